From an optimization exercise on the open Yosys and OpenROAD flow, aimed at small area; shortcuts taken in it are not production practice.
Function was checked by simulation only, so behaviour that the tests miss may differ from the original.
Runs are listed by start time; runs that overlapped did not see each other's results, and the first one shown may already differ from the original design.
Not every run is shown, and edits may drop behaviour that the tests do not exercise.
Power is estimated from default activity; no workload was simulated.

<file path="flow/run.sh">
#!/bin/bash
# synth_recipe.tcl (not shown) runs the flow's synth.tcl, then flattens the netlist and writes it again
# the make line also repeats each setting of config.mk as NAME=value (left out here)
make -C /OpenROAD-flow-scripts/flow DESIGN_CONFIG=/design/flow/config.mk WORK_HOME=/design/flow/orfs CLKGATE_MAP_FILE= SYNTH_SCRIPT=/design/flow/synth_recipe.tcl finish
</file>
<file path="flow/design.v">
package chacha20_pkg;
    localparam int WORD_W          = 32;
    localparam int WORDS_PER_BLOCK = 16;
    localparam int BLOCK_W         = WORD_W * WORDS_PER_BLOCK;
endpackage
import chacha20_pkg::*;
module chacha20_word_deserializer
(
    input  logic               clk,
    input  logic               load,
    input  logic               shift,
    input  logic               hold,
    input  logic [BLOCK_W-1:0] d,
    input  logic [WORD_W-1:0]  din,
    output logic [BLOCK_W-1:0] q
);
    logic [BLOCK_W-1:0] shifted;
    assign shifted = {din, q[BLOCK_W-1:WORD_W]};
    always_ff @(posedge clk) begin
        q <= ({BLOCK_W{load}}  & d)
           | ({BLOCK_W{shift}} & shifted)
           | ({BLOCK_W{hold}}  & q);
    end
endmodule
import chacha20_pkg::*;
module chacha20_stream_host
#(
    parameter int TIMEOUT_CYCLES = 1024,
    parameter int CNT_W          = 16
) (
    input  logic               clk,
    input  logic               rst,
    input  logic               blk_valid,
    output logic               blk_ready,
    input  logic [BLOCK_W-1:0] blk_data,
    output logic               res_valid,
    input  logic               res_ready,
    output logic [BLOCK_W-1:0] res_data,
    output logic               res_timeout,
    output logic               ws_start,
    output logic [WORD_W-1:0]  ws_data,
    input  logic [WORD_W-1:0]  ws_result,
    input  logic               ws_done,
    output logic               busy
);
    localparam int          TOTAL_W   = 10;   
    localparam logic [TOTAL_W-1:0] SEND_LAST = TOTAL_W'(WORDS_PER_BLOCK - 1);
    logic               b, p1, p0, rt;
    logic [TOTAL_W-1:0] cnt;
    logic               last;
    logic               st_start, st_send, st_wait, st_hold, st_ready;
    logic               load, shift, hold;
    assign st_ready = !b && p0;
    assign st_start = b && !p1 && !p0;
    assign st_send  = b && !p1 && p0;
    assign st_wait  = b && p1 && p0;
    assign st_hold  = b && p1 && !p0;
    assign last     = (cnt == SEND_LAST);
    assign blk_ready   = st_ready;
    assign ws_start    = st_start;
    assign busy        = b;
    assign res_valid   = st_hold;
    assign res_timeout = rt;
    assign load  = st_ready && blk_valid;
    assign shift = st_send || (st_wait && (ws_done || !last));
    assign hold  = b && !p0;
    chacha20_word_deserializer u_deser (
        .clk   (clk),
        .load  (load),
        .shift (shift),
        .hold  (hold),
        .d     (blk_data),
        .din   (ws_result),
        .q     (res_data)
    );
    assign ws_data = res_data[WORD_W-1:0];
    always_ff @(posedge clk) begin
        cnt <= st_start ? '0 : cnt + TOTAL_W'(1);
    end
    always_ff @(posedge clk or posedge rst) begin
        if (rst) begin
            b  <= 1'b0;
            p1 <= 1'b0;
            p0 <= 1'b0;
            rt <= 1'b0;
        end else begin
            if (!b) begin
                if (!p0) begin
                    p0 <= 1'b1;
                end else if (blk_valid) begin
                    b  <= 1'b1;
                    p0 <= 1'b0;
                end
            end else begin
                case ({p1, p0})
                    2'b00: p0 <= 1'b1;
                    2'b01: if (last) p1 <= 1'b1;
                    2'b11: begin
                        if (ws_done || last) begin
                            p0 <= 1'b0;
                            rt <= !ws_done;
                        end
                    end
                    default: begin
                        if (res_ready) begin
                            b  <= 1'b0;
                            p1 <= 1'b0;
                            rt <= 1'b0;
                        end
                    end
                endcase
            end
        end
    end
endmodule
</file>
<file path="flow/constraint.sdc">
create_clock -name core_clock -period 5.0 [get_ports {clk}]
set_input_delay 1.0000 -clock core_clock [delete_from_list [all_inputs] [get_ports {clk}]]
set_output_delay 1.0000 -clock core_clock [all_outputs]
set_load 0.01 [all_outputs]
</file>
<file path="flow/config.mk">
export PLATFORM = sky130hd
export DESIGN_NAME = chacha20_stream_host
export DESIGN_NICKNAME = chacha20_stream_host
export VERILOG_FILES = /design/flow/design.v
export SDC_FILE = /design/flow/constraint.sdc
export NUM_CORES = 4
export LEC_CHECK = 0
export CAP_MARGIN = 20
export CORE_MARGIN = 2
export CORE_UTILIZATION = 40
export SLEW_MARGIN = 20
</file>
==> summary.md, run 1 <==
| Metric | Value |
|---|---|
| Flops & latches, synth | 526 |
| Share of the synthesized area in the top cell type | 51.11% |
| Row cnt | 82 |
| Ys flop type | dfxtp_1 |
| Count of cell types in the netlist | 26 |
| Exit stage | I/O pin placement |
| Syn_nets | 2430 |
| Post-Synthesis Cell Area | 20440 sq um |
| Post-synth top area cell | dfxtp_1 |
| Initial Utilization | 40.67% |
| Die H | 230.1 microns |
| Number of flops mapped to enable cells by yosys | 0 |
| First error message | [ERROR PPL-0024] Number of IO pins (1098) exceeds maximum number of available positions (826). Increase the die perimeter from 920.32um to 1493.28um. |
| Synth warnings | 2 |
| FFs w/ async S/R, synth | 0.7605% |
| Syn Inst Count | 1876 |
| Largest cells by area after synthesis | dfxtp_1, a221o_1, and3_1, clkbuf_1, buf_2 |
| Status | did not finish |
| Syn avg cell area | 10.90 sq um |
| Sequential fraction of the synthesis area | 51.60% |
| Most frequent cells after synthesis | dfxtp_1, a221o_1, and3_1 |
| Count leader, synth | dfxtp_1 |
| Die W | 230.1 microns |
==> cell families after synthesis <==
group / count (synthesis) / synth area share [%]
DFF: 526 / 51.60
buffers and inverters: 266 / 5.771
AOI/OAI and AO/OA: 523 / 25.39
and+or+nand+nor: 548 / 16.59
xor gates and xnor gates: 8 / 0.3427
adders and majority gates: 5 / 0.3060
==> run 2: changes to the inputs <==
--- a/flow/config.mk
+++ b/flow/config.mk
@@ -6,6 +6,6 @@
 export NUM_CORES = 4
 export LEC_CHECK = 0
 export CAP_MARGIN = 20
-export CORE_MARGIN = 2
-export CORE_UTILIZATION = 40
+export CORE_AREA = 4 4 386 386
+export DIE_AREA = 0 0 390 390
 export SLEW_MARGIN = 20
==> run 2 against run 1 <==
Net effect:
- the run now finishes clean
- synthesized area unchanged
- synthesized cell count unchanged
==> summary.md, run 2 <==
| Metric | Value |
|---|---|
| Status | timing/DRC/antenna clean |
| Pleak | 14.97 nW |
| Worst Skew | 0.03196 ns |
| DR vias/cell | 4.537 |
| Setup-failing EPs final | 0 |
| Post-CTS Hold Buffers | 0 |
| Hold Crit Class | reg -> reg |
| Syn Inst Count | 1876 |
| Most frequent cells after synthesis | dfxtp_1, a221o_1, and3_1 |
| All-Layer GR Usage | 19.44% |
| Sink Count | 526 |
| Vias in the first global route | 20550 |
| H-tree levels | 3 |
| Routed WL per cell | 32.53 microns |
| Largest cells by area after synthesis | dfxtp_1, a221o_1, and3_1, clkbuf_1, buf_2 |
| CP required | 4.00 ns |
| Initial Utilization | 14.16% |
| Post-route worst setup slack | 0.9671 ns |
| Upper clock frequency limit | 248.0 MHz |
| Layout area overhead | 73.98% |
| PnR Total Power | 0.02522 W |
| Syn_nets | 2430 |
| Crit path kind | reg -> out |
| Pwr/cell area | 709.2 nW/um^2 |
| Most frequent cells in the layout | clkdlybuf4s50_1, dfxtp_1, and3_1, a221o_1, clkbuf_16 |
| Count of cell types in the netlist | 26 |
| Resize count post-CTS | 0 |
| Fin crit share | 80.66% |
| Clk root buf | clkbuf_16 |
| DRC | 0 |
| First-pass GRT wire length | 202000 microns |
| Top reg by flops | u_deser.q |
| Count leader, synth | dfxtp_1 |
| FFs w/ async S/R, synth | 0.7605% |
| Syn avg cell area | 10.90 sq um |
| Slew Viols, Final | 0 |
| Initial drt markers | 2087 |
| Largest regs | u_deser.q x512, cnt x10 |
| First-pass DRT Iterations | 7 |
| Antenna viol nets, final | 0 |
| Flops & latches, synth | 526 |
| Core ar. | 144400 sq um |
| Crit Path Max Fanout | 85 |
| Setup TNS | 0 ns |
| Clock latency on the worst-skew pair | 0.65 ns |
| Max cap viols | 0 |
| IO Count | 1098 |
| Share of cells above drive strength 1 | 5.164% |
| Post-CTS setup buffers | 0 |
| Post-synth top area cell | dfxtp_1 |
| Row cnt | 139 |
| Startpoint class of the critical path | flip-flop |
| Hold Violations, Final | 0 |
| Total congestion overflow | 0 |
| CTS Buf Count | 69 |
| Critical path arrival | 3.03 ns |
| Share of the synthesized area in the top cell type | 51.11% |
| Largest register FFs | 512 |
| Die W | 390 microns |
| # port buffers | 1097 |
| Via count | 21950 |
| Sequential fraction of the synthesis area | 51.60% |
| Largest net degree at the start of global routing | 267 |
| Most common cell after layout, fill and taps aside | clkdlybuf4s50_1 |
| Tmin final | 4.033 ns |
| Max-slew headroom | 30.29% |
| Number of flops mapped to enable cells by yosys | 0 |
| Synth warnings | 2 |
| DP HPWL | 127100 microns |
| Placer Congestion | 0.9149 |
| Total wire length | 157300 microns |
| CTS clk-pin slew, worst paths | 0.06 ns |
| RSZ-0062 raised after global routing | no |
| Die H | 390 microns |
| Worst-Margin Slew | 1.046 ns |
| IR drop worst, VDD | 0.3940 mV |
| Pre-CTS setup slack | 1.626 ns |
| Ys flop type | dfxtp_1 |
| Initial antenna violation count | 158 |
| Clock buffer depth | 3 |
| CTS tree | done |
| Worst Setup End Kind | primary output |
| Die area | 152100 sq um |
| Layout Nets | 3372 |
| Post-Synthesis Cell Area | 20440 sq um |
| Post-layout util | 24.64% |
==> run 2: area by class of cell <==
cell class	count	area, sq um
clock buffer	92	1923
multi-input combinational	1084	8738
clock inverter	27	350.3
timing repair buffer	1132	11430
fill	15410	108800
inverter	5	18.77
antenna	68	170.2
sequential	526	10550
tap	1903	2381
==> run 2: cells by family (layout without fill, tap and decap cells) <==
group,after synthesis,count (layout),share of synthesized area (%)
flops,526,526,51.60
compound gates,523,523,25.39
fa+ha+maj,5,5,0.3060
other cells,0,68,0
simple gates,548,548,16.59
buf+inv,266,1256,5.771
xor+xnor,8,8,0.3427
==> run 2: metrics by stage <==
step                hold slack (ns)  instance area, sq um  instances
floorplan                    0.4264                 20440       1876
global placement             0.4336                 33060       4647
finish                       0.4608                 35570       4837
detailed placement           0.4502                 33100       4649
global route                 0.4788                 35410       4775
CTS                          0.4622                 35370       4768
==> run 2: critical path, stage by stage (launching register included) <==
cell and delay (ns):
dfrtp_4 0.77, inv_1 0.26, nand2_1 0.11, nor2_1 0.53, clkdlybuf4s50_1 0.72
==> run 2: routing by layer <==
| metal | global-route usage [%] | routed length, microns | vias to the layer above |
|---|---|---|---|
| met5 | 0 | 811 | - |
| met4 | 5.766 | 5172 | 122 |
| met3 | 11.49 | 21310 | 289 |
| met2 | 31.89 | 72920 | 1268 |
| met1 | 21.07 | 57130 | 10670 |
| li1 | - | - | 9596 |
==> run 2: worst paths after layout <==
check                           endpoint  slack (ns)  cells past startpoint   start
min                               cnt[0]        0.46                      1  cnt[0]
max                             ws_start        0.97                      4      p0
min reg2reg                       cnt[0]        0.46                      1  cnt[0]
max in group asynchronous             p0        4.27                      2     rst
min in group asynchronous             rt        0.55                      2     rst
max reg2reg                u_deser.q[82]        1.93                      5      p0
==> run 2: report_power, final <==
part | switching (W) | leakage, nW | internal (W)
clock network | 0.00214 | 1.11 | 0.00298
logic | 0.00541 | 9.46 | 0.00598
registers | 0.00247 | 4.40 | 0.00624
total | 0.0100 | 15.0 | 0.0152
==> run 3: changes to the inputs <==
--- a/flow/design.v
+++ b/flow/design.v
@@ -4,6 +4,18 @@
     localparam int BLOCK_W         = WORD_W * WORDS_PER_BLOCK;
 endpackage
 import chacha20_pkg::*;
+module chacha20_bit_select
+(
+    input  logic load,
+    input  logic d,
+    input  logic shift,
+    input  logic s,
+    input  logic hold,
+    input  logic q,
+    output logic y
+);
+    assign y = (load & d) | (shift & s) | (hold & q);
+endmodule
 module chacha20_word_deserializer
 (
     input  logic               clk,
@@ -15,11 +27,21 @@
     output logic [BLOCK_W-1:0] q
 );
     logic [BLOCK_W-1:0] shifted;
+    logic [BLOCK_W-1:0] q_next;
     assign shifted = {din, q[BLOCK_W-1:WORD_W]};
+    for (genvar i = 0; i < BLOCK_W; i++) begin : g_bit
+        chacha20_bit_select u_sel (
+            .load  (load),
+            .d     (d[i]),
+            .shift (shift),
+            .s     (shifted[i]),
+            .hold  (hold),
+            .q     (q[i]),
+            .y     (q_next[i])
+        );
+    end
     always_ff @(posedge clk) begin
-        q <= ({BLOCK_W{load}}  & d)
-           | ({BLOCK_W{shift}} & shifted)
-           | ({BLOCK_W{hold}}  & q);
+        q <= q_next;
     end
 endmodule
 import chacha20_pkg::*;
--- a/flow/config.mk
+++ b/flow/config.mk
@@ -9,3 +9,4 @@
 export CORE_AREA = 4 4 386 386
 export DIE_AREA = 0 0 390 390
 export SLEW_MARGIN = 20
+export SYNTH_HIERARCHICAL = 1
==> run 3 against run 2 <==
Net effect:
- die area stayed put
- final area is 4.9% lower
- cell count shrank 1.2%
- non-clock buffer count increased by 8
- critical path depth down 1
- power down 8.0%
- global-route usage decreased by 7.1 points
- count of clock-buffer cells in the layout grew 3
- synthesized area fell by 11%
- maximum frequency increased by 5.3%
- register-to-register slack got worse by 0.03 ns
- critical endpoint unchanged
- largest power group unchanged
==> summary.md, run 3 <==
| Metric | Value |
|---|---|
| First-pass DRT Iterations | 13 |
| Max layer used | met5 |
| Via count | 20360 |
| Post-CTS Hold Buffers | 0 |
| Flops & latches, synth | 526 |
| Clock share of power | 19.2% |
| First-pass GRT wire length | 139500 microns |
| Top reg by flops | u_deser.q |
| Largest net degree at the start of global routing | 151 |
| CP bufs+invs | 1 |
| Post-synth top area cell | dfxtp_1 |
| Die W | 390 microns |
| FFs w/ async S/R, synth | 0.7605% |
| Sw Ratio | 39.22% |
| Placer Congestion | 0.9381 |
| Pre-CTS setup slack | 1.748 ns |
| Syn avg cell area | 11.06 sq um |
| Status | timing/DRC/antenna clean |
| Share of the synthesized area in the top cell type | 57.25% |
| Count leader, synth | dfxtp_1 |
| Routed WL per cell | 21.65 microns |
| Met3 WL post-DR | 11120 microns |
| Wl on met1 | 42120 microns |
| Sequential cell fraction of total power | 37.2% |
| Ys flop type | dfxtp_1 |
| Total congestion overflow | 0 |
| Die H | 390 microns |
| Clock buffer depth | 3 |
| Post-Synthesis Cell Area | 18250 sq um |
| Post-layout util | 23.43% |
| Initial Utilization | 12.64% |
| DRC | 0 |
| Core ar. | 144400 sq um |
| Sink Count | 526 |
| Worst hold slack | 0.4659 ns |
| IO Count | 1098 |
| Post-CTS setup buffers | 0 |
| Most frequent cells after synthesis | dfxtp_1, inv_1, a222oi_1 |
| Largest regs | u_deser.q x512, cnt x10 |
| Largest cells by area after synthesis | dfxtp_1, a222oi_1, inv_1, buf_4, dfrtp_1 |
| Resize count post-CTS | 0 |
| Pleak | 15.29 nW |
| Crit path largest cell delay | 0.73 ns |
| Setup-failing EPs final | 0 |
| Slowest CP cell | clkdlybuf4s50_1 |
| Multi-input logic area | 5532 sq um |
| Initial antenna violation count | 15 |
| Count of cell types in the netlist | 30 |
| Fin crit share | 76.60% |
| Seq. cell area | 10550 sq um |
| Most frequent cells in the layout | clkdlybuf4s50_1, dfxtp_1, inv_1 |
| Post-route worst setup slack | 1.170 ns |
| IR drop worst, VDD | 0.3705 mV |
| Setup TNS | 0 ns |
| Number of flops mapped to enable cells by yosys | 0 |
| Worst Setup End Kind | primary output |
| Share of cells above drive strength 1 | 4.920% |
| Vias in the first global route | 19090 |
| Worst Skew | 0.01836 ns |
| Clk root buf | clkbuf_16 |
| RSZ-0062 raised after global routing | no |
| Pint | 0.01410 W |
| CP required | 4.00 ns |
| # port buffers | 1097 |
| Layout area overhead | 85.32% |
| Die area | 152100 sq um |
| Initial drt markers | 3915 |
| Design Area, Final | 33830 sq um |
| Critical path arrival | 2.83 ns |
| Max-slew headroom | 23.97% |
| Sequential fraction of the synthesis area | 57.80% |
| Layout Nets | 3373 |
| DP HPWL | 79130 microns |
| Crit path max-delay family | simple AND/OR/NAND/NOR gates |
| Tmin final | 3.830 ns |
| Row cnt | 139 |
| Total wire length | 103400 microns |
| Upper clock frequency limit | 261.1 MHz |
| Met2 wire length | 46260 microns |
| Syn_nets | 2205 |
| Max cap viols | 0 |
| CTS Buf Count | 60 |
| Hold Violations, Final | 0 |
| Pwr/cell area | 685.8 nW/um^2 |
| Hold Crit Class | reg -> reg |
| Worst-Margin Slew | 1.140 ns |
| DR vias/cell | 4.263 |
| Antenna viol nets, final | 0 |
| Slew Viols, Final | 0 |
| H-tree levels | 2 |
| Startpoint class of the critical path | flip-flop |
| All-Layer GR Usage | 12.38% |
| Critical Path, Cell by Cell | nand2b_1 -> nor2_1 -> clkdlybuf4s50_1 |
| Most common cell after layout, fill and taps aside | clkdlybuf4s50_1 |
| Layout filler cell count | 15480 |
| CTS tree | done |
| Clock latency on the worst-skew pair | 0.64 ns |
| Synth warnings | 8 |
| Largest register FFs | 512 |
| Dpl cell area | 31840 sq um |
| Gate power share | 43.6% |
| CTS clk-pin slew, worst paths | 0.06 ns |
| Switching power | 0.009099 W |
| Syn Inst Count | 1651 |
| Crit Path Max Fanout | 12 |
| Crit path kind | reg -> out |
[run 3: cell count changes after synthesis, moves of 2 or more]
cell / change
buf_2: -48
xor2_1: -4
a222oi_1: +512
a221o_1: -512
or3_1: +4
nand2_1: -4
nor2_1: -6
o21ai_0: +4
o31ai_1: +2
clkbuf_1: -179
and3_1: -512
inv_1: +514
[run 3: metal layers]
layer  vias to the layer above  track usage [%]
met5                         -           0.9250
li1                       8969                -
met2                      1284            18.77
met1                      9925            16.50
met4                         4            4.876
met3                       182            3.431
[run 3: Yosys stat by module (local to each module, per instance)]
module                      flops+latches  cell area (sq um)  copies in the design
chacha20_bit_select                     0              13.76                   512
chacha20_word_deserializer            512              10250                     1
chacha20_stream_host                   14              955.9                     1
[run 3: worst reg2reg max path, stage by stage, from the launching register on]
cell and delay [ns]:
dfxtp_1 0.37, ha_1 0.20, nand3_1 0.24, or3_1 0.49, o311a_4 0.57, buf_12 0.29
buf_12 0.39, a222oi_1 0.37, inv_1 0.08
[run 3: cells by family (layout without fill, tap and decap cells)]
kind of cell / count (synthesis) / after routing / synth area share (%)
AO/OA/AOI/OAI: 532 / 532 / 28.72
AND/OR/NAND/NOR: 32 / 32 / 0.9529
flip-flops: 526 / 526 / 57.80
adder cells (fa/ha/maj): 5 / 5 / 0.3427
buffers and inverters: 553 / 1768 / 12.04
XOR/XNOR: 3 / 3 / 0.1440
other: 0 / 8 / 0
[run 3: stage by stage]
stage / std cells / total power [W]
global placement: 4660 / 0.01854
finish: 4777 / 0.02320
floorplan: 1651 / 0.01221
CTS: 4769 / 0.02329
detailed placement: 4660 / 0.01869
global route: 4776 / 0.02440
[run 3: worst paths after layout]
kind / startpoint / end / slack (ns) / cells after the start
max reg2reg: cnt[0] / u_deser.q[361] / 1.90 / 8
max in group asynchronous: rst / rt / 4.29 / 2
min in group asynchronous: rst / b / 0.55 / 2
max: b / ws_start / 1.17 / 3
min reg2reg: cnt[0] / cnt[0] / 0.47 / 1
min: cnt[0] / cnt[0] / 0.47 / 1
[run 3: layout make-up]
cell class / count / share of cell area (%)
tap: 1903 / 7.039
multi-input combinational: 572 / 16.35
clock buffer: 95 / 5.334
clock inverter: 14 / 0.4698
antenna: 8 / 0.05918
sequential: 526 / 31.19
timing repair buffer: 1140 / 33.79
inverter: 519 / 5.770
[run 3: power groups by stage]
stage               sequential [W]  combinational (W)  clock [W]
floorplan                  0.00839            0.00382          0
global placement           0.00856            0.00998          0
detailed placement         0.00858             0.0101          0
CTS                        0.00852             0.0101    0.00461
global route               0.00880             0.0109    0.00475
finish                     0.00862             0.0101    0.00446
==> run 4: changes to the inputs <==
==> flow/flow/run.sh (new file) <==
#!/bin/bash
# The standard layout (standard.sh: standard synthesis and ORFS steps),
# with two changes:
#  - ports are buffered with the smallest buffer, sky130_fd_sc_hd__buf_1,
#    instead of the one buffer_ports picks by default;
#  - clock tree synthesis inserts no dummy loads.
# The make output goes to flow_make.log; each ORFS step writes its own log
# under orfs/logs/.
set -euo pipefail
bash standard.sh \
  "BUFFER_PORTS_ARGS=-buffer_cell sky130_fd_sc_hd__buf_1" \
  "CTS_ARGS=-sink_clustering_enable -repair_clock_nets -dont_use_dummy_load" \
  finish > flow_make.log 2>&1
==> flow/standard.sh (new file) <==
#!/bin/bash
# synth_recipe.tcl (not shown) runs the flow's synth.tcl, then flattens the netlist and writes it again
# the make line also repeats each setting of config.mk as NAME=value (left out here)
make -C /OpenROAD-flow-scripts/flow DESIGN_CONFIG=/design/flow/config.mk WORK_HOME=/design/flow/orfs CLKGATE_MAP_FILE= SYNTH_SCRIPT=/design/flow/synth_recipe.tcl "${@:-finish}"
removed: flow/run.sh
==> run 4 against run 3 <==
Net effect:
- setup slack improved by 0.45 ns
- critical path depth is the same
- clock power decreased by 16%
- critical endpoint unchanged
- still clean
- sequential power about the same
- final area down 22%
- count of clock-buffer cells in the layout fell by 35
- largest power group is now registers
- cell count down 0.88%
==> summary.md, run 4 <==
| Metric | Value |
|---|---|
| Status | timing/DRC/antenna clean |
| DR vias/cell | 4.272 |
| DRC | 0 |
| Pleak | 12.22 nW |
| Synth warnings | 8 |
| Syn Inst Count | 1651 |
| Worst Setup End Kind | primary output |
| Share of cells above drive strength 1 | 4.212% |
| Worst hold slack | 0.2413 ns |
| Max-slew headroom | 35.57% |
| Placer Congestion | 1.029 |
| Syn avg cell area | 11.06 sq um |
| Flops & latches, synth | 526 |
| Origin of the critical flop-to-flop path | cnt[0] |
| Die area | 152100 sq um |
| Vias in the first global route | 18410 |
| IO Count | 1098 |
| Hold Crit Class | in -> async |
| Post-CTS setup buffers | 0 |
| Dpl cell area | 25020 sq um |
| Resize count post-CTS | 0 |
| Most common cell after layout, fill and taps aside | buf_1 |
| Crit Path Max Fanout | 12 |
| Via count | 20230 |
| Xor/xnor share of the synthesized area | 0.1440% |
| Reg2Reg Depth | 7 |
| All-Layer GR Usage | 11.88% |
| Pre-CTS setup slack | 1.923 ns |
| Total congestion overflow | 0 |
| Worst Skew | 0.03265 ns |
| First-pass DRT Iterations | 13 |
| Max cap viols | 0 |
| Setup-failing EPs final | 0 |
| Largest cells by area after synthesis | dfxtp_1, a222oi_1, inv_1, buf_4, dfrtp_1 |
| Number of flops mapped to enable cells by yosys | 0 |
| Layout area overhead | 45.37% |
| Crit path max-delay family | simple AND/OR/NAND/NOR gates |
| Ys flop type | dfxtp_1 |
| Clk root buf | clkbuf_16 |
| Routed WL per cell | 21.07 microns |
| Hold Violations, Final | 0 |
| R2R Setup Slk | 1.92 ns |
| Fin crit share | 67.55% |
| Clock buffer depth | 3 |
| Die W | 390 microns |
| Largest family of logic cells by synthesized area | compound AO/OA/AOI/OAI gates |
| Post-route worst setup slack | 1.622 ns |
| Critical path arrival | 2.38 ns |
| Worst setup endpoint | ws_start |
| Crit path kind | reg -> out |
| DP HPWL | 77610 microns |
| Largest register FFs | 512 |
| Critical path origin | b |
| Critical Path, Cell by Cell | nand2b_1 -> nor2_1 -> buf_1 |
| Clock latency on the worst-skew pair | 0.64 ns |
| Mux share of post-synthesis cell area | 0% |
| Upper clock frequency limit | 296.1 MHz |
| # port buffers | 1097 |
| Worst-Margin Slew | 0.9664 ns |
| Slew Viols, Final | 0 |
| RSZ-0062 raised after global routing | no |
| Top reg by flops | u_deser.q |
| Initial drt markers | 4079 |
| Design Area, Final | 26530 sq um |
| H-tree levels | 2 |
| Critical path depth in cells | 3 |
| Syn_nets | 2205 |
| IR drop worst, VDD | 0.3129 mV |
| Setup TNS | 0 ns |
| Count leader, synth | dfxtp_1 |
| Post-Synthesis Cell Area | 18250 sq um |
| Largest net degree at the start of global routing | 146 |
| Initial antenna violation count | 15 |
| Layout Nets | 3381 |
| Share of the synthesized area in the top cell type | 57.25% |
| Post-CTS Hold Buffers | 0 |
| Most frequent cells in the layout | buf_1, dfxtp_1, inv_1 |
| Count of cell types in the netlist | 30 |
| Most frequent cells after synthesis | dfxtp_1, inv_1, a222oi_1 |
| CTS Buf Count | 60 |
| FFs w/ async S/R, synth | 0.7605% |
| First-pass GRT wire length | 133500 microns |
| Crit path largest cell delay | 0.66 ns |
| Sink Count | 526 |
| Antenna viol nets, final | 0 |
| Adder-Cell Fraction of Synth Area | 0.3427% |
| Total wire length | 99770 microns |
| Sequential fraction of the synthesis area | 57.80% |
| Post-synth top area cell | dfxtp_1 |
| Startpoint class of the critical path | flip-flop |
| R2r endpoint | u_deser.q[364] |
| CTS clk-pin slew, worst paths | 0.06 ns |
| CP bufs+invs | 1 |
| CP required | 4.00 ns |
| Slowest CP cell | nor2_1 |
| CTS tree | done |
| Simple-Gate Fraction of Synth Area | 0.9528% |
| Core ar. | 144400 sq um |
| Tmin final | 3.378 ns |
| Row cnt | 139 |
| Compound-Gate Fraction of Synth Area | 28.72% |
| Die H | 390 microns |
| Initial Utilization | 12.64% |
| Largest regs | u_deser.q x512, cnt x10 |
| Pwr/cell area | 748.7 nW/um^2 |
[run 4: cell types whose count changed in the layout (fill, tap and decap cells not counted), moves of 2 or more]
cell | previous run | this run
clkbuf_1 | 19 | 0
buf_1 | 0 | 1097
buf_4 | 33 | 43
clkbuf_8 | 15 | 0
buf_12 | 10 | 8
inv_6 | 2 | 0
clkinv_2 | 7 | 0
bufinv_16 | 3 | 0
clkdlybuf4s50_1 | 1097 | 0
[run 4: cell families (layout without fill, tap and decap cells)]
| kind of cell | count (synthesis) | count (layout) |
|---|---|---|
| compound gates | 532 | 532 |
| xor+xnor | 3 | 3 |
| other cells | 0 | 7 |
| fa+ha+maj | 5 | 5 |
| buf+inv | 553 | 1727 |
| simple gates | 32 | 32 |
| flops | 526 | 526 |
[run 4: Yosys stat by module, one instance, submodules excluded]
module	area (sq um)	flops+latches	cells
chacha20_stream_host	955.9	14	115
chacha20_bit_select	13.76	0	2
chacha20_word_deserializer	10250	512	512
[run 4: worst min path at each step]
stage | cells past startpoint | slack [ns] | to
2_1_floorplan | 1 | 0.43 | cnt[0]
3_3_place_gp | 1 | 0.45 | cnt[0]
3_5_place_dp | 1 | 0.45 | cnt[0]
4_1_cts | 2 | 0.16 | b
5_1_grt | 2 | 0.21 | b
6_report | 2 | 0.24 | b
[run 4: worst register-to-register path, cell delays in order, from the launching register on]
cell and delay, ns:
dfxtp_1 0.37, ha_1 0.20, nand3_1 0.24, or3_1 0.48, o311a_4 0.61, buf_12 0.34, a222oi_1 0.67, inv_1 0.08
[run 4: power by group]
part	total [W]	internal [W]	switching, W
clock network	0.00374	0.00208	0.00167
logic	0.00747	0.00269	0.00478
registers	0.00865	0.00621	0.00244
[run 4: layout make-up]
| class | instances | area, sq um |
|---|---|---|
| clock buffers | 60 | 1501 |
| repair buffers | 1148 | 4601 |
| diodes | 7 | 17.52 |
| well taps | 1903 | 2381 |
| fillers | 16240 | 117800 |
| flip-flops and latches | 526 | 10550 |
| multi-input cells | 572 | 5532 |
| inverters | 519 | 1952 |
[run 4: routing by layer]
metal | track usage [%] | share of wire [%] | up-vias
li1 | - | - | 8949
met1 | 15.90 | 41 | 9859
met2 | 18.01 | 45 | 1263
met3 | 3.474 | 11 | 147
met4 | 4.447 | 3.1 | 8
met5 | 0 | 0.044 | -
[run 4: per-stage QoR]
stage               power [W]  util (%)  instances
floorplan             0.01221         -       1651
global placement      0.01594     17.33       4668
detailed placement    0.01607     17.33       4668
CTS                   0.01993     18.37       4728
global route          0.02106     18.38       4732
finish                0.01987     18.38       4735
==> run 5: changes to the inputs <==
--- a/flow/design.v
+++ b/flow/design.v
@@ -66,7 +66,7 @@
     output logic               busy
 );
     localparam int          TOTAL_W   = 10;   
-    localparam logic [TOTAL_W-1:0] SEND_LAST = TOTAL_W'(WORDS_PER_BLOCK - 1);
+    localparam logic [TOTAL_W-1:0] SEND_LAST = 10'd145;
     logic               b, p1, p0, rt;
     logic [TOTAL_W-1:0] cnt;
     logic               last;
@@ -96,8 +96,10 @@
         .q     (res_data)
     );
     assign ws_data = res_data[WORD_W-1:0];
+    logic cnt_fb;
+    assign cnt_fb = cnt[9] ^ cnt[6] ^ (cnt[8:0] == 9'd0);
     always_ff @(posedge clk) begin
-        cnt <= st_start ? '0 : cnt + TOTAL_W'(1);
+        cnt <= st_start ? '0 : {cnt[8:0], cnt_fb};
     end
     always_ff @(posedge clk or posedge rst) begin
         if (rst) begin
--- a/flow/config.mk
+++ b/flow/config.mk
@@ -6,7 +6,8 @@
 export NUM_CORES = 4
 export LEC_CHECK = 0
 export CAP_MARGIN = 20
-export CORE_AREA = 4 4 386 386
-export DIE_AREA = 0 0 390 390
+export CORE_AREA = 4 4 316 316
+export CTS_BUF_LIST = sky130_fd_sc_hd__clkbuf_8
+export DIE_AREA = 0 0 320 320
 export SLEW_MARGIN = 20
 export SYNTH_HIERARCHICAL = 1
==> run 5 against run 4 <==
Net effect:
- die area fell by 33%
- critical path depth did not move
- clock skew rose by 0.031 ns
- sequential power fell by 5.1%
- still clean
==> summary.md, run 5 <==
| Metric | Value |
|---|---|
| Row cnt | 114 |
| Largest net degree at the start of global routing | 172 |
| Largest cells by area after synthesis | dfxtp_1, a222oi_1, inv_1, buf_4, dfrtp_1 |
| Max-slew headroom | 31.73% |
| Die H | 320 microns |
| Hold Violations, Final | 0 |
| Sink Count | 526 |
| Via count | 20370 |
| Sequential fraction of the synthesis area | 58.02% |
| Vias in the first global route | 18390 |
| Syn Inst Count | 1635 |
| # port buffers | 1097 |
| Top reg by flops | u_deser.q |
| Tmin final | 2.864 ns |
| Layout area overhead | 40.59% |
| Pwr/cell area | 707.5 nW/um^2 |
| Most common cell after layout, fill and taps aside | buf_1 |
| Initial antenna violation count | 27 |
| Worst Setup End Kind | primary output |
| Flops & latches, synth | 526 |
| Synth warnings | 8 |
| First-pass DRT Iterations | 17 |
| Resize count post-CTS | 0 |
| IR drop worst, VDD | 0.3616 mV |
| Share of cells above drive strength 1 | 3.583% |
| Clock latency on the worst-skew pair | 0.63 ns |
| CTS clk-pin slew, worst paths | 0.06 ns |
| Layout Nets | 3346 |
| Die area | 102400 sq um |
| Post-CTS Hold Buffers | 0 |
| Clk root buf | clkbuf_16 |
| CTS tree | done |
| Largest register FFs | 512 |
| Max cap viols | 0 |
| Clock buffer depth | 3 |
| CP required | 4.00 ns |
| Ys flop type | dfxtp_1 |
| Placer Congestion | 0.9765 |
| Crit path kind | reg -> out |
| DR vias/cell | 4.991 |
| Syn_nets | 2188 |
| CTS Buf Count | 58 |
| Count leader, synth | dfxtp_1 |
| Most frequent cells after synthesis | dfxtp_1, inv_1, a222oi_1 |
| Initial drt markers | 4734 |
| Count of cell types in the netlist | 27 |
| Initial Utilization | 18.83% |
| IO Count | 1098 |
| Startpoint class of the critical path | flip-flop |
| Total wire length | 98560 microns |
| Syn avg cell area | 11.12 sq um |
| All-Layer GR Usage | 17.55% |
| Worst Skew | 0.06329 ns |
| Dpl cell area | 24080 sq um |
| DP HPWL | 77430 microns |
| Routed WL per cell | 24.15 microns |
| Number of flops mapped to enable cells by yosys | 0 |
| Antenna viol nets, final | 0 |
| Largest family of logic cells by synthesized area | compound AO/OA/AOI/OAI gates |
| Critical path arrival | 1.86 ns |
| First-pass GRT wire length | 133900 microns |
| Upper clock frequency limit | 349.2 MHz |
| Design Area, Final | 25560 sq um |
| Simple-Gate Fraction of Synth Area | 0.9908% |
| Core ar. | 96570 sq um |
| Die W | 320 microns |
| Share of the synthesized area in the top cell type | 57.47% |
| Compound-Gate Fraction of Synth Area | 28.60% |
| Post-Synthesis Cell Area | 18180 sq um |
| Mux share of post-synthesis cell area | 0.06193% |
| Xor/xnor share of the synthesized area | 0% |
| Slew Viols, Final | 0 |
| Status | timing/DRC/antenna clean |
| PnR Total Power | 0.01809 W |
| Total congestion overflow | 0 |
| Setup TNS | 0 ns |
| Fin crit share | 57.28% |
| Crit Path Max Fanout | 13 |
| Most frequent cells in the layout | buf_1, dfxtp_1, inv_1 |
| FFs w/ async S/R, synth | 0.7605% |
| Worst-Margin Slew | 1.024 ns |
| Largest regs | u_deser.q x512, cnt x10 |
| RSZ-0062 raised after global routing | no |
| Adder-Cell Fraction of Synth Area | 0.2752% |
| Setup-failing EPs final | 0 |
| Hold Crit Class | in -> async |
| Post-synth top area cell | dfxtp_1 |
| Pleak | 12.15 nW |
| Post-CTS setup buffers | 0 |
| DRC | 0 |
| H-tree levels | 2 |
[run 5: changes by cell type after synthesis, moves of 3 or more]
cell | previous run | this run
nor2b_1 | 2 | 11
a21oi_1 | 6 | 1
o21ai_0 | 7 | 3
or3_1 | 4 | 0
nor2_1 | 9 | 6
[run 5: cell families (layout without fill, tap and decap cells)]
kind of cell / after synthesis / after routing
and+or+nand+nor: 30 / 30
adders and majority gates: 4 / 4
AOI/OAI and AO/OA: 523 / 523
muxes: 1 / 1
DFF: 526 / 526
other: 0 / 14
buffers and inverters: 551 / 1707
[run 5: per-layer routing]
metal  vias up  part of all wire, %  track usage, %
met2      1425                   42           24.74
met4        10                  2.7           5.896
met1      9948                   42           24.71
met5         -                0.062               0
li1       8837                    -               -
met3       148                   13           6.208
[run 5: area by class of cell]
| class | instances | area (sq um) |
|---|---|---|
| diodes | 14 | 35.03 |
| clock buffers | 58 | 1451 |
| fillers | 10520 | 71000 |
| inverters | 517 | 1944 |
| multi-input cells | 558 | 5469 |
| flip-flops and latches | 526 | 10550 |
| well taps | 1276 | 1597 |
| repair buffers | 1132 | 4518 |
[run 5: power by group]
part / total, W / internal [W] / switching (W)
sequential: 0.00821 / 0.00609 / 0.00212
clock: 0.00364 / 0.00201 / 0.00163
combinational: 0.00624 / 0.00223 / 0.00401
total: 0.0181 / 0.0103 / 0.00775
[run 5: worst paths after layout]
kind | start | end | slack, ns | cells after the start
hold / removal | rst | p0 | 0.28 | 2
max in group asynchronous | rst | rt | 4.55 | 2
hold reg to reg | cnt[1] | cnt[2] | 0.46 | 1
setup reg to reg | b | u_deser.q[287] | 2.22 | 6
setup / recovery | b | ws_start | 2.14 | 3
min in group core_clock | cnt[1] | cnt[2] | 0.46 | 1
[run 5: stage by stage]
stage | worst slack [ns] | instances | hold WS [ns] | util [%]
2_1_floorplan | -1.801 | 1635 | 0.4388 | -
3_5_place_dp | 2.188 | 4009 | 0.4596 | 24.93
6_report | 2.136 | 4081 | 0.2814 | 26.47
4_1_cts | 2.034 | 4067 | 0.1977 | 26.44
3_3_place_gp | 2.222 | 4009 | 0.4461 | 24.93
5_1_grt | 1.959 | 4074 | 0.2359 | 26.46
[run 5: critical path: stages, from the launching register on]
cell and delay (ns):
dfrtp_1 0.64, nor3b_1 0.24, buf_4 0.21, buf_1 0.20
[run 5: Yosys stat by module (local to each module, per instance)]
| module | flip-flops and latches | cells | copies in the design | area (sq um) |
|---|---|---|---|---|
| chacha20_word_deserializer | 512 | 512 | 1 | 10250 |
| chacha20_stream_host | 14 | 99 | 1 | 887.1 |
| chacha20_bit_select | 0 | 2 | 512 | 13.76 |
==> run 6: changes to the inputs <==
==> flow/flow/run.sh (replaced) <==
#!/bin/bash
# The standard layout (standard.sh: standard synthesis and ORFS steps),
# with two changes:
#  - ports are buffered with the smallest buffer, sky130_fd_sc_hd__buf_1,
#    instead of the one buffer_ports picks by default;
#  - clock tree synthesis uses sky130_fd_sc_hd__clkbuf_8, clusters of up to
#    20 sinks within 60 um, and inserts no dummy loads.
# The make output goes to flow_make.log; each ORFS step writes its own log
# under orfs/logs/.
set -euo pipefail
bash standard.sh \
  "BUFFER_PORTS_ARGS=-buffer_cell sky130_fd_sc_hd__buf_1" \
  "CTS_ARGS=-sink_clustering_enable -repair_clock_nets -dont_use_dummy_load -buf_list sky130_fd_sc_hd__clkbuf_8 -sink_clustering_size 20 -sink_clustering_max_diameter 60" \
  finish > flow_make.log 2>&1
--- a/flow/config.mk
+++ b/flow/config.mk
@@ -6,8 +6,7 @@
 export NUM_CORES = 4
 export LEC_CHECK = 0
 export CAP_MARGIN = 20
-export CORE_AREA = 4 4 316 316
-export CTS_BUF_LIST = sky130_fd_sc_hd__clkbuf_8
-export DIE_AREA = 0 0 320 320
+export CORE_AREA = 4 4 396 396
+export DIE_AREA = 0 0 400 400
 export SLEW_MARGIN = 20
 export SYNTH_HIERARCHICAL = 1
==> run 6 against run 5 <==
Net effect:
- still clean on timing, DRC and antenna
- setup slack got worse by 0.16 ns
- register-to-register slack about the same
- wire length decreased by 0.46%
- core utilization decreased by 9.6 points
- combinational power decreased by 2%
- clock skew increased by 0.018 ns
- global-route usage decreased by 6.6 points
- die area increased by 56%
- via count about the same
- power decreased by 6.6%
- non-clock buffer count increased by 6
- critical path type unchanged
- critical endpoint unchanged
- largest cell class unchanged
- highest routed layer unchanged
==> summary.md, run 6 <==
| Metric | Value |
|---|---|
| Post-CTS setup buffers | 0 |
| IR drop worst, VDD | 0.2637 mV |
| DP HPWL | 76160 microns |
| Clock buffer depth | 3 |
| Crit Path Max Fanout | 13 |
| FFs w/ async S/R, synth | 0.7605% |
| Layout filler cell count | 17270 |
| Sequential fraction of the synthesis area | 58.02% |
| Clk root buf | clkbuf_8 |
| CTS Buf Count | 47 |
| Gate power share | 36.4% |
| Slew Viols, Final | 0 |
| H-tree levels | 2 |
| Layout Nets | 3341 |
| Pleak | 11.80 nW |
| Number of flops mapped to enable cells by yosys | 0 |
| Sequential cell fraction of total power | 50.1% |
| Pwr/cell area | 656.7 nW/um^2 |
| Total congestion overflow | 0 |
| Layout area overhead | 41.41% |
| Share of cells above drive strength 1 | 3.410% |
| Pre-CTS setup slack | 1.969 ns |
| Fin crit share | 60.55% |
| CTS clk-pin slew, worst paths | 0.09 ns |
| Sink Count | 526 |
| Largest register FFs | 512 |
| Post-CTS Hold Buffers | 0 |
| Post-Synthesis Cell Area | 18180 sq um |
| Placer Congestion | 0.9707 |
| Startpoint class of the critical path | flip-flop |
| Core ar. | 152300 sq um |
| Syn_nets | 2188 |
| Largest regs | u_deser.q x512, cnt x10 |
| Antenna viol nets, final | 0 |
| Status | timing/DRC/antenna clean |
| Count leader, synth | dfxtp_1 |
| Design Area, Final | 25710 sq um |
| Clock share of power | 13.5% |
| RSZ-0062 raised after global routing | no |
| Max cap viols | 0 |
| First-pass DRT Iterations | 12 |
| Flops & latches, synth | 526 |
| Syn avg cell area | 11.12 sq um |
| Die area | 160000 sq um |
| Routed WL per cell | 20.35 microns |
| Switching power | 0.007735 W |
| Resize count post-CTS | 0 |
| Initial antenna violation count | 12 |
| Most common cell after layout, fill and taps aside | buf_1 |
| Largest net degree at the start of global routing | 165 |
| First-pass GRT wire length | 129600 microns |
| Initial Utilization | 11.94% |
| Row cnt | 143 |
| Worst-Margin Slew | 1.020 ns |
| Crit path kind | reg -> out |
| Pint | 0.009151 W |
| Via count | 20390 |
| # port buffers | 1097 |
| All-Layer GR Usage | 10.92% |
| Tmin final | 3.028 ns |
| Upper clock frequency limit | 330.3 MHz |
| Total wire length | 98110 microns |
| Synth warnings | 8 |
| CP required | 4.00 ns |
| Setup-failing EPs final | 0 |
| Max-slew headroom | 32.03% |
| Clock latency on the worst-skew pair | 0.73 ns |
| Initial drt markers | 5221 |
| Worst hold slack | 0.1833 ns |
| Largest cells by area after synthesis | dfxtp_1, a222oi_1, inv_1, buf_4, dfrtp_1 |
| Worst Setup End Kind | primary output |
| Syn Inst Count | 1635 |
| Sw Ratio | 45.81% |
| CTS tree | done |
| Dpl cell area | 25050 sq um |
| Setup TNS | 0 ns |
| Post-route worst setup slack | 1.972 ns |
| Post-synth top area cell | dfxtp_1 |
| Top reg by flops | u_deser.q |
| Post-layout util | 16.89% |
| R2R Setup Slk | 2.21 ns |
| Worst Skew | 0.08133 ns |
| Most frequent cells in the layout | buf_1, dfxtp_1, inv_1 |
| Hold Crit Class | in -> async |
| DR vias/cell | 4.229 |
| Count of cell types in the netlist | 27 |
| Critical path arrival | 2.03 ns |
| DRC | 0 |
| Ys flop type | dfxtp_1 |
| IO Count | 1098 |
| Die H | 400 microns |
| Hold Violations, Final | 0 |
| Share of the synthesized area in the top cell type | 57.47% |
| Most frequent cells after synthesis | dfxtp_1, inv_1, a222oi_1 |
| Die W | 400 microns |
| Vias in the first global route | 18100 |
## run 6: final cells by class
type / instances / area [sq um] / share of cell area, %
Sequential cell: 526 / 10550 / 41.03
Timing Repair Buffer: 1138 / 4551 / 17.70
Tap cell: 2030 / 2540 / 9.878
Antenna cell: 5 / 12.51 / 0.04866
Multi-Input combinational cell: 558 / 5469 / 21.27
Clock buffer: 47 / 646.9 / 2.516
Inverter: 517 / 1944 / 7.562
## run 6: critical path: stages (launching register included)
cell	delay (ns)
dfrtp_1	0.61
nor3b_1	0.27
buf_4	0.22
buf_1	0.25
## run 6: Yosys stat by module, one instance, submodules excluded
module / area (sq um) / cells
chacha20_word_deserializer: 10250 / 512
chacha20_bit_select: 13.76 / 2
chacha20_stream_host: 887.1 / 99
## run 6: worst paths after layout
kind | start | end | cells past startpoint
min in group core_clock | u_deser.q[246] | u_deser.q[214] | 2
min reg2reg | u_deser.q[246] | u_deser.q[214] | 2
min | rst | b | 2
max in group asynchronous | rst | p1 | 2
max | b | ws_start | 3
max reg2reg | cnt[9] | u_deser.q[36] | 6
## run 6: power groups by stage
stage,Clock [W],Combinational [W],Sequential (W)
3_5_place_dp,0,0.00606,0.00841
3_3_place_gp,0,0.00596,0.00835
5_1_grt,0.00252,0.00675,0.00858
4_1_cts,0.00240,0.00607,0.00832
6_report,0.00229,0.00614,0.00846
2_1_floorplan,0,0.00291,0.00818
## run 6: kinds of logic after synthesis
family | after synthesis | synth area share (%)
and+or+nand+nor | 30 | 0.9909
adders and majority gates | 4 | 0.2752
AOI/OAI and AO/OA | 523 | 28.60
buffers and inverters | 551 | 12.05
muxes | 1 | 0.06192
DFF | 526 | 58.02
## run 6: per-layer routing
layer | GRT usage, % | wire (microns)
met5 | 0.4002 | 136
met4 | 3.190 | 2415
met3 | 5.133 | 15150
met2 | 15.10 | 41050
met1 | 14.91 | 39360
## run 6: stage by stage
| step | instances | total power (W) |
|---|---|---|
| 2_1_floorplan | 1635 | 0.01109 |
| 3_3_place_gp | 4769 | 0.01431 |
| 3_5_place_dp | 4769 | 0.01447 |
| 4_1_cts | 4816 | 0.01680 |
| 5_1_grt | 4818 | 0.01785 |
| 6_report | 4821 | 0.01689 |
==> run 7: changes to the inputs <==
--- a/flow/design.v
+++ b/flow/design.v
@@ -67,25 +67,19 @@
 );
     localparam int          TOTAL_W   = 10;   
     localparam logic [TOTAL_W-1:0] SEND_LAST = 10'd145;
-    logic               b, p1, p0, rt;
+    logic               rdy, st, sd, wt, rv, rt;
     logic [TOTAL_W-1:0] cnt;
     logic               last;
-    logic               st_start, st_send, st_wait, st_hold, st_ready;
     logic               load, shift, hold;
-    assign st_ready = !b && p0;
-    assign st_start = b && !p1 && !p0;
-    assign st_send  = b && !p1 && p0;
-    assign st_wait  = b && p1 && p0;
-    assign st_hold  = b && p1 && !p0;
-    assign last     = (cnt == SEND_LAST);
-    assign blk_ready   = st_ready;
-    assign ws_start    = st_start;
-    assign busy        = b;
-    assign res_valid   = st_hold;
+    assign last = (cnt == SEND_LAST);
+    assign blk_ready   = rdy;
+    assign ws_start    = st;
+    assign busy        = st | sd | wt | rv;
+    assign res_valid   = rv;
     assign res_timeout = rt;
-    assign load  = st_ready && blk_valid;
-    assign shift = st_send || (st_wait && (ws_done || !last));
-    assign hold  = b && !p0;
+    assign load  = rdy && blk_valid;
+    assign shift = sd || (wt && (ws_done || !last));
+    assign hold  = st || rv;
     chacha20_word_deserializer u_deser (
         .clk   (clk),
         .load  (load),
@@ -99,41 +93,23 @@
     logic cnt_fb;
     assign cnt_fb = cnt[9] ^ cnt[6] ^ (cnt[8:0] == 9'd0);
     always_ff @(posedge clk) begin
-        cnt <= st_start ? '0 : {cnt[8:0], cnt_fb};
+        cnt <= st ? '0 : {cnt[8:0], cnt_fb};
     end
     always_ff @(posedge clk or posedge rst) begin
         if (rst) begin
-            b  <= 1'b0;
-            p1 <= 1'b0;
-            p0 <= 1'b0;
-            rt <= 1'b0;
+            rdy <= 1'b0;
+            st  <= 1'b0;
+            sd  <= 1'b0;
+            wt  <= 1'b0;
+            rv  <= 1'b0;
+            rt  <= 1'b0;
         end else begin
-            if (!b) begin
-                if (!p0) begin
-                    p0 <= 1'b1;
-                end else if (blk_valid) begin
-                    b  <= 1'b1;
-                    p0 <= 1'b0;
-                end
-            end else begin
-                case ({p1, p0})
-                    2'b00: p0 <= 1'b1;
-                    2'b01: if (last) p1 <= 1'b1;
-                    2'b11: begin
-                        if (ws_done || last) begin
-                            p0 <= 1'b0;
-                            rt <= !ws_done;
-                        end
-                    end
-                    default: begin
-                        if (res_ready) begin
-                            b  <= 1'b0;
-                            p1 <= 1'b0;
-                            rt <= 1'b0;
-                        end
-                    end
-                endcase
-            end
+            rdy <= !busy && !load;
+            st  <= load;
+            sd  <= st || (sd && !last);
+            wt  <= (sd && last) || (wt && !ws_done && !last);
+            rv  <= (wt && (ws_done || last)) || (rv && !res_ready);
+            rt  <= (wt && !ws_done && last) || (rt && !res_ready);
         end
     end
 endmodule
==> flow/flow/run.sh (replaced) <==
#!/bin/bash
# The standard layout (standard.sh: standard synthesis and ORFS steps),
# with two changes:
#  - ports are buffered with the smallest buffer, sky130_fd_sc_hd__buf_1,
#    instead of the one buffer_ports picks by default;
#  - clock tree synthesis: sky130_fd_sc_hd__clkbuf_16 at the root and in the
#    tree, sky130_fd_sc_hd__clkbuf_8 at the leaves, clusters of up to 16
#    sinks within 50 um, and no dummy loads.
# The make output goes to flow_make.log; each ORFS step writes its own log
# under orfs/logs/.
set -euo pipefail
bash standard.sh \
  "BUFFER_PORTS_ARGS=-buffer_cell sky130_fd_sc_hd__buf_1" \
  "CTS_ARGS=-sink_clustering_enable -repair_clock_nets -dont_use_dummy_load -buf_list sky130_fd_sc_hd__clkbuf_8 -root_buf sky130_fd_sc_hd__clkbuf_16 -tree_buf sky130_fd_sc_hd__clkbuf_16 -sink_clustering_size 16 -sink_clustering_max_diameter 50" \
  finish > flow_make.log 2>&1
==> run 7 against run 6 <==
Net effect:
- worst hold slack better by 0.084 ns
- still clean
- synthesized area down 0.31%
- first-iteration DRC count is 1.9% lower
- sequential share of layout area shrank 0.36 points
==> summary.md, run 7 <==
| Metric | Value |
|---|---|
| Initial antenna violation count | 6 |
| R2R Setup Slk | 2.10 ns |
| Hold Violations, Final | 0 |
| Flops & latches, synth | 528 |
| Die area | 160000 sq um |
| Via count | 20470 |
| Worst-Margin Slew | 1.018 ns |
| Max-slew headroom | 32.16% |
| Pint | 0.01080 W |
| Pwr/cell area | 775.8 nW/um^2 |
| Fin crit share | 66.69% |
| Largest register FFs | 512 |
| CP required | 4.00 ns |
| First-pass GRT wire length | 133500 microns |
| Slew Viols, Final | 0 |
| Clk root buf | clkbuf_16 |
| Critical path origin | st |
| Number of flops mapped to enable cells by yosys | 0 |
| DR vias/cell | 4.235 |
| DP HPWL | 79480 microns |
| Pleak | 11.85 nW |
| Die H | 400 microns |
| Largest net degree at the start of global routing | 179 |
| Vias in the first global route | 18010 |
| CTS tree | done |
| Total congestion overflow | 0 |
| IO Count | 1098 |
| Post-CTS Hold Buffers | 0 |
| # port buffers | 1097 |
| Most frequent cells after synthesis | dfxtp_1, inv_1, a222oi_1 |
| Resize count post-CTS | 0 |
| Syn_nets | 2168 |
| Largest regs | u_deser.q x512, cnt x10 |
| Initial Utilization | 11.91% |
| Worst Setup End Kind | primary output |
| Post-route worst setup slack | 1.666 ns |
| Routed WL per cell | 21.01 microns |
| Setup-failing EPs final | 0 |
| Design Area, Final | 26060 sq um |
| Most frequent cells in the layout | buf_1, dfxtp_1, inv_1 |
| Layout area overhead | 43.78% |
| Syn Inst Count | 1619 |
| Upper clock frequency limit | 299.9 MHz |
| Sequential fraction of the synthesis area | 58.48% |
| Post-CTS setup buffers | 0 |
| Ys flop type | dfxtp_1 |
| Die W | 400 microns |
| Worst Skew | 0.08982 ns |
| H-tree levels | 3 |
| Post-Synthesis Cell Area | 18130 sq um |
| Post-synth top area cell | dfxtp_1 |
| Worst hold slack | 0.2673 ns |
| R2r endpoint | u_deser.q[464] |
| Count leader, synth | dfxtp_1 |
| Total wire length | 101600 microns |
| Startpoint class of the critical path | flip-flop |
| Clock latency on the worst-skew pair | 0.60 ns |
| Initial drt markers | 5124 |
| Hold Crit Class | in -> async |
| Setup TNS | 0 ns |
| Clock share of power | 14.4% |
| Syn avg cell area | 11.20 sq um |
| Clock buffer depth | 3 |
| IR drop worst, VDD | 0.3172 mV |
| Max cap viols | 0 |
| Status | timing/DRC/antenna clean |
| Tmin final | 3.334 ns |
| Placer Congestion | 0.9618 |
| Reg2Reg Depth | 5 |
| Origin of the critical flop-to-flop path | st |
| Row cnt | 143 |
| Synth warnings | 8 |
| Share of the synthesized area in the top cell type | 57.65% |
| Sw Ratio | 46.59% |
| CTS clk-pin slew, worst paths | 0.07 ns |
| FFs w/ async S/R, synth | 1.136% |
| Largest cells by area after synthesis | dfxtp_1, a222oi_1, inv_1, buf_4, dfrtp_1 |
| DRC | 0 |
| Critical path arrival | 2.33 ns |
| Most common cell after layout, fill and taps aside | buf_1 |
| Count of cell types in the netlist | 22 |
| Dpl cell area | 25030 sq um |
| Crit Path Max Fanout | 48 |
| Core ar. | 152300 sq um |
| Antenna viol nets, final | 0 |
| Share of cells above drive strength 1 | 4.536% |
| Sink Count | 528 |
| Sequential cell fraction of total power | 45.5% |
| Gate power share | 40.1% |
| Pre-CTS setup slack | 2.044 ns |
| Crit path kind | reg -> out |
| RSZ-0062 raised after global routing | no |
| First-pass DRT Iterations | 14 |
| CTS Buf Count | 67 |
| All-Layer GR Usage | 11.45% |
| Layout Nets | 3351 |
| Top reg by flops | u_deser.q |
| Switching power | 0.009420 W |
[run 7: worst max path at each step]
| stage | endpoint | slack (ns) |
|---|---|---|
| after floorplan | busy | 0.44 |
| after global placement | u_deser.q[319] | 2.09 |
| after detailed placement | u_deser.q[500] | 2.04 |
| after CTS | busy | 1.55 |
| after global routing | busy | 1.48 |
| final | busy | 1.67 |
[run 7: critical path, cell delays in order, from the launching register on]
cell and delay [ns]:
dfrtp_1 0.60, or2_4 0.64, or2_2 0.25, buf_1 0.24
[run 7: final cells by class]
type,count,area [sq um]
Antenna cell,4,10.01
Timing Repair Buffer,1147,4593
Sequential cell,528,10600
Tap cell,2030,2540
Clock buffer,67,1023
Multi-Input combinational cell,542,5360
Inverter,516,1937
Fill cell,17230,126200
[run 7: logic make-up after synthesis]
logic type / Yosys count / synth area share [%]
AOI/OAI and AO/OA: 518 / 28.50
buffers and inverters: 549 / 12.03
DFF: 528 / 58.48
muxes: 2 / 0.1449
and+or+nand+nor: 22 / 0.8489
[run 7: per-stage QoR]
stage | cells | power, W | util (%)
6_report | 4834 | 0.02022 | 17.12
5_1_grt | 4831 | 0.02145 | 17.11
4_1_cts | 4830 | 0.02016 | 17.11
3_5_place_dp | 4763 | 0.01715 | 16.44
3_3_place_gp | 4763 | 0.01699 | 16.44
2_1_floorplan | 1619 | 0.01278 | -
[run 7: power by group through the flow]
stage	Combinational, W	Sequential [W]	Clock, W
floorplan	0.00393	0.00885	0
global placement	0.00790	0.00909	0
detailed placement	0.00803	0.00912	0
CTS	0.00805	0.00905	0.00306
global route	0.00889	0.00936	0.00320
finish	0.00811	0.00920	0.00291
[run 7: routing by layer]
layer	track usage, %	vias to the layer above	wire (microns)
met5	0.6466	-	161
met3	4.731	167	14430
li1	-	8791	-
met1	15.82	10060	41380
met4	3.618	6	2465
met2	15.92	1449	43150
[run 7: modules after synthesis, one instance, submodules excluded]
| module | flip-flops and latches | copies in the design | cell area (sq um) |
|---|---|---|---|
| chacha20_word_deserializer | 512 | 1 | 10250 |
| chacha20_stream_host | 16 | 1 | 830.8 |
| chacha20_bit_select | 0 | 512 | 13.76 |
==> run 8: changes to the inputs <==
--- a/flow/config.mk
+++ b/flow/config.mk
@@ -8,5 +8,6 @@
 export CAP_MARGIN = 20
 export CORE_AREA = 4 4 396 396
 export DIE_AREA = 0 0 400 400
+export PLACE_DENSITY = 0.8
 export SLEW_MARGIN = 20
 export SYNTH_HIERARCHICAL = 1
==> run 8 against run 7 <==
Net effect:
- synthesized cell count did not move
- setup slack got worse by 0.096 ns
- die area did not move
- largest power group unchanged
- synthesized area did not move
- critical endpoint unchanged
- cell count fell by 0.37%
- worst hold slack improved by 0.050 ns
- critical path depth did not move
- count of clock-buffer cells in the layout fell by 10
==> summary.md, run 8 <==
| Metric | Value |
|---|---|
| Post-CTS setup buffers | 0 |
| Routed WL per cell | 21.04 microns |
| Largest net degree at the start of global routing | 189 |
| Pre-CTS setup slack | 1.996 ns |
| Hold Crit Class | in -> async |
| H-tree levels | 2 |
| PnR Total Power | 0.01990 W |
| Critical path arrival | 2.43 ns |
| Upper clock frequency limit | 291.5 MHz |
| CTS tree | done |
| CP required | 4.00 ns |
| Most frequent cells after synthesis | dfxtp_1, inv_1, a222oi_1 |
| Layout filler cell count | 17090 |
| Placer Congestion | 0.9962 |
| Share of cells above drive strength 1 | 3.676% |
| Sw Ratio | 47.24% |
| Total wire length | 101300 microns |
| Total congestion overflow | 0 |
| Hold Violations, Final | 0 |
| Sequential fraction of the synthesis area | 58.48% |
| IO Count | 1098 |
| Number of flops mapped to enable cells by yosys | 0 |
| Core ar. | 152300 sq um |
| IR drop worst, VDD | 0.4239 mV |
| Pleak | 11.69 nW |
| Die H | 400 microns |
| Synth warnings | 8 |
| Xor/xnor share of the synthesized area | 0% |
| Fin crit share | 68.62% |
| Clock latency on the worst-skew pair | 0.62 ns |
| Post-CTS Hold Buffers | 0 |
| Setup TNS | 0 ns |
| Post-layout util | 16.94% |
| Flops & latches, synth | 528 |
| Most common cell after layout, fill and taps aside | buf_1 |
| All-Layer GR Usage | 11.28% |
| Clock buffer depth | 3 |
| Most frequent cells in the layout | buf_1, dfxtp_1, inv_1 |
| Die area | 160000 sq um |
| RSZ-0062 raised after global routing | no |
| DRC | 0 |
| Setup-failing EPs final | 0 |
| Worst-Margin Slew | 1.105 ns |
| Worst Skew | 0.08527 ns |
| Pwr/cell area | 771.4 nW/um^2 |
| Slew Viols, Final | 0 |
| DR vias/cell | 4.285 |
| Switching power | 0.009402 W |
| Crit path kind | reg -> out |
| Pint | 0.01050 W |
| Slowest CP cell | or2_4 |
| First-pass GRT wire length | 132600 microns |
| First-pass DRT Iterations | 14 |
| Antenna viol nets, final | 0 |
| Crit path largest cell delay | 0.81 ns |
| Count of cell types in the netlist | 22 |
| Critical Path, Cell by Cell | or2_4 -> or2_2 -> buf_1 |
| # port buffers | 1097 |
| Post-Synthesis Cell Area | 18130 sq um |
| Initial Utilization | 11.91% |
| Share of the synthesized area in the top cell type | 57.65% |
| Post-synth top area cell | dfxtp_1 |
| Initial drt markers | 5390 |
| Syn_nets | 2168 |
| Vias in the first global route | 18340 |
| Worst Setup End Kind | primary output |
| Status | timing/DRC/antenna clean |
| Crit Path Max Fanout | 69 |
| Sink Count | 528 |
| Largest family of logic cells by synthesized area | compound AO/OA/AOI/OAI gates |
| Clk root buf | clkbuf_16 |
| Resize count post-CTS | 0 |
| Sequential cell fraction of total power | 46.2% |
| Initial antenna violation count | 15 |
| Count leader, synth | dfxtp_1 |
| Max-slew headroom | 26.32% |
| Adder-Cell Fraction of Synth Area | 0% |
| Layout area overhead | 42.32% |
| Top reg by flops | u_deser.q |
| CTS Buf Count | 57 |
| FFs w/ async S/R, synth | 1.136% |
| Layout Nets | 3326 |
| Row cnt | 143 |
| Syn avg cell area | 11.20 sq um |
| DP HPWL | 78840 microns |
| Max cap viols | 0 |
| Clock share of power | 13.1% |
| Ys flop type | dfxtp_1 |
| Mux share of post-synthesis cell area | 0.1449% |
| CTS clk-pin slew, worst paths | 0.06 ns |
| Gate power share | 40.8% |
| Die W | 400 microns |
| Syn Inst Count | 1619 |
| Post-route worst setup slack | 1.569 ns |
| Startpoint class of the critical path | flip-flop |
| Largest register FFs | 512 |
| Largest cells by area after synthesis | dfxtp_1, a222oi_1, inv_1, buf_4, dfrtp_1 |
| Largest regs | u_deser.q x512, cnt x10 |
| Tmin final | 3.431 ns |
| Via count | 20640 |
| Compound-Gate Fraction of Synth Area | 28.50% |
| Simple-Gate Fraction of Synth Area | 0.8490% |
run 8: modules after synthesis, one instance, submodules excluded:
| module | area [sq um] | flip-flops and latches | cells | copies in the design |
|---|---|---|---|---|
| chacha20_stream_host | 830.8 | 16 | 83 | 1 |
| chacha20_word_deserializer | 10250 | 512 | 512 | 1 |
| chacha20_bit_select | 13.76 | 0 | 2 | 512 |
run 8: critical path, delay by kind of cell (launching register included):
kind / cells / cell delay, ns
and+or+nand+nor: 2 / 1.07
DFF: 1 / 0.62
buffers and inverters: 1 / 0.19
run 8: final timing paths:
path / startpoint / to / slack (ns) / depth (start not counted)
min: rst / rv / 0.32 / 2
max: st / busy / 1.57 / 3
max in group asynchronous: rst / st / 4.46 / 2
min in group core_clock: u_deser.q[331] / u_deser.q[299] / 0.45 / 2
max reg2reg: st / u_deser.q[296] / 1.91 / 5
min reg2reg: u_deser.q[331] / u_deser.q[299] / 0.45 / 2
run 8: metal layers:
layer  up-vias  share of wire [%]  track usage, %
li1       8767                  -               -
met1      9999                 38           14.22
met2      1640                 43           16.11
met3       226                 15           5.417
met4         6                4.3           4.973
met5         -               0.22          0.9236
run 8: power by group through the flow:
stage | clock [W] | sequential [W] | combinational, W
finish | 0.00260 | 0.00919 | 0.00811
global route | 0.00286 | 0.00929 | 0.00891
CTS | 0.00272 | 0.00899 | 0.00805
detailed placement | 0 | 0.00906 | 0.00803
global placement | 0 | 0.00897 | 0.00781
floorplan | 0 | 0.00885 | 0.00393
run 8: final cells by class:
type / count / area, sq um / share of cell area, %
Inverter: 516 / 1937 / 7.508
Antenna cell: 11 / 27.53 / 0.1067
Clock buffer: 57 / 840.8 / 3.259
Tap cell: 2030 / 2540 / 9.845
Multi-Input combinational cell: 542 / 5360 / 20.78
Timing Repair Buffer: 1132 / 4493 / 17.42
Sequential cell: 528 / 10600 / 41.09
run 8: kinds of logic after synthesis:
kind of cell    Yosys count
buf+inv                 549
flops                   528
compound gates          518
simple gates             22
mux                       2
run 8: through the flow:
| step | hold slack, ns | instances | instance area (sq um) |
|---|---|---|---|
| finish | 0.3174 | 4816 | 25800 |
| global route | 0.2870 | 4808 | 25780 |
| CTS | 0.2414 | 4805 | 25770 |
| detailed placement | 0.4736 | 4748 | 24930 |
| global placement | 0.4645 | 4748 | 24930 |
| floorplan | 0.4409 | 1619 | 18140 |
==> run 9: changes to the inputs <==
==> flow/flow/run.sh (replaced) <==
#!/bin/bash
# The standard layout (standard.sh: standard synthesis and ORFS steps),
# with two changes:
#  - ports are buffered with the smallest buffer, sky130_fd_sc_hd__buf_1,
#    instead of the one buffer_ports picks by default;
#  - clock tree synthesis: sky130_fd_sc_hd__clkbuf_16 at the root and in the
#    tree, sky130_fd_sc_hd__clkbuf_8 at the leaves, clusters of up to 16
#    sinks within 60 um, and no dummy loads.
# The make output goes to flow_make.log; each ORFS step writes its own log
# under orfs/logs/.
set -euo pipefail
bash standard.sh \
  "BUFFER_PORTS_ARGS=-buffer_cell sky130_fd_sc_hd__buf_1" \
  "CTS_ARGS=-sink_clustering_enable -repair_clock_nets -dont_use_dummy_load -buf_list sky130_fd_sc_hd__clkbuf_8 -root_buf sky130_fd_sc_hd__clkbuf_16 -tree_buf sky130_fd_sc_hd__clkbuf_16 -sink_clustering_size 16 -sink_clustering_max_diameter 60" \
  finish > flow_make.log 2>&1
--- a/flow/config.mk
+++ b/flow/config.mk
@@ -8,6 +8,6 @@
 export CAP_MARGIN = 20
 export CORE_AREA = 4 4 396 396
 export DIE_AREA = 0 0 400 400
-export PLACE_DENSITY = 0.8
+export PLACE_DENSITY = 0.9
 export SLEW_MARGIN = 20
 export SYNTH_HIERARCHICAL = 1
==> run 9 against run 8 <==
Net effect:
- non-clock buffer count stayed put
- register-to-register slack improved by 0.16 ns
- critical path depth unchanged
- synthesized area is the same
- core utilization fell by 0.11 points
- final area decreased by 0.64%
- count of clock-buffer cells in the layout down 12
- first-iteration DRC count is 2.2% higher
- cell count decreased by 0.25%
- critical endpoint unchanged
- highest routed layer unchanged
==> summary.md, run 9 <==
| Metric | Value |
|---|---|
| Hold Crit Class | in -> async |
| Share of the synthesized area in the top cell type | 57.65% |
| Initial Utilization | 11.91% |
| Status | timing/DRC/antenna clean |
| Die H | 400 microns |
| Ys flop type | dfxtp_1 |
| Clock buffer depth | 3 |
| Design Area, Final | 25630 sq um |
| Critical path arrival | 2.39 ns |
| Most frequent cells in the layout | buf_1, dfxtp_1, inv_1 |
| Count of cell types in the netlist | 22 |
| Max cap viols | 0 |
| Max-slew headroom | 34.47% |
| Pleak | 11.61 nW |
| First-pass GRT wire length | 139100 microns |
| DR vias/cell | 4.333 |
| Sink Count | 528 |
| H-tree levels | 2 |
| Top reg by flops | u_deser.q |
| First-pass DRT Iterations | 14 |
| Most common cell after layout, fill and taps aside | buf_1 |
| DP HPWL | 86520 microns |
| Largest regs | u_deser.q x512, cnt x10 |
| FFs w/ async S/R, synth | 1.136% |
| Syn Inst Count | 1619 |
| Layout area overhead | 41.41% |
| Crit Path Max Fanout | 56 |
| CTS clk-pin slew, worst paths | 0.10 ns |
| CTS Buf Count | 45 |
| Via count | 20820 |
| Largest net degree at the start of global routing | 169 |
| Share of cells above drive strength 1 | 3.257% |
| Crit path kind | reg -> out |
| CTS tree | done |
| Tmin final | 3.388 ns |
| Clk root buf | clkbuf_16 |
| Startpoint class of the critical path | flip-flop |
| Worst Skew | 0.08795 ns |
| Gate power share | 41.9% |
| DRC | 0 |
| Synth warnings | 8 |
| Initial drt markers | 5507 |
| Post-Synthesis Cell Area | 18130 sq um |
| Dpl cell area | 24930 sq um |
| # port buffers | 1097 |
| Number of flops mapped to enable cells by yosys | 0 |
| IO Count | 1098 |
| Layout Nets | 3314 |
| Initial antenna violation count | 23 |
| Die W | 400 microns |
| Placed Cells | 4748 |
| Hold Violations, Final | 0 |
| Post-synth top area cell | dfxtp_1 |
| Total congestion overflow | 0 |
| Setup TNS | 0 ns |
| Post-CTS Hold Buffers | 0 |
| IR drop worst, VDD | 0.4541 mV |
| Total wire length | 108300 microns |
| Core ar. | 152300 sq um |
| Upper clock frequency limit | 295.2 MHz |
| Count leader, synth | dfxtp_1 |
| Resize count post-CTS | 0 |
| Worst-Margin Slew | 0.9829 ns |
| Multi-input logic area | 5360 sq um |
| Syn avg cell area | 11.20 sq um |
| All-Layer GR Usage | 12.05% |
| Largest register FFs | 512 |
| Antenna viol nets, final | 0 |
| Flops & latches, synth | 528 |
| Post-CTS setup buffers | 0 |
| Sequential cell fraction of total power | 46.4% |
| Slew Viols, Final | 0 |
| Sw Ratio | 48.70% |
| Seq. cell area | 10600 sq um |
| Placer Congestion | 0.9854 |
| Setup-failing EPs final | 0 |
| Critical path origin | st |
| Worst Setup End Kind | primary output |
| Largest cells by area after synthesis | dfxtp_1, a222oi_1, inv_1, buf_4, dfrtp_1 |
| Syn_nets | 2168 |
| CP required | 4.00 ns |
| R2R Setup Slk | 2.07 ns |
| Die area | 160000 sq um |
| Origin of the critical flop-to-flop path | st |
| Vias in the first global route | 18450 |
| Pwr/cell area | 782.1 nW/um^2 |
| Clock latency on the worst-skew pair | 0.58 ns |
| Routed WL per cell | 22.55 microns |
| RSZ-0062 raised after global routing | no |
| Sequential fraction of the synthesis area | 58.48% |
| Fin crit share | 67.76% |
| Switching power | 0.009762 W |
| Clock share of power | 11.7% |
| Row cnt | 143 |
| Pint | 0.01029 W |
| Layout filler cell count | 16970 |
| Most frequent cells after synthesis | dfxtp_1, inv_1, a222oi_1 |
| PnR Total Power | 0.02005 W |
| Layout Cells excl Fill | 4804 |
| Post-layout util | 16.84% |
## run 9: cell counts after synthesis
No cell type changed its count.
## run 9: cell families (layout without fill, tap and decap cells)
kind of cell,count (synthesis),count (layout),share of synthesized area (%)
other,0,11,0
multiplexers,2,2,0.1449
buffers and inverters,549,1693,12.03
AO/OA/AOI/OAI,518,518,28.50
flip-flops,528,528,58.48
AND/OR/NAND/NOR,22,22,0.8489
## run 9: cell type report
class	instances	share of cell area (%)
inverter	516	7.556
clock buffer	45	2.636
timing repair buffer	1132	17.53
tap	2030	9.909
sequential	528	41.35
antenna	11	0.1074
multi-input combinational	542	20.91
## run 9: path summary, 6_finish.rpt
kind	endpoint	cells past startpoint
max in group asynchronous	rdy	2
min in group core_clock	u_deser.q[6]	2
worst max register to register	u_deser.q[296]	5
worst min-delay path	rt	2
worst max-delay path	busy	3
worst min register to register	u_deser.q[6]	2
## run 9: layer usage
layer  GRT usage [%]  wire, microns  vias up
met1           14.17          39290    10020
met2           17.56          46560     1773
li1                -              -     8761
met5           1.201            373        -
met4           6.043           5278       14
met3           6.493          16830      251
## run 9: metrics by stage
step	setup slack (ns)	hold slack (ns)
2_1_floorplan	0.4392	0.4409
3_3_place_gp	2.162	0.4534
3_5_place_dp	2.088	0.4742
4_1_cts	1.556	0.2268
5_1_grt	1.443	0.2465
6_report	1.612	0.2915
## run 9: power by group through the flow
| stage | registers, W | clock network, W | logic (W) |
|---|---|---|---|
| finish | 0.00929 | 0.00235 | 0.00841 |
| global route | 0.00937 | 0.00258 | 0.00924 |
| CTS | 0.00907 | 0.00244 | 0.00838 |
| detailed placement | 0.00914 | 0 | 0.00836 |
| global placement | 0.00902 | 0 | 0.00807 |
| floorplan | 0.00885 | 0 | 0.00393 |
## run 9: critical path, cell delays in order (launching register included)
cell and delay (ns):
dfrtp_1 0.64, or2_4 0.69, or2_2 0.27, buf_1 0.20
## run 9: modules after synthesis, one instance, submodules excluded
module                      cell area (sq um)  flip-flops and latches  cells inside
chacha20_stream_host                    830.8                      16            83
chacha20_word_deserializer              10250                     512           512
chacha20_bit_select                     13.76                       0             2
==> run 10: changes to the inputs <==
--- a/flow/config.mk
+++ b/flow/config.mk
@@ -8,6 +8,6 @@
 export CAP_MARGIN = 20
 export CORE_AREA = 4 4 396 396
 export DIE_AREA = 0 0 400 400
-export PLACE_DENSITY = 0.9
+export PLACE_DENSITY = 0.8
 export SLEW_MARGIN = 20
 export SYNTH_HIERARCHICAL = 1
==> run 10 against run 9 <==
Net effect:
- combinational power decreased by 3.3%
- clock power increased by 3%
- sequential share of layout area decreased by 0.10 points
- via count decreased by 0.43%
- cell count increased by 0.17%
- clock skew decreased by 0.026 ns
- still clean on timing, DRC and antenna
- count of clock-buffer cells in the layout increased by 4
==> summary.md, run 10 <==
| Metric | Value |
|---|---|
| Status | timing/DRC/antenna clean |
| Layout area overhead | 41.77% |
| Largest cells by area after synthesis | dfxtp_1, a222oi_1, inv_1, buf_4, dfrtp_1 |
| Antenna viol nets, final | 0 |
| Clock latency on the worst-skew pair | 0.61 ns |
| CTS tree | done |
| CP required | 4.00 ns |
| Post-CTS Hold Buffers | 0 |
| Routed WL per cell | 20.99 microns |
| Worst Setup End Kind | primary output |
| Hold Crit Class | in -> async |
| Syn avg cell area | 11.20 sq um |
| Total congestion overflow | 0 |
| Crit path kind | reg -> out |
| Most frequent cells in the layout | buf_1, dfxtp_1, inv_1 |
| Count of cell types in the netlist | 22 |
| Most common cell after layout, fill and taps aside | buf_1 |
| All-Layer GR Usage | 11.23% |
| Upper clock frequency limit | 287.5 MHz |
| Tmin final | 3.479 ns |
| Die H | 400 microns |
| Mux share of post-synthesis cell area | 0.1449% |
| Clock buffer depth | 3 |
| Sink Count | 528 |
| Hold Violations, Final | 0 |
| Fin crit share | 69.57% |
| FFs w/ async S/R, synth | 1.136% |
| Largest net degree at the start of global routing | 189 |
| Seq. cell area | 10600 sq um |
| DR vias/cell | 4.307 |
| Share of the synthesized area in the top cell type | 57.65% |
| IR drop worst, VDD | 0.4344 mV |
| Layout Nets | 3318 |
| Max cap viols | 0 |
| Crit Path Max Fanout | 69 |
| Worst Skew | 0.06207 ns |
| Initial antenna violation count | 14 |
| Post-CTS setup buffers | 0 |
| Vias in the first global route | 18210 |
| Share of cells above drive strength 1 | 3.397% |
| Syn_nets | 2168 |
| Count leader, synth | dfxtp_1 |
| Setup-failing EPs final | 0 |
| Adder-Cell Fraction of Synth Area | 0% |
| Row cnt | 143 |
| Number of flops mapped to enable cells by yosys | 0 |
| Post-layout util | 16.88% |
| Largest regs | u_deser.q x512, cnt x10 |
| Critical path arrival | 2.48 ns |
| Die area | 160000 sq um |
| Ys flop type | dfxtp_1 |
| Max-slew headroom | 25.70% |
| Core ar. | 152300 sq um |
| Pleak | 11.63 nW |
| Via count | 20730 |
| Placed Cells | 4748 |
| Simple-Gate Fraction of Synth Area | 0.8490% |
| Flops & latches, synth | 528 |
| Layout Cells excl Fill | 4812 |
| CTS Buf Count | 49 |
| Post-synth top area cell | dfxtp_1 |
| IO Count | 1098 |
| Initial Utilization | 11.91% |
| Resize count post-CTS | 0 |
| Initial drt markers | 5372 |
| Slew Viols, Final | 0 |
| Setup TNS | 0 ns |
| Syn Inst Count | 1619 |
| First-pass GRT wire length | 132200 microns |
| Startpoint class of the critical path | flip-flop |
| Die W | 400 microns |
| Worst-Margin Slew | 1.114 ns |
| Multi-input logic area | 5360 sq um |
| Compound-Gate Fraction of Synth Area | 28.50% |
| Most frequent cells after synthesis | dfxtp_1, inv_1, a222oi_1 |
| Placer Congestion | 0.9962 |
| Clk root buf | clkbuf_16 |
| Synth warnings | 8 |
| RSZ-0062 raised after global routing | no |
| Total wire length | 101000 microns |
| PnR Total Power | 0.01973 W |
| H-tree levels | 2 |
| DP HPWL | 78840 microns |
| Layout filler cell count | 17100 |
| Largest register FFs | 512 |
| # port buffers | 1097 |
| Largest family of logic cells by synthesized area | compound AO/OA/AOI/OAI gates |
| DRC | 0 |
| CTS clk-pin slew, worst paths | 0.06 ns |
| Pwr/cell area | 767.8 nW/um^2 |
| Reg2Reg Depth | 5 |
| First-pass DRT Iterations | 14 |
| Sequential fraction of the synthesis area | 58.48% |
| Xor/xnor share of the synthesized area | 0% |
| Post-Synthesis Cell Area | 18130 sq um |
| Top reg by flops | u_deser.q |
==> run 10: cell counts after synthesis <==
No cell type changed its count.
==> run 10: worst max-delay path, cell delays in order (launching register included) <==
cell and delay (ns):
dfrtp_1 0.63, or2_4 0.83, or2_2 0.26, buf_1 0.19
==> run 10: path summary, 6_finish.rpt <==
path                                startpoint        endpoint  slack [ns]
max in group asynchronous                  rst              wt        4.48
worst max-delay path                        st            busy        1.52
min in group core_clock         u_deser.q[331]  u_deser.q[299]        0.45
worst min register to register  u_deser.q[331]  u_deser.q[299]        0.45
worst min-delay path                       rst              rv        0.32
worst max register to register              st  u_deser.q[296]        1.89
==> run 10: cells by family (layout without fill, tap and decap cells) <==
kind of cell    Yosys count  in the layout
simple gates             22             22
buf+inv                 549           1697
mux                       2              2
other cells               0             15
compound gates          518            518
flops                   528            528
==> run 10: layout make-up <==
type,instances,area share (%)
Clock buffer,49,2.843
Timing Repair Buffer,1132,17.48
Multi-Input combinational cell,542,20.86
Sequential cell,528,41.25
Inverter,516,7.537
Tap cell,2030,9.884
Antenna cell,15,0.1461
==> run 10: power breakdown <==
| group | internal [W] | switching [W] | leakage, nW |
|---|---|---|---|
| Sequential | 0.00644 | 0.00274 | 4.47 |
| Combinational | 0.00295 | 0.00517 | 6.78 |
| Clock | 0.000967 | 0.00146 | 0.378 |
==> run 10: layer usage <==
layer	GRT usage (%)	share of wire [%]	routed length [microns]
met3	4.775	15	14800
met4	4.954	4.3	4356
met5	2.432	0.21	215
met1	14.39	38	38600
met2	16.07	43	43030
==> run 10: per-stage QoR <==
stage               area [sq um]  worst slack (ns)  hold WS [ns]
finish                     25700             1.521        0.3150
global placement           24930             2.080        0.4645
global route               25680             1.368        0.2741
floorplan                  18140            0.4392        0.4409
detailed placement         24930             1.996        0.4736
CTS                        25660             1.453        0.2467
==> run 10: modules after synthesis, one instance, submodules excluded <==
module,flops+latches,times used
chacha20_word_deserializer,512,1
chacha20_stream_host,16,1
chacha20_bit_select,0,512
==> run 11: changes to the inputs <==
==> flow/flow/run.sh (replaced) <==
#!/bin/bash
# The standard layout (standard.sh: standard synthesis and ORFS steps),
# with two changes:
#  - ports are buffered with the smallest buffer, sky130_fd_sc_hd__buf_1,
#    instead of the one buffer_ports picks by default;
#  - clock tree synthesis: sky130_fd_sc_hd__clkbuf_16 at the root and in the
#    tree, sky130_fd_sc_hd__clkbuf_8 at the leaves, clusters of up to 16
#    sinks within 70 um, and no dummy loads.
# The make output goes to flow_make.log; each ORFS step writes its own log
# under orfs/logs/.
set -euo pipefail
bash standard.sh \
  "BUFFER_PORTS_ARGS=-buffer_cell sky130_fd_sc_hd__buf_1" \
  "CTS_ARGS=-sink_clustering_enable -repair_clock_nets -dont_use_dummy_load -buf_list sky130_fd_sc_hd__clkbuf_8 -root_buf sky130_fd_sc_hd__clkbuf_16 -tree_buf sky130_fd_sc_hd__clkbuf_16 -sink_clustering_size 16 -sink_clustering_max_diameter 70" \
  finish > flow_make.log 2>&1
--- a/flow/config.mk
+++ b/flow/config.mk
@@ -8,6 +8,6 @@
 export CAP_MARGIN = 20
 export CORE_AREA = 4 4 396 396
 export DIE_AREA = 0 0 400 400
-export PLACE_DENSITY = 0.8
+export PLACE_DENSITY = 0.9
 export SLEW_MARGIN = 20
 export SYNTH_HIERARCHICAL = 1
==> run 11 against run 10 <==
Net effect:
- final area shrank 0.35%
- core utilization shrank 0.059 points
- cell count shrank 0.19%
- sequential share of layout area grew 0.15 points
- die area is the same
- setup slack gained 0.074 ns
- count of clock-buffer cells in the layout shrank 6
- combinational power grew 3.8%
- first-iteration DRC count grew 3.1%
- clock skew grew 0.022 ns
- worst hold slack lost 0.030 ns
- sequential power grew 1%
- largest cell class unchanged
- highest routed layer unchanged
==> summary.md, run 11 <==
| Metric | Value |
|---|---|
| Hold Crit Class | in -> async |
| Resize count post-CTS | 0 |
| Syn Inst Count | 1619 |
| Total wire length | 108700 microns |
| RSZ-0062 raised after global routing | no |
| Slowest CP cell | or2_4 |
| Number of flops mapped to enable cells by yosys | 0 |
| Core ar. | 152300 sq um |
| Pwr/cell area | 783.0 nW/um^2 |
| Syn avg cell area | 11.20 sq um |
| Met3 WL post-DR | 16830 microns |
| Worst Setup End Kind | primary output |
| FFs w/ async S/R, synth | 1.136% |
| Crit Path Max Fanout | 56 |
| Count of cell types in the netlist | 22 |
| Hold Violations, Final | 0 |
| Worst Skew | 0.08376 ns |
| Syn_nets | 2168 |
| Layout Nets | 3312 |
| All-Layer GR Usage | 12.07% |
| Slew Viols, Final | 0 |
| Largest regs | u_deser.q x512, cnt x10 |
| CTS clk-pin slew, worst paths | 0.10 ns |
| First-pass DRT Iterations | 13 |
| Die W | 400 microns |
| Tmin final | 3.404 ns |
| DRC | 0 |
| Crit path max-delay family | simple AND/OR/NAND/NOR gates |
| Startpoint class of the critical path | flip-flop |
| Critical path arrival | 2.40 ns |
| Die H | 400 microns |
| Max layer used | met5 |
| CTS tree | done |
| Clock latency on the worst-skew pair | 0.59 ns |
| Row cnt | 143 |
| # port buffers | 1097 |
| Antenna viol nets, final | 0 |
| Met2 wire length | 46420 microns |
| Post-synth top area cell | dfxtp_1 |
| Fin crit share | 68.09% |
| DR vias/cell | 4.346 |
| Largest cells by area after synthesis | dfxtp_1, a222oi_1, inv_1, buf_4, dfrtp_1 |
| Post-layout util | 16.82% |
| Most frequent cells in the layout | buf_1, dfxtp_1, inv_1 |
| Vias in the first global route | 18420 |
| Placer Congestion | 0.9854 |
| Crit path kind | reg -> out |
| CTS Buf Count | 43 |
| Initial antenna violation count | 26 |
| Largest register FFs | 512 |
| CP bufs+invs | 1 |
| Share of cells above drive strength 1 | 3.187% |
| Layout area overhead | 41.27% |
| Die area | 160000 sq um |
| Sink Count | 528 |
| Clock buffer depth | 3 |
| Clk root buf | clkbuf_16 |
| Max-slew headroom | 28.47% |
| DP HPWL | 86520 microns |
| IR drop worst, VDD | 0.4105 mV |
| Post-CTS Hold Buffers | 0 |
| Count leader, synth | dfxtp_1 |
| First-pass GRT wire length | 139300 microns |
| Top reg by flops | u_deser.q |
| Setup TNS | 0 ns |
| Most common cell after layout, fill and taps aside | buf_1 |
| Share of the synthesized area in the top cell type | 57.65% |
| Largest net degree at the start of global routing | 169 |
| Post-CTS setup buffers | 0 |
| Worst-Margin Slew | 1.073 ns |
| Total congestion overflow | 0 |
| Most frequent cells after synthesis | dfxtp_1, inv_1, a222oi_1 |
| Initial Utilization | 11.91% |
| Post-Synthesis Cell Area | 18130 sq um |
| Via count | 20880 |
| Ys flop type | dfxtp_1 |
| CP required | 4.00 ns |
| Status | timing/DRC/antenna clean |
| H-tree levels | 2 |
| Routed WL per cell | 22.63 microns |
| Synth warnings | 8 |
| Wl on met1 | 39790 microns |
| Setup-failing EPs final | 0 |
| Critical Path, Cell by Cell | or2_4 -> or2_2 -> buf_1 |
| Crit path largest cell delay | 0.70 ns |
| Upper clock frequency limit | 293.7 MHz |
| Sequential fraction of the synthesis area | 58.48% |
| Pleak | 11.59 nW |
| IO Count | 1098 |
| Max cap viols | 0 |
| Initial drt markers | 5541 |
| Flops & latches, synth | 528 |
run 11: final timing paths:
check                              start  cells past startpoint  slack (ns)              to
max in group asynchronous            rst                      2        4.48             rdy
setup reg to reg                      st                      5        2.08  u_deser.q[456]
min in group core_clock    u_deser.q[70]                      2        0.46   u_deser.q[38]
setup / recovery                      st                      3        1.60            busy
hold reg to reg            u_deser.q[70]                      2        0.46   u_deser.q[38]
hold / removal                       rst                      2        0.29              rt
run 11: report_power, final:
group          total [W]  internal [W]  switching [W]
Sequential       0.00931       0.00644        0.00287
Clock            0.00231      0.000866        0.00144
Combinational    0.00844       0.00295        0.00549
run 11: kinds of logic (layout without fill, tap and decap cells):
family          Yosys count  in the layout  share of synthesized area [%]
compound gates          518            518                          28.50
buf+inv                 549           1691                          12.03
flops                   528            528                          58.48
mux                       2              2                         0.1449
other cells               0             12                              0
simple gates             22             22                         0.8489
run 11: metal layers:
layer	vias to the layer above	global-route usage (%)
met5	-	1.201
met4	16	5.978
met3	246	6.298
met2	1770	17.57
met1	10100	14.36
li1	8745	-
run 11: layout make-up:
class	count	area (sq um)
Antenna cell	12	30.03
Clock buffer	43	648.1
Fill cell	16980	126700
Inverter	516	1937
Multi-Input combinational cell	542	5360
Sequential cell	528	10600
Tap cell	2030	2540
Timing Repair Buffer	1132	4493
run 11: through the flow:
stage	instances	setup slack, ns	hold WS, ns	cell area (sq um)	total power [W]
6_report	4803	1.596	0.2853	25610	0.02005
5_1_grt	4798	1.439	0.2468	25600	0.02114
4_1_cts	4791	1.553	0.2298	25580	0.01985
3_5_place_dp	4748	2.088	0.4742	24930	0.01750
3_3_place_gp	4748	2.162	0.4534	24930	0.01709
2_1_floorplan	1619	0.4392	0.4409	18140	0.01278
run 11: modules after synthesis, one instance, submodules excluded:
module                      flip-flops and latches  copies in the design  cells  cell area (sq um)
chacha20_bit_select                              0                   512      2              13.76
chacha20_word_deserializer                     512                     1    512              10250
chacha20_stream_host                            16                     1     83              830.8

re-timing with driven ports:
The results above use ideal ports. As a check the final layouts listed here were re-extracted and re-timed, cells and wires unchanged.
Step 1 sets driving cells, clkbuf_16 on the clock port and buf_2 on the other inputs (assumed; they add their load-dependent delay and slew).
Step 2 times the ports against the registers' clock, not the clock port: input delays grow and output delays shrink by t, the midpoint of the rising clock arrivals with the driver on.
Slacks: no drivers / after step 1 / after step 2; pairs: no drivers / after step 1.
| run | shift t [ns] | setup WS [ns] | latest minus earliest clock arrival (ns) |
|---|---|---|---|
| run 2 | 0.705 | 0.967 / 0.903 / 1.607 | 0.037 / 0.037 |
| run 3 | 0.704 | 1.170 / 1.105 / 1.682 | 0.028 / 0.028 |
| run 4 | 0.691 | 1.622 / 1.557 / 1.904 | 0.035 / 0.035 |
| run 5 | 0.666 | 2.136 / 2.066 / 2.090 | 0.067 / 0.066 |
| run 6 | 0.730 | 1.972 / 1.916 / 1.799 | 0.118 / 0.117 |
| run 7 | 0.625 | 1.666 / 1.606 / 1.889 | 0.104 / 0.105 |
| run 8 | 0.626 | 1.569 / 1.513 / 1.894 | 0.098 / 0.098 |
| run 9 | 0.607 | 1.612 / 1.556 / 1.968 | 0.111 / 0.112 |
| run 10 | 0.625 | 1.521 / 1.465 / 1.894 | 0.076 / 0.076 |
| run 11 | 0.607 | 1.596 / 1.540 / 1.958 | 0.090 / 0.090 |
After both steps setup and hold are still met in every run listed. For run 6, which loses most, drivers alone change the setup slack by -0.056 ns; drivers and shift together by -0.173 ns.
